From an optimization exercise on the open Yosys and OpenROAD flow, aimed at small area and a short achievable clock period; shortcuts taken in it are not production practice.
Only simulation tests tie the RTL to the original design; equivalence was not proved.
The runs stand in the order in which they began. Some may have run side by side, so a run need not build on the results above it, and the first need not be the original design.
Some runs may be left out. An edit can pass the tests and still lose a function that they never use.

`design/flow/config.mk`:
```
export PLATFORM = sky130hd
export DESIGN_NAME = fir_reload_ctrl
export DESIGN_NICKNAME = fir_reload_ctrl
export VERILOG_FILES = /design/flow/design.v
export SDC_FILE = /design/flow/constraint.sdc
export NUM_CORES = 4
export LEC_CHECK = 0
export CAP_MARGIN = 20
export CORE_MARGIN = 2
export CORE_UTILIZATION = 40
export SLEW_MARGIN = 20
```
`design/flow/constraint.sdc`:
```
create_clock -name core_clock -period 5.0 [get_ports {ce_clk}]
set_input_delay 1.0000 -clock core_clock [delete_from_list [all_inputs] [get_ports {ce_clk}]]
set_output_delay 1.0000 -clock core_clock [all_outputs]
set_load 0.01 [all_outputs]
```
`design/flow/design.v`:
```
module fir_reload_ctrl #(
    parameter int          NUM_TAPS      = 129,
    parameter int          COEFF_WIDTH   = 16,
    parameter logic [7:0]  SR_COEFF_IDX  = 8'd128,
    parameter logic [7:0]  SR_COEFF_DATA = 8'd129,
    parameter logic [7:0]  SR_COMMIT     = 8'd130
) (
    input  logic                   ce_clk,
    input  logic                   ce_rst_n,
    input  logic                   set_stb,
    input  logic [7:0]             set_addr,
    input  logic [31:0]            set_data,
    output logic [COEFF_WIDTH-1:0] o_reload_tdata,
    output logic                   o_reload_tlast,
    output logic                   o_reload_tvalid,
    input  logic                   o_reload_tready,
    output logic [7:0]             o_config_tdata,
    output logic                   o_config_tvalid,
    input  logic                   o_config_tready,
    output logic                   busy,
    output logic [15:0]            reload_count,
    output logic [1:0]             err,
    output logic [31:0]            checksum
);
    localparam int         AW       = (NUM_TAPS > 1) ? $clog2(NUM_TAPS) : 1;
    localparam logic [7:0] LAST_TAP = 8'(NUM_TAPS - 1);
    localparam logic [8:0] TAP_CNT  = 9'(NUM_TAPS);
    localparam logic [7:0] SR_CLEAR = SR_COMMIT + 8'd1;
    typedef enum logic [1:0] {IDLE, PRIME, STREAM, CONFIG} state_t;
    state_t state_q, state_d;
    logic [COEFF_WIDTH-1:0] ram [NUM_TAPS];
    logic [COEFF_WIDTH-1:0] rd_data_q;
    logic [7:0]             wr_idx_q;
    logic [7:0]             tap_idx_q;
    logic [7:0]             cfg_word_q;
    logic [15:0]            count_q;
    logic [1:0]             err_q, err_d;
    logic       idx_stb, data_stb, commit_stb, clear_stb;
    logic       idle, reload_hs, config_hs, last_tap;
    logic       rd_en, wr_en;
    logic [7:0] rd_addr;
    logic       unused_bits;
    assign idx_stb    = set_stb && (set_addr == SR_COEFF_IDX);
    assign data_stb   = set_stb && (set_addr == SR_COEFF_DATA);
    assign commit_stb = set_stb && (set_addr == SR_COMMIT);
    assign clear_stb  = set_stb && (set_addr == SR_CLEAR);
    assign idle      = (state_q == IDLE);
    assign last_tap  = (tap_idx_q == LAST_TAP);
    assign reload_hs = (state_q == STREAM) && o_reload_tready;
    assign config_hs = (state_q == CONFIG) && o_config_tready;
    always_ff @(posedge ce_clk or negedge ce_rst_n) begin
        if (!ce_rst_n) state_q <= IDLE;
        else           state_q <= state_d;
    end
    always_comb begin
        state_d         = state_q;
        o_reload_tvalid = 1'b0;
        o_reload_tlast  = 1'b0;
        o_config_tvalid = 1'b0;
        busy            = 1'b1;
        case (state_q)
            IDLE: begin
                busy = 1'b0;
                if (commit_stb) state_d = PRIME;
            end
            PRIME: state_d = STREAM;
            STREAM: begin
                o_reload_tvalid = 1'b1;
                o_reload_tlast  = last_tap;
                if (reload_hs && last_tap) state_d = CONFIG;
            end
            CONFIG: begin
                o_config_tvalid = 1'b1;
                if (config_hs) state_d = IDLE;
            end
            default: state_d = IDLE;
        endcase
    end
    assign rd_en   = (state_q == PRIME) || (reload_hs && !last_tap);
    assign rd_addr = (state_q == PRIME) ? 8'd0 : tap_idx_q + 8'd1;
    assign wr_en   = idle && data_stb && ({1'b0, wr_idx_q} < TAP_CNT);
    always_ff @(posedge ce_clk) begin
        if (wr_en) ram[wr_idx_q[AW-1:0]] <= set_data[COEFF_WIDTH-1:0];
    end
    always_ff @(posedge ce_clk or negedge ce_rst_n) begin
        if (!ce_rst_n)  rd_data_q <= '0;
        else if (rd_en) rd_data_q <= ram[rd_addr[AW-1:0]];
    end
    always_ff @(posedge ce_clk or negedge ce_rst_n) begin
        if (!ce_rst_n) begin
            wr_idx_q <= '0;
        end else if (idle && idx_stb) begin
            wr_idx_q <= set_data[7:0];
        end else if (idle && data_stb) begin
            wr_idx_q <= (wr_idx_q == LAST_TAP) ? 8'd0 : wr_idx_q + 8'd1;
        end
    end
    always_ff @(posedge ce_clk or negedge ce_rst_n) begin
        if (!ce_rst_n) begin
            tap_idx_q  <= '0;
            cfg_word_q <= '0;
        end else if (idle && commit_stb) begin
            tap_idx_q  <= '0;
            cfg_word_q <= set_data[7:0];
        end else if (reload_hs && !last_tap) begin
            tap_idx_q  <= tap_idx_q + 8'd1;
        end
    end
    always_ff @(posedge ce_clk or negedge ce_rst_n) begin
        if (!ce_rst_n)      count_q <= '0;
        else if (config_hs) count_q <= count_q + 16'd1;
    end
    always_comb begin
        err_d = clear_stb ? 2'b00 : err_q;
        if (!idle && (idx_stb || data_stb)) err_d[0] = 1'b1;
        if (!idle && commit_stb)            err_d[1] = 1'b1;
    end
    always_ff @(posedge ce_clk or negedge ce_rst_n) begin
        if (!ce_rst_n) err_q <= '0;
        else           err_q <= err_d;
    end
    logic [31:0] acc_q, checksum_q, tap_sext;
    assign tap_sext = 32'($signed(rd_data_q));
    always_ff @(posedge ce_clk or negedge ce_rst_n) begin
        if (!ce_rst_n) begin
            acc_q      <= '0;
            checksum_q <= '0;
        end else begin
            if (idle && commit_stb) acc_q <= '0;
            else if (reload_hs)     acc_q <= acc_q + tap_sext;
            if (config_hs)          checksum_q <= acc_q;
        end
    end
    assign checksum = checksum_q;
    assign o_reload_tdata = rd_data_q;
    assign o_config_tdata = cfg_word_q;
    assign reload_count   = count_q;
    assign err            = err_q;
    assign unused_bits    = ^{set_data, rd_addr};
endmodule
```
`design/flow/run.sh`:
```
#!/bin/bash
# synth_recipe.tcl (not shown) runs the flow's synth.tcl, then flattens the netlist and writes it again
# the make line also repeats each setting of config.mk as NAME=value (left out here)
make -C /OpenROAD-flow-scripts/flow DESIGN_CONFIG=/design/flow/config.mk WORK_HOME=/design/flow/orfs CLKGATE_MAP_FILE= SYNTH_SCRIPT=/design/flow/synth_recipe.tcl finish
```
==> results of run 1 <==
state kept, by name (all words and copies together) (netlist names):
name / cells
wr_idx_q: 8
rd_data_q: 16
err_q: 2
state_q: 2
cfg_word_q: 8
tap_idx_q: 8
ram: 2064
checksum_q: 32
count_q: 16
acc_q: 32
layer usage:
metal	share of wire, %	global-route usage [%]	vias up	wire (um)
met1	41	32.6	26616	104000
met4	2.8	6.43	0	7030
met5	0	0	-	0
met2	46	34.1	2732	115000
li1	-	-	21279	-
met3	10	4.93	380	25800
cell usage after synthesis (all sizes together) (30+ instances only):
cell	instances	area, um^2
mux4	248	5590
mux2i	38	380
nand3	233	1170
a22oi	46	345
ha	42	526
nor3	36	185
nand2	378	1420
o22ai	153	957
nand4	30	188
a211oi	39	293
nor2	211	813
clkbuf	145	544
buf	206	1330
a31oi	43	269
dfrtp	124	3100
a21oi	112	564
o221ai	359	3160
a311oi	38	333
o21ai	126	631
edfxtp	2064	62000
layout make-up:
class                      count  area, um^2
antenna                        5        12.5
tap                         2838        3550
sequential                  2188       65100
clock buffer                 277        5650
timing repair buffer         450        4090
inverter                      17        71.3
clock inverter               120        1180
multi-input combinational   2457       19600
fill                       18259      116000
cell families (layout without fill, tap and decap cells):
family,after synthesis,count (layout)
mux,292,292
compound gates,1069,1069
simple gates,1010,1010
other cells,0,5
buf+inv,368,864
flops,2188,2188
xor+xnor,43,43
fa+ha+maj,43,43
per-stage QoR:
step | hold slack (ns) | instances | setup WS [ns] | utilization [%] | area (um^2)
CTS | 0.256 | 8346 | 0.344 | 46.2 | 99300
global placement | 0.462 | 7949 | 0.669 | 43.0 | 92400
finish | 0.225 | 8352 | 0.388 | 46.2 | 99300
global route | 0.288 | 8347 | 0.281 | 46.2 | 99300
floorplan | 0.452 | 5013 | 0.984 | - | 86500
detailed placement | 0.467 | 7949 | 0.615 | 43.0 | 92400
final timing paths:
| check | depth (start not counted) | start | end |
|---|---|---|---|
| worst min register to register | 1 | count_q[15] | count_q[15] |
| worst max-delay path | 6 | tap_idx_q[0] | o_reload_tlast |
| worst max register to register | 9 | tap_idx_q[0] | rd_data_q[0] |
| max in group asynchronous | 2 | ce_rst_n | tap_idx_q[0] |
| worst min-delay path | 1 | ce_rst_n | cfg_word_q[5] |
| min in group core_clock | 1 | count_q[15] | count_q[15] |
==> results.sh, run 1 <==
export IMPL_outcome="timing/DRC/antenna clean"
export IMPL_clk_transition_reported_paths_ns=0.07
export IMPL_synth_compound_area_share_pct=9.08
export IMPL_cp_arrival_ns=3.61
export IMPL_layout_common_cells="2064 x edfxtp_1, 373 x nand2_1, 357 x o221ai_1"
export IMPL_via_per_inst=6.11
export IMPL_crit_type="flip-flop to primary output"
export IMPL_slew_headroom_pct=18.2
export IMPL_rsz0062_at_grt="no"
export IMPL_final_common_cell="edfxtp_1"
export IMPL_grt_pass1_wl_um=356000
export IMPL_max_cap_violations=0
export IMPL_synthSimpleGateAreaFrac_pct=5.33
export IMPL_post_cts_buffers=0
export IMPL_seq_area_frac_synth_pct=75.2
export IMPL_synth_seq_cells=2188
export IMPL_area_growth_pct=14.8
export IMPL_clock_sinks=2188
export IMPL_pin_count=123
export IMPL_h_tree_depth=4
export IMPL_synth_comb_area_leader="compound AO/OA/AOI/OAI gates"
export IMPL_syn_nets=5101
export IMPL_synth_mux_area_share_pct=6.98
export IMPL_synth_area_um2=86500
export IMPL_die_x_um=469
export IMPL_path_delay_family="simple AND/OR/NAND/NOR gates"
export IMPL_finalMaxSlewViolations=0
export IMPL_max_stage_delay_ns=0.69
export IMPL_vias=51007
export IMPL_dpl_hpwl_um=154000
export IMPL_max_clock_path_buffers=3
export IMPL_cts_tree="built"
export IMPL_first_pass_iters=8
export IMPL_crit_required_ns=4.00
export IMPL_reg2reg_slack_ns=0.56
export IMPL_fp_row_count=170
export IMPL_synth_distinct_cells=90
export IMPL_clock_skew_ns=0.0440
export IMPL_min_period_over_period_pct=92.2
export IMPL_die_y_um=469
export IMPL_synth_edff_count=2064
export IMPL_wl_per_cell_um=30.1
export IMPL_setup_viol=0
export IMPL_grt_pass1_vias=48447
export IMPL_cts_buffers=214
export IMPL_path_max_fanout=36
export IMPL_route_detailed_drc=0
export IMPL_place_congestion=0.931
export IMPL_syn_inst=5013
export IMPL_drive_gt1_share_pct=17.4
export IMPL_core_um2=215000
export IMPL_start_util_pct=40.3
export IMPL_yosysWarnings=1
export IMPL_avgSynthCellArea_um2=17.3
export IMPL_hold_violations=0
export IMPL_yosys_area_share_xor_xnor_pct=0.496
export IMPL_period_needed_ns=4.61
export IMPL_ys_flop_type="edfxtp_1"
export IMPL_grt_overflow=0
export IMPL_postCtsHoldBufs=0
export IMPL_cts_root_buffer="clkbuf_16"
export IMPL_cpMaxStageDelayCell="nor4_2"
export IMPL_wl_um=252000
export IMPL_synthAdderAreaFrac_pct=0.631
export IMPL_io_buffers=106
export IMPL_postRouteAntennaNets=0
export IMPL_worst_pin_slew_ns=1.22
export IMPL_grt_usage_pct=22.4
export IMPL_grt_max_degree=145
export IMPL_end_kind="primary output"
export IMPL_cp_num_buf_inv=2
export IMPL_worstPathCellList="inv_8 -> ha_1 -> nand2_1 -> nor4_2 -> and2_1 -> clkdlybuf4s50_1"
export IMPL_drt_iter0_drc=7156
export IMPL_tns_ns=0
export IMPL_cts_resized=0
export IMPL_insertion_delay_ns=0.86
export IMPL_crit_path_start_kind="flip-flop"
export IMPL_dieArea_um2=220000
export IMPL_hold_path_class="input pin to async pin"
export IMPL_layout_nets=5416
export IMPL_fmax_mhz=217
export IMPL_ys_async_sr_fraction_pct=5.67
export IMPL_antenna_found_initial=13
Power of run 1 is not shown: the default activity estimate is doubtful for this run.
==> inputs of run 2 (changes only) <==
==> design/flow/design.v (replaced) <==
module fir_reload_ctrl #(
    parameter int          NUM_TAPS      = 129,
    parameter int          COEFF_WIDTH   = 16,
    parameter logic [7:0]  SR_COEFF_IDX  = 8'd128,
    parameter logic [7:0]  SR_COEFF_DATA = 8'd129,
    parameter logic [7:0]  SR_COMMIT     = 8'd130
) (
    input  logic                   ce_clk,
    input  logic                   ce_rst_n,
    input  logic                   set_stb,
    input  logic [7:0]             set_addr,
    input  logic [31:0]            set_data,
    output logic [COEFF_WIDTH-1:0] o_reload_tdata,
    output logic                   o_reload_tlast,
    output logic                   o_reload_tvalid,
    input  logic                   o_reload_tready,
    output logic [7:0]             o_config_tdata,
    output logic                   o_config_tvalid,
    input  logic                   o_config_tready,
    output logic                   busy,
    output logic [15:0]            reload_count,
    output logic [1:0]             err,
    output logic [31:0]            checksum
);
    localparam int         LO       = 16;                         
    localparam int         NG       = (NUM_TAPS + LO - 1) / LO;   
    localparam logic [8:0] TAP_CNT  = 9'(NUM_TAPS);
    localparam logic [7:0] LAST_TAP = 8'(NUM_TAPS - 1);
    localparam logic [7:0] SR_CLEAR = SR_COMMIT + 8'd1;
    logic busy_q, prime_q, tvalid_q, tlast_q, cvalid_q;
    logic [15:0] rd_lo_q;    
    logic [8:0]  rd_hi_q;    
    logic idx_stb, data_stb, commit_stb, clear_stb;
    logic idle, start, load, reload_hs, config_hs;
    assign idx_stb    = set_stb && (set_addr == SR_COEFF_IDX);
    assign data_stb   = set_stb && (set_addr == SR_COEFF_DATA);
    assign commit_stb = set_stb && (set_addr == SR_COMMIT);
    assign clear_stb  = set_stb && (set_addr == SR_CLEAR);
    assign idle      = !busy_q;
    assign start     = idle && commit_stb;
    assign reload_hs = tvalid_q && o_reload_tready;
    assign config_hs = cvalid_q && o_config_tready;
    assign load      = prime_q || (reload_hs && !tlast_q);
    always_ff @(posedge ce_clk or negedge ce_rst_n) begin
        if (!ce_rst_n) begin
            busy_q   <= 1'b0;
            prime_q  <= 1'b0;
            tvalid_q <= 1'b0;
            tlast_q  <= 1'b0;
            cvalid_q <= 1'b0;
        end else begin
            prime_q <= start;
            if (start)          busy_q <= 1'b1;
            else if (config_hs) busy_q <= 1'b0;
            if (prime_q)                   tvalid_q <= 1'b1;
            else if (reload_hs && tlast_q) tvalid_q <= 1'b0;
            if (reload_hs && tlast_q)      cvalid_q <= 1'b1;
            else if (config_hs)            cvalid_q <= 1'b0;
            if (load)                      tlast_q  <= rd_hi_q[NG-1];
        end
    end
    logic [COEFF_WIDTH-1:0] ram [NUM_TAPS];
    logic [7:0]             wr_idx_q;
    logic                   pw_en_q;
    logic [7:0]             pw_addr_q;
    logic [COEFF_WIDTH-1:0] pw_data_q;
    always_ff @(posedge ce_clk) begin
        pw_en_q   <= idle && data_stb && ({1'b0, wr_idx_q} < TAP_CNT);
        pw_addr_q <= wr_idx_q;
        pw_data_q <= set_data[COEFF_WIDTH-1:0];
    end
    always_ff @(posedge ce_clk) begin
        for (int i = 0; i < NUM_TAPS; i++)
            if (pw_en_q && pw_addr_q == 8'(i)) ram[i] <= pw_data_q;
    end
    always_ff @(posedge ce_clk or negedge ce_rst_n) begin
        if (!ce_rst_n) begin
            wr_idx_q <= '0;
        end else if (idle && idx_stb) begin
            wr_idx_q <= set_data[7:0];
        end else if (idle && data_stb) begin
            wr_idx_q <= (wr_idx_q == LAST_TAP) ? 8'd0 : wr_idx_q + 8'd1;
        end
    end
    logic [COEFF_WIDTH-1:0] grp [NG];
    logic [COEFF_WIDTH-1:0] rd_word;
    logic [COEFF_WIDTH-1:0] tdata_q;
    always_ff @(posedge ce_clk) begin
        if (start) begin
            rd_lo_q <= LO'(1);
            rd_hi_q <= NG'(1);
        end else if (load) begin
            rd_lo_q <= {rd_lo_q[LO-2:0], rd_lo_q[LO-1]};
            if (rd_lo_q[LO-1]) rd_hi_q <= {rd_hi_q[NG-2:0], rd_hi_q[NG-1]};
        end
    end
    always_comb begin
        for (int g = 0; g < NG; g++) begin
            grp[g] = '0;
            for (int l = 0; l < LO; l++)
                if (g * LO + l < NUM_TAPS)
                    grp[g] = grp[g] | ({COEFF_WIDTH{rd_lo_q[l]}} & ram[g * LO + l]);
        end
        rd_word = '0;
        for (int g = 0; g < NG; g++)
            rd_word = rd_word | ({COEFF_WIDTH{rd_hi_q[g]}} & grp[g]);
    end
    always_ff @(posedge ce_clk) begin
        if (load) tdata_q <= rd_word;
    end
    logic [7:0]  cfg_word_q;
    logic [15:0] count_q;
    logic [1:0]  err_q, err_d;
    always_ff @(posedge ce_clk) begin
        if (start) cfg_word_q <= set_data[7:0];
    end
    always_ff @(posedge ce_clk or negedge ce_rst_n) begin
        if (!ce_rst_n)      count_q <= '0;
        else if (config_hs) count_q <= count_q + 16'd1;
    end
    always_comb begin
        err_d = clear_stb ? 2'b00 : err_q;
        if (!idle && (idx_stb || data_stb)) err_d[0] = 1'b1;
        if (!idle && commit_stb)            err_d[1] = 1'b1;
    end
    always_ff @(posedge ce_clk or negedge ce_rst_n) begin
        if (!ce_rst_n) err_q <= '0;
        else           err_q <= err_d;
    end
    logic        new_q;
    logic [16:0] acc_lo_q;
    logic [15:0] acc_hi_q;
    logic [31:0] checksum_q;
    always_ff @(posedge ce_clk or negedge ce_rst_n) begin
        if (!ce_rst_n) checksum_q <= '0;
        else if (config_hs) checksum_q <= {acc_hi_q + 16'(acc_lo_q[16]), acc_lo_q[15:0]};
    end
    always_ff @(posedge ce_clk) begin
        new_q <= load;
        if (start) begin
            acc_lo_q <= '0;
            acc_hi_q <= '0;
        end else if (new_q) begin
            acc_lo_q <= {1'b0, acc_lo_q[15:0]} + {1'b0, tdata_q};
            acc_hi_q <= acc_hi_q + {16{tdata_q[15]}} + 16'(acc_lo_q[16]);
        end else begin
            acc_lo_q[16] <= 1'b0;
            acc_hi_q     <= acc_hi_q + 16'(acc_lo_q[16]);
        end
    end
    assign checksum = checksum_q;
    assign o_reload_tdata  = tdata_q;
    assign o_reload_tlast  = tlast_q;
    assign o_reload_tvalid = tvalid_q;
    assign o_config_tvalid = cvalid_q;
    assign o_config_tdata  = cfg_word_q;
    assign busy            = busy_q;
    assign reload_count    = count_q;
    assign err             = err_q;
endmodule
==> run 2 against run 1 <==
  * Design area down 5.2%
  * Core utilization up 0.27 points
  * Critical endpoint is now tdata_q[4]
  * Still clean on timing, DRC and antenna
  * Via count down 7.2%
  * Area after synthesis down 5.6%
  * Global-route usage up 0.74 points
  * Synthesized cell count down 11%
  * Critical path depth up 1
  * Flip-flop and latch count up 47
  * Clock-buffer cell count down 2
  * Hold slack better by 0.091 ns
==> results.sh, run 2 <==
export IMPL_outcome="timing/DRC/antenna clean"
export IMPL_largest_reg_flops=2064
export IMPL_clk_transition_reported_paths_ns=0.06
export IMPL_layout_common_cells="2088 x edfxtp_1, 528 x a22o_1, 528 x a221oi_1"
export IMPL_end_kind="flip-flop"
export IMPL_rsz0062_at_grt="no"
export IMPL_final_common_cell="edfxtp_1"
export IMPL_pin_count=123
export IMPL_core_um2=203000
export IMPL_period_needed_ns=3.52
export IMPL_grt_overflow=0
export IMPL_fp_row_count=165
export IMPL_regArea_um2=66100
export IMPL_first_pass_iters=7
export IMPL_synth_area_um2=81700
export IMPL_hold_violations=0
export IMPL_synth_distinct_cells=74
export IMPL_wl_per_cell_um=32.5
export IMPL_die_y_um=456
export IMPL_grt_max_degree=98
export IMPL_grt_usage_pct=23.2
export IMPL_dpl_hpwl_um=135000
export IMPL_worst_pin_slew_ns=1.15
export IMPL_cp_arrival_ns=4.04
export IMPL_setup_viol=0
export IMPL_yosysTopAreaCell="edfxtp_1"
export IMPL_tns_ns=0
export IMPL_ys_async_sr_fraction_pct=2.82
export IMPL_wl_um=246000
export IMPL_postRouteAntennaNets=0
export IMPL_clock_skew_ns=0.0528
export IMPL_syn_nets=4537
export IMPL_cts_root_buffer="clkbuf_16"
export IMPL_yosys_top_cells_area="edfxtp_1 77%, a221oi_1 5.7%, a22o_1 5.7%, dfxtp_1 2.1%, dfrtp_1 1.9%"
export IMPL_insertion_delay_ns=0.86
export IMPL_finalMaxSlewViolations=0
export IMPL_ys_flop_type="edfxtp_1"
export IMPL_design_area_um2=94100
export IMPL_vias=47354
export IMPL_grt_pass1_vias=45812
export IMPL_path_max_fanout=80
export IMPL_synth_edff_count=2088
export IMPL_h_tree_depth=4
export IMPL_syn_inst=4454
export IMPL_die_x_um=456
export IMPL_avgSynthCellArea_um2=18.3
export IMPL_dieArea_um2=208000
export IMPL_synth_most_common_cell="edfxtp_1"
export IMPL_layout_nets=4821
export IMPL_clock_sinks=2235
export IMPL_area_growth_pct=15.3
export IMPL_post_cts_buffers=0
export IMPL_cts_tree="built"
export IMPL_grt_pass1_wl_um=346000
export IMPL_crit_required_ns=5.52
export IMPL_cts_buffers=214
export IMPL_drt_iter0_drc=6482
export IMPL_hold_path_class="input pin to async pin"
export IMPL_io_buffers=106
export IMPL_cts_resized=0
export IMPL_synthTopCellsByCount="2088 x edfxtp_1, 528 x a221oi_1, 528 x a22o_1"
export IMPL_max_clock_path_buffers=3
export IMPL_min_period_over_period_pct=70.4
export IMPL_max_cap_violations=0
export IMPL_synth_seq_cells=2235
export IMPL_netlist_area_leader_share_pct=76.8
export IMPL_route_detailed_drc=0
export IMPL_yosysWarnings=3
export IMPL_multi_input_area_um2=14900
export IMPL_drive_gt1_share_pct=15.1
export IMPL_place_area_um2=87400
export IMPL_crit_path_start_kind="flip-flop"
export IMPL_postCtsHoldBufs=0
export IMPL_fmax_mhz=284
export IMPL_slew_headroom_pct=23.4
export IMPL_fillers=16936
export IMPL_via_per_inst=6.24
export IMPL_place_congestion=0.848
export IMPL_crit_type="flip-flop to flip-flop"
export IMPL_seq_area_frac_synth_pct=80.8
export IMPL_start_util_pct=40.3
export IMPL_antenna_found_initial=4
==> run 2: cell types whose count changed after synthesis, moves of 54 or more <==
cell	delta
a221oi_1	+524
a22o_1	+521
buf_2	-94
clkbuf_1	+54
dfrtp_1	-61
dfxtp_1	+84
mux4_2	-248
nand2_1	-260
nand3_1	-184
nand4_1	+106
o21ai_0	-92
o221ai_1	-357
o22ai_1	-151
==> run 2: worst max-delay path, cell delays in order (launching register included) <==
cell and delay [ns]:
dfxtp_4 0.56, buf_12 0.32, a22o_1 0.33, a221oi_1 0.20
nand4_1 0.20, a22o_1 0.34, a221oi_1 0.87, nand3_1 0.15
==> run 2: path summary, 6_finish.rpt <==
check	from	endpoint	slack, ns	cells past startpoint
max in group asynchronous	ce_rst_n	count_q[6]	4.10	2
hold / removal	ce_rst_n	checksum_q[20]	0.32	2
hold reg to reg	wr_idx_q[7]	pw_addr_q[7]	0.45	0
setup reg to reg	rd_lo_q[6]	tdata_q[4]	1.48	7
setup / recovery	rd_lo_q[6]	tdata_q[4]	1.48	7
min in group core_clock	wr_idx_q[7]	pw_addr_q[7]	0.45	0
==> run 2: logic make-up (layout without fill, tap and decap cells) <==
logic type      Yosys count  after routing  synth area share, %
other cells               0              1                    0
compound gates         1248           1248                 12.9
mux                      36             36                0.483
simple gates            553            553                 3.30
buf+inv                 296            756                 1.41
fa+ha+maj                38             38                0.610
flops                  2235           2235                 80.8
xor+xnor                 48             48                0.515
==> run 2: layout make-up <==
| cell class | count | share of cell area [%] |
|---|---|---|
| flip-flops and latches | 2235 | 70.2 |
| multi-input cells | 1923 | 15.8 |
| clock buffers | 275 | 6.05 |
| well taps | 2672 | 3.55 |
| repair buffers | 344 | 3.22 |
| clock inverters | 117 | 1.05 |
| inverters | 20 | 0.0797 |
| diodes | 1 | 0.00266 |
==> run 2: metal layers <==
metal  routed length, um  up-vias  part of all wire [%]  track usage, %
li1                    -    19466                     -               -
met5                  13        -                0.0053               0
met2              116000     2634                    47            36.9
met3               25700      381                    10            5.19
met4                7520        2                   3.1            7.29
met1               97500    24871                    40            31.7
==> run 2: metrics by stage <==
step / cells / util (%) / hold WS (ns) / setup WS [ns]
final: 7587 / 46.5 / 0.316 / 1.48
after global routing: 7586 / 46.5 / 0.355 / 1.45
after CTS: 7581 / 46.4 / 0.306 / 1.54
after detailed placement: 7189 / 43.1 / 0.440 / 1.52
after global placement: 7189 / 43.1 / 0.440 / 1.51
after floorplan: 4454 / - / 0.390 / 2.18
Power of run 2 is not shown: the default activity estimate is doubtful for this run.
==> inputs of run 3 (changes only) <==
--- a/design/flow/config.mk
+++ b/design/flow/config.mk
@@ -7,5 +7,7 @@
 export LEC_CHECK = 0
 export CAP_MARGIN = 20
 export CORE_MARGIN = 2
-export CORE_UTILIZATION = 40
+export CORE_UTILIZATION = 60
+export SETUP_SLACK_MARGIN = 2.8
 export SLEW_MARGIN = 20
+export TNS_END_PERCENT = 100
==> run 3 against run 2 <==
  * Register-to-register slack improved by 0.38 ns
  * Critical path depth rose by 1
  * Wire length rose by 7.0%
  * Non-clock buffer count rose by 328
  * Flip-flop and latch count did not move
  * Setup slack improved by 0.38 ns
  * Sequential share of layout area fell by 3.4 points
  * Area after synthesis did not move
  * Die area fell by 33%
  * Core utilization rose by 27 points
  * Still clean
==> results.sh, run 3 <==
export IMPL_min_period_over_period_pct=62.8
export IMPL_yosysTopAreaCell="edfxtp_1"
export IMPL_synth_compound_area_share_pct=12.9
export IMPL_first_pass_iters=6
export IMPL_grt_pass1_wl_um=362000
export IMPL_area_growth_pct=21.2
export IMPL_h_tree_depth=4
export IMPL_syn_nets=4537
export IMPL_rr_endpoint="tdata_q[9]"
export IMPL_synth_area_um2=81700
export IMPL_synth_most_common_cell="edfxtp_1"
export IMPL_yosys_top_cells_area="edfxtp_1 77%, a221oi_1 5.7%, a22o_1 5.7%, dfxtp_1 2.1%, dfrtp_1 1.9%"
export IMPL_ys_flop_type="edfxtp_1"
export IMPL_synth_distinct_cells=74
export IMPL_cp_arrival_ns=3.64
export IMPL_finalMaxSlewViolations=0
export IMPL_tns_ns=0
export IMPL_synth_mux_area_share_pct=0.483
export IMPL_layout_common_cells="2088 x edfxtp_1, 522 x a22o_1, 415 x a221oi_1"
export IMPL_largest_reg_flops=2064
export IMPL_max_clock_path_buffers=3
export IMPL_fmax_mhz=319
export IMPL_netlist_area_leader_share_pct=76.8
export IMPL_drive_gt1_share_pct=26.2
export IMPL_vias=50051
export IMPL_synthAdderAreaFrac_pct=0.610
export IMPL_design_area_um2=99000
export IMPL_hold_violations=0
export IMPL_syn_inst=4454
export IMPL_antenna_found_initial=10
export IMPL_period_needed_ns=3.14
export IMPL_place_congestion=0.894
export IMPL_final_common_cell="edfxtp_1"
export IMPL_via_per_inst=7.13
export IMPL_dpl_hpwl_um=137000
export IMPL_yosysWarnings=3
export IMPL_die_x_um=373
export IMPL_postCtsHoldBufs=0
export IMPL_rsz0062_at_grt="yes"
export IMPL_place_area_um2=86500
export IMPL_hold_path_class="input pin to async pin"
export IMPL_reg2reg_slack_ns=1.86
export IMPL_cts_root_buffer="clkbuf_16"
export IMPL_slew_headroom_pct=34.2
export IMPL_pin_count=123
export IMPL_grt_pass1_vias=47081
export IMPL_cts_buffers=214
export IMPL_grt_overflow=0
export IMPL_clock_sinks=2235
export IMPL_synth_edff_count=2088
export IMPL_start_util_pct=60.4
export IMPL_path_max_fanout=7
export IMPL_dieArea_um2=139000
export IMPL_yosys_area_share_xor_xnor_pct=0.515
export IMPL_setup_viol=0
export IMPL_avgSynthCellArea_um2=18.3
export IMPL_synth_seq_cells=2235
export IMPL_outcome="timing/DRC/antenna clean"
export IMPL_postRouteAntennaNets=0
export IMPL_rr_worst_depth=8
export IMPL_crit_path_start_kind="flip-flop"
export IMPL_fp_row_count=135
export IMPL_drt_iter0_drc=7795
export IMPL_synth_comb_area_leader="compound AO/OA/AOI/OAI gates"
export IMPL_insertion_delay_ns=0.84
export IMPL_end_kind="flip-flop"
export IMPL_synthSimpleGateAreaFrac_pct=3.30
export IMPL_seq_area_frac_synth_pct=80.8
export IMPL_ys_async_sr_fraction_pct=2.82
export IMPL_crit_required_ns=5.51
export IMPL_die_y_um=373
export IMPL_grt_max_degree=83
export IMPL_synthTopCellsByCount="2088 x edfxtp_1, 528 x a221oi_1, 528 x a22o_1"
export IMPL_wl_um=264000
export IMPL_clk_transition_reported_paths_ns=0.06
export IMPL_max_cap_violations=0
export IMPL_timing_rr_start="rd_lo_q[1]"
export IMPL_route_detailed_drc=0
export IMPL_cts_tree="built"
export IMPL_worst_pin_slew_ns=0.987
export IMPL_io_buffers=106
export IMPL_wl_per_cell_um=37.5
export IMPL_crit_type="flip-flop to flip-flop"
export IMPL_clock_skew_ns=0.0234
export IMPL_layout_nets=5150
export IMPL_grt_usage_pct=37.3
export IMPL_core_um2=135000
run 3: cell count changes in the layout (fill, tap and decap cells not counted), moves of 21 or more:
cell	previous run	this run
buf_4	220	382
buf_2	1	47
a221oi_2	1	103
clkdlybuf4s50_1	105	27
a221oi_1	528	415
nor2_4	4	54
nor2_2	120	80
buf_12	13	64
buf_6	1	96
nand2_1	116	94
buf_8	0	21
run 3: how the worst max path moves through the flow:
stage,slack (ns),cells after the start,endpoint,start
after floorplan,2.34,11,acc_hi_q[14],tdata_q[15]
after global placement,1.31,9,acc_lo_q[11],set_addr[4]
after detailed placement,1.31,9,acc_lo_q[11],set_addr[4]
after CTS,2.13,7,tdata_q[12],rd_lo_q[4]
after global routing,1.98,6,tdata_q[0],rd_lo_q[2]
final,1.86,8,tdata_q[9],rd_lo_q[1]
run 3: metal layers:
metal	share of wire, %	routed length, um	global-route usage [%]
met1	38	99400	52.3
met2	46	122000	57.4
met3	12	30400	8.09
met4	4.6	12200	15.6
met5	0.0061	16	0
run 3: repair_timing:
item	4_1_cts	5_1_grt
setup buffers	215	83
gates cloned	19	5
gates resized for setup	747	139
pin swaps	164	138
setup endpoints to repair	2139	563
run 3: kinds of logic after synthesis:
group                      count (synthesis)
DFF                                     2235
AOI/OAI and AO/OA                       1248
and+or+nand+nor                          553
buffers and inverters                    296
xor gates and xnor gates                  48
adders and majority gates                 38
muxes                                     36
run 3: metrics by stage:
step / worst slack, ns / hold slack [ns] / cells / util, %
floorplan: 2.34 / 0.390 / 4454 / -
global placement: 1.31 / 0.434 / 6309 / 63.9
detailed placement: 1.31 / 0.438 / 6310 / 63.9
CTS: 2.13 / 0.235 / 6935 / 72.1
global route: 1.98 / 0.307 / 7023 / 73.2
finish: 1.86 / 0.263 / 7024 / 73.2
run 3: area by class of cell:
class	count	area, um^2
inverter	20	100
clock inverter	110	896
clock buffer	281	5760
sequential	2235	66100
antenna	1	2.50
multi-input combinational	1923	16800
fill	8180	36300
tap	1781	2230
timing repair buffer	672	7050
timing repair inverter	1	8.76
run 3: critical path, stage by stage, from the launching register on:
cell and delay [ns]:
dfxtp_4 0.41, buf_4 0.17, buf_8 0.12, buf_4 0.18, a22o_1 0.24, a221oi_2 0.19
nand4_1 0.43, a222oi_1 0.82, nand3_2 0.26
Power of run 3 is not shown: the default activity estimate is doubtful for this run.
==> inputs of run 4 (changes only) <==
--- a/design/flow/config.mk
+++ b/design/flow/config.mk
@@ -8,6 +8,8 @@
 export CAP_MARGIN = 20
 export CORE_MARGIN = 2
 export CORE_UTILIZATION = 60
+export CTS_CLUSTER_DIAMETER = 80
+export CTS_CLUSTER_SIZE = 30
 export SETUP_SLACK_MARGIN = 2.8
 export SLEW_MARGIN = 20
 export TNS_END_PERCENT = 100
==> run 4 against run 3 <==
  * Still clean on timing, DRC and antenna
  * Non-clock buffer count fell by 3
  * Core utilization decreased by 2.7 points
  * Flip-flop and latch count unchanged
  * Fmax rose by 1.9%
  * Area after synthesis unchanged
  * Clock skew increased by 0.0087 ns
  * First-iteration DRC count grew 0.90%
  * Highest routed layer unchanged
==> results.sh, run 4 <==
export IMPL_clock_sinks=2235
export IMPL_fmax_mhz=325
export IMPL_ys_async_sr_fraction_pct=2.82
export IMPL_hold_violations=0
export IMPL_syn_inst=4454
export IMPL_cp_arrival_ns=3.54
export IMPL_grt_max_degree=83
export IMPL_synth_area_um2=81700
export IMPL_syn_nets=4537
export IMPL_io_buffers=106
export IMPL_grt_pass1_wl_um=356000
export IMPL_clk_transition_reported_paths_ns=0.12
export IMPL_place_congestion=0.894
export IMPL_synthTopCellsByCount="2088 x edfxtp_1, 528 x a221oi_1, 528 x a22o_1"
export IMPL_start_util_pct=60.4
export IMPL_grt_pass1_vias=45776
export IMPL_die_x_um=373
export IMPL_cts_buffers=97
export IMPL_synth_seq_cells=2235
export IMPL_met2_usage_pct=56.6
export IMPL_cts_root_buffer="clkbuf_16"
export IMPL_synth_distinct_cells=74
export IMPL_core_um2=135000
export IMPL_max_cap_violations=0
export IMPL_crit_type="flip-flop to flip-flop"
export IMPL_wl_um=260000
export IMPL_max_clock_path_buffers=3
export IMPL_setup_viol=0
export IMPL_cts_tree="built"
export IMPL_drive_gt1_share_pct=24.2
export IMPL_end_kind="flip-flop"
export IMPL_antenna_found_initial=11
export IMPL_top_usage_layer="met2"
export IMPL_clock_skew_ns=0.0321
export IMPL_synth_edff_count=2088
export IMPL_die_y_um=373
export IMPL_grt_util_met3_pct=6.86
export IMPL_avgSynthCellArea_um2=18.3
export IMPL_final_common_cell="edfxtp_1"
export IMPL_path_max_fanout=8
export IMPL_first_pass_iters=8
export IMPL_period_needed_ns=3.08
export IMPL_met1_usage_pct=52.3
export IMPL_crit_required_ns=5.45
export IMPL_netlist_area_leader_share_pct=76.8
export IMPL_wl_per_cell_um=38.2
export IMPL_dieArea_um2=139000
export IMPL_vias=49278
export IMPL_yosysTopAreaCell="edfxtp_1"
export IMPL_grt_overflow=0
export IMPL_area_growth_pct=16.7
export IMPL_via_per_inst=7.25
export IMPL_fp_row_count=135
export IMPL_h_tree_depth=3
export IMPL_yosys_top_cells_area="edfxtp_1 77%, a221oi_1 5.7%, a22o_1 5.7%, dfxtp_1 2.1%, dfrtp_1 1.9%"
export IMPL_hold_path_class="input pin to async pin"
export IMPL_min_period_over_period_pct=61.6
export IMPL_outcome="timing/DRC/antenna clean"
export IMPL_dpl_hpwl_um=137000
export IMPL_slew_headroom_pct=36.4
export IMPL_ys_flop_type="edfxtp_1"
export IMPL_postRouteAntennaNets=0
export IMPL_yosysWarnings=3
export IMPL_finalMaxSlewViolations=0
export IMPL_largest_reg_flops=2064
export IMPL_crit_path_start_kind="flip-flop"
export IMPL_synth_most_common_cell="edfxtp_1"
export IMPL_layout_common_cells="2088 x edfxtp_1, 522 x a22o_1, 436 x a221oi_1"
export IMPL_drt_iter0_drc=7865
export IMPL_pin_count=123
export IMPL_insertion_delay_ns=0.78
export IMPL_rsz0062_at_grt="yes"
export IMPL_fillers=8590
export IMPL_grt_usage_pct=36.6
export IMPL_layout_nets=5030
export IMPL_tns_ns=0
export IMPL_worst_pin_slew_ns=0.954
export IMPL_route_detailed_drc=0
export IMPL_seq_area_frac_synth_pct=80.8
## run 4: cell counts after synthesis
No cell type changed its count.
## run 4: cell families (layout without fill, tap and decap cells)
| logic type | after synthesis | in the layout | share of synthesized area, % |
|---|---|---|---|
| xor gates and xnor gates | 48 | 48 | 0.515 |
| DFF | 2235 | 2235 | 80.8 |
| muxes | 36 | 36 | 0.483 |
| buffers and inverters | 296 | 858 | 1.41 |
| other | 0 | 2 | 0 |
| and+or+nand+nor | 553 | 553 | 3.30 |
| adders and majority gates | 38 | 38 | 0.610 |
| AOI/OAI and AO/OA | 1248 | 1248 | 12.9 |
## run 4: final cells by class
class	instances	area [um^2]	area share, %
multi-input cells	1923	16700	17.5
inverters	20	105	0.110
repair buffers	669	6940	7.28
clock buffers	117	2570	2.69
clock inverters	51	648	0.680
repair inverters	1	8.76	0.00919
diodes	2	5.00	0.00525
well taps	1781	2230	2.34
flip-flops and latches	2235	66100	69.3
## run 4: layer usage
metal  share of wire (%)  wire length, um
met5               0.020               51
met4                 4.5            11800
met2                  46           120000
met3                  11            29100
met1                  38            98400
## run 4: final timing paths
check | depth (start not counted) | slack, ns | from | end
worst min-delay path | 1 | 0.32 | ce_rst_n | checksum_q[6]
max in group asynchronous | 2 | 3.72 | ce_rst_n | busy_q
worst max register to register | 8 | 1.92 | rd_lo_q[1] | tdata_q[2]
min in group core_clock | 0 | 0.48 | wr_idx_q[7] | pw_addr_q[7]
worst min register to register | 0 | 0.48 | wr_idx_q[7] | pw_addr_q[7]
worst max-delay path | 8 | 1.92 | rd_lo_q[1] | tdata_q[2]
## run 4: through the flow
step                util (%)  worst slack [ns]  std cells  area [um^2]  hold slack [ns]
finish                  70.4              1.92       6799        95300            0.325
detailed placement      63.9              1.31       6310        86500            0.438
floorplan                  -              2.34       4454        81800            0.390
global placement        63.9              1.31       6309        86400            0.434
CTS                     69.6              2.19       6724        94100            0.314
global route            70.4              2.03       6797        95300            0.363
## run 4: critical path, cell delays in order (launching register included)
cell and delay (ns):
dfxtp_4 0.43, buf_4 0.17, buf_16 0.18, buf_16 0.19
a22o_1 0.23, a221oi_2 0.20, nand4_1 0.33, a222oi_1 0.77
nand3_1 0.25
## run 4: what timing repair did
item / 4_1_cts / 5_1_grt
hold endpoints to repair: 0 / 0
gates cloned: 16 / 4
pin swaps: 157 / 118
endpoints found under the setup margin: 2152 / 380
setup buffers: 230 / 69
resized for setup: 727 / 104
hold buffers: 0 / 0
Power of run 4 is not shown: the default activity estimate is doubtful for this run.
==> inputs of run 5 (changes only) <==
--- a/design/flow/design.v
+++ b/design/flow/design.v
@@ -22,14 +22,13 @@
     output logic [1:0]             err,
     output logic [31:0]            checksum
 );
-    localparam int         LO       = 16;                         
-    localparam int         NG       = (NUM_TAPS + LO - 1) / LO;   
+    localparam int         BW       = 64;                         
+    localparam int         NB       = (NUM_TAPS - 1) / BW;        
     localparam logic [8:0] TAP_CNT  = 9'(NUM_TAPS);
     localparam logic [7:0] LAST_TAP = 8'(NUM_TAPS - 1);
     localparam logic [7:0] SR_CLEAR = SR_COMMIT + 8'd1;
     logic busy_q, prime_q, tvalid_q, tlast_q, cvalid_q;
-    logic [15:0] rd_lo_q;    
-    logic [8:0]  rd_hi_q;    
+    logic [NB:0] s1_bank_q;    
     logic idx_stb, data_stb, commit_stb, clear_stb;
     logic idle, start, load, reload_hs, config_hs;
     assign idx_stb    = set_stb && (set_addr == SR_COEFF_IDX);
@@ -56,22 +55,24 @@
             else if (reload_hs && tlast_q) tvalid_q <= 1'b0;
             if (reload_hs && tlast_q)      cvalid_q <= 1'b1;
             else if (config_hs)            cvalid_q <= 1'b0;
-            if (load)                      tlast_q  <= rd_hi_q[NG-1];
+            if (load)                      tlast_q  <= !prime_q && s1_bank_q[NB];
         end
     end
     logic [COEFF_WIDTH-1:0] ram [NUM_TAPS];
     logic [7:0]             wr_idx_q;
-    logic                   pw_en_q;
-    logic [7:0]             pw_addr_q;
+    logic [8:0]             pw_hi_q;
+    logic [15:0]            pw_lo_q;
     logic [COEFF_WIDTH-1:0] pw_data_q;
     always_ff @(posedge ce_clk) begin
-        pw_en_q   <= idle && data_stb && ({1'b0, wr_idx_q} < TAP_CNT);
-        pw_addr_q <= wr_idx_q;
+        for (int h = 0; h < 9; h++)
+            pw_hi_q[h] <= idle && data_stb && ({1'b0, wr_idx_q} < TAP_CNT) && (wr_idx_q[7:4] == 4'(h));
+        for (int l = 0; l < 16; l++)
+            pw_lo_q[l] <= (wr_idx_q[3:0] == 4'(l));
         pw_data_q <= set_data[COEFF_WIDTH-1:0];
     end
     always_ff @(posedge ce_clk) begin
         for (int i = 0; i < NUM_TAPS; i++)
-            if (pw_en_q && pw_addr_q == 8'(i)) ram[i] <= pw_data_q;
+            if (pw_hi_q[i / 16] && pw_lo_q[i % 16]) ram[i] <= pw_data_q;
     end
     always_ff @(posedge ce_clk or negedge ce_rst_n) begin
         if (!ce_rst_n) begin
@@ -82,31 +83,46 @@
             wr_idx_q <= (wr_idx_q == LAST_TAP) ? 8'd0 : wr_idx_q + 8'd1;
         end
     end
-    logic [COEFF_WIDTH-1:0] grp [NG];
-    logic [COEFF_WIDTH-1:0] rd_word;
+    logic [7:0]             rd_lo_q;
+    logic [7:0]             rd_mid_q;
+    logic [NB:0]            rd_bank_q;
+    logic [BW-1:0]          rd_sel;
+    logic [COEFF_WIDTH-1:0] s1_d [NB];
+    logic [COEFF_WIDTH-1:0] s1_q [NB];
+    logic [COEFF_WIDTH-1:0] s2_word;
     logic [COEFF_WIDTH-1:0] tdata_q;
     always_ff @(posedge ce_clk) begin
         if (start) begin
-            rd_lo_q <= LO'(1);
-            rd_hi_q <= NG'(1);
+            rd_lo_q   <= 8'd2;
+            rd_mid_q  <= 8'd1;
+            rd_bank_q <= (NB+1)'(1);
         end else if (load) begin
-            rd_lo_q <= {rd_lo_q[LO-2:0], rd_lo_q[LO-1]};
-            if (rd_lo_q[LO-1]) rd_hi_q <= {rd_hi_q[NG-2:0], rd_hi_q[NG-1]};
+            rd_lo_q <= {rd_lo_q[6:0], rd_lo_q[7]};
+            if (rd_lo_q[7]) rd_mid_q <= {rd_mid_q[6:0], rd_mid_q[7]};
+            if (rd_lo_q[7] && rd_mid_q[7]) rd_bank_q <= {rd_bank_q[NB-1:0], rd_bank_q[NB]};
         end
     end
     always_comb begin
-        for (int g = 0; g < NG; g++) begin
-            grp[g] = '0;
-            for (int l = 0; l < LO; l++)
-                if (g * LO + l < NUM_TAPS)
-                    grp[g] = grp[g] | ({COEFF_WIDTH{rd_lo_q[l]}} & ram[g * LO + l]);
+        for (int i = 0; i < BW; i++) rd_sel[i] = rd_mid_q[i / 8] && rd_lo_q[i % 8];
+        for (int b = 0; b < NB; b++) begin
+            s1_d[b] = '0;
+            for (int i = 0; i < BW; i++)
+                s1_d[b] = s1_d[b] | ({COEFF_WIDTH{rd_sel[i]}} & ram[b * BW + i]);
         end
-        rd_word = '0;
-        for (int g = 0; g < NG; g++)
-            rd_word = rd_word | ({COEFF_WIDTH{rd_hi_q[g]}} & grp[g]);
     end
     always_ff @(posedge ce_clk) begin
-        if (load) tdata_q <= rd_word;
+        if (load) begin
+            for (int b = 0; b < NB; b++) s1_q[b] <= s1_d[b];
+            s1_bank_q <= rd_bank_q;
+        end
+    end
+    always_comb begin
+        s2_word = {COEFF_WIDTH{s1_bank_q[NB]}} & ram[NUM_TAPS-1];
+        for (int b = 0; b < NB; b++)
+            s2_word = s2_word | ({COEFF_WIDTH{s1_bank_q[b]}} & s1_q[b]);
+    end
+    always_ff @(posedge ce_clk) begin
+        if (load) tdata_q <= prime_q ? ram[0] : s2_word;
     end
     logic [7:0]  cfg_word_q;
     logic [15:0] count_q;
@@ -128,24 +144,33 @@
         else           err_q <= err_d;
     end
     logic        new_q;
-    logic [16:0] acc_lo_q;
-    logic [15:0] acc_hi_q;
+    logic [7:0]  lo0_q, lo1_q;
+    logic        c0_q, c1_q;
+    logic [8:0]  k_q;
     logic [31:0] checksum_q;
+    logic [7:0]  t0, t1;
+    logic        tneg;
+    logic [8:0]  fold_lo1;
+    logic [8:0]  fold_k;
+    assign t0   = new_q ? tdata_q[7:0]  : 8'd0;
+    assign t1   = new_q ? tdata_q[15:8] : 8'd0;
+    assign tneg = new_q && tdata_q[15];
+    assign fold_lo1 = {1'b0, lo1_q} + 9'(c0_q);
+    assign fold_k   = k_q + 9'(c1_q) + 9'(fold_lo1[8]);
     always_ff @(posedge ce_clk or negedge ce_rst_n) begin
         if (!ce_rst_n) checksum_q <= '0;
-        else if (config_hs) checksum_q <= {acc_hi_q + 16'(acc_lo_q[16]), acc_lo_q[15:0]};
+        else if (config_hs) checksum_q <= {{7{fold_k[8]}}, fold_k, fold_lo1[7:0], lo0_q};
     end
     always_ff @(posedge ce_clk) begin
         new_q <= load;
         if (start) begin
-            acc_lo_q <= '0;
-            acc_hi_q <= '0;
-        end else if (new_q) begin
-            acc_lo_q <= {1'b0, acc_lo_q[15:0]} + {1'b0, tdata_q};
-            acc_hi_q <= acc_hi_q + {16{tdata_q[15]}} + 16'(acc_lo_q[16]);
+            {c0_q, lo0_q} <= '0;
+            {c1_q, lo1_q} <= '0;
+            k_q           <= '0;
         end else begin
-            acc_lo_q[16] <= 1'b0;
-            acc_hi_q     <= acc_hi_q + 16'(acc_lo_q[16]);
+            {c0_q, lo0_q} <= {1'b0, lo0_q} + {1'b0, t0};
+            {c1_q, lo1_q} <= {1'b0, lo1_q} + {1'b0, t1} + 9'(c0_q);
+            k_q           <= k_q + 9'(c1_q) - 9'(tneg);
         end
     end
     assign checksum = checksum_q;
--- a/design/flow/config.mk
+++ b/design/flow/config.mk
@@ -9,7 +9,7 @@
 export CORE_MARGIN = 2
 export CORE_UTILIZATION = 60
 export CTS_CLUSTER_DIAMETER = 80
-export CTS_CLUSTER_SIZE = 30
-export SETUP_SLACK_MARGIN = 2.8
+export CTS_CLUSTER_SIZE = 24
+export SETUP_SLACK_MARGIN = 2.6
 export SLEW_MARGIN = 20
-export TNS_END_PERCENT = 100
+export TNS_END_PERCENT = 20
==> run 5 against run 4 <==
  * Still clean
  * Setup slack worse by 0.080 ns
  * Cell count up 2.4%
  * Fmax down 2.5%
==> results.sh, run 5 <==
export IMPL_fp_row_count=136
export IMPL_cts_buffers=108
export IMPL_ys_async_sr_fraction_pct=2.47
export IMPL_crit_path_start_kind="flip-flop"
export IMPL_dieArea_um2=142000
export IMPL_period_needed_ns=3.16
export IMPL_crit_type="flip-flop to flip-flop"
export IMPL_seq_area_frac_synth_pct=80.0
export IMPL_cpMaxStageDelayCell="or4_1"
export IMPL_synthTopCellsByCount="2123 x edfxtp_1, 600 x a22oi_1, 223 x clkbuf_1"
export IMPL_tns_ns=0
export IMPL_grt_usage_pct=46.7
export IMPL_hold_path_class="input pin to async pin"
export IMPL_cts_tree="built"
export IMPL_drive_gt1_share_pct=17.2
export IMPL_reg2reg_slack_ns=1.84
export IMPL_grt_util_met3_pct=24.1
export IMPL_layout_common_cells="2123 x edfxtp_1, 579 x a22oi_1, 239 x buf_4"
export IMPL_holdWs_ns=0.370
export IMPL_yosysWarnings=4
export IMPL_rr_worst_depth=6
export IMPL_insertion_delay_ns=0.80
export IMPL_setup_viol=0
export IMPL_synth_distinct_cells=68
export IMPL_cts_root_buffer="clkbuf_16"
export IMPL_cp_arrival_ns=3.67
export IMPL_outcome="timing/DRC/antenna clean"
export IMPL_path_max_fanout=7
export IMPL_avgSynthCellArea_um2=17.4
export IMPL_met2_usage_pct=63.4
export IMPL_route_detailed_drc=0
export IMPL_io_buffers=106
export IMPL_core_um2=138000
export IMPL_synth_most_common_cell="edfxtp_1"
export IMPL_wl_um=336000
export IMPL_max_clock_path_buffers=3
export IMPL_end_kind="flip-flop"
export IMPL_largest_reg_flops=2064
export IMPL_crit_required_ns=5.51
export IMPL_final_common_cell="edfxtp_1"
export IMPL_met1_usage_pct=62.8
export IMPL_dpl_hpwl_um=182000
export IMPL_pin_count=123
export IMPL_ys_flop_type="edfxtp_1"
export IMPL_finalMaxSlewViolations=0
export IMPL_via_per_inst=7.96
export IMPL_syn_inst=4796
export IMPL_top_usage_layer="met2"
export IMPL_yosysTopAreaCell="edfxtp_1"
export IMPL_postCtsHoldBufs=0
export IMPL_place_area_um2=87400
export IMPL_clock_sinks=2267
export IMPL_slew_headroom_pct=16.0
export IMPL_netlist_area_leader_share_pct=76.3
export IMPL_min_period_over_period_pct=63.2
export IMPL_grt_overflow=0
export IMPL_synth_area_um2=83600
export IMPL_h_tree_depth=3
export IMPL_antenna_found_initial=18
export IMPL_grt_pass1_wl_um=437000
export IMPL_design_area_um2=95200
export IMPL_max_stage_delay_ns=0.58
export IMPL_clk_transition_reported_paths_ns=0.10
export IMPL_drt_iter0_drc=12986
export IMPL_grt_max_degree=91
export IMPL_first_pass_iters=10
export IMPL_worst_pin_slew_ns=1.26
export IMPL_clock_skew_ns=0.0431
export IMPL_worstPathCellList="and2_1 -> a22o_1 -> a221oi_4 -> nand4_1 -> or4_1 -> or3_1"
export IMPL_yosys_top_cells_area="edfxtp_1 76%, a22oi_1 5.4%, a222oi_1 2.1%, dfxtp_1 2.1%, dfrtp_1 1.7%"
export IMPL_syn_nets=4872
export IMPL_vias=55409
export IMPL_die_x_um=377
export IMPL_die_y_um=377
export IMPL_area_growth_pct=13.9
export IMPL_synth_edff_count=2123
export IMPL_synth_seq_cells=2267
export IMPL_place_congestion=0.922
export IMPL_hold_violations=0
export IMPL_rsz0062_at_grt="yes"
export IMPL_grt_pass1_vias=49236
export IMPL_layout_nets=5147
export IMPL_start_util_pct=60.6
export IMPL_postRouteAntennaNets=0
export IMPL_fmax_mhz=316
export IMPL_wl_per_cell_um=48.3
export IMPL_max_cap_violations=0
run 5: cell types whose count changed in the layout (fill, tap and decap cells not counted), sizes merged, moves of 70 or more:
cell           change
and2             +194
nand4             -90
clkdlybuf4s50     +70
a22o             -459
a221oi           -478
buf              -254
a21oi             +91
a222oi           +161
o22ai            +142
a22oi            +584
run 5: critical path: cells and delay by family, from the launching register on:
| family | cells | cell delay, ns |
|---|---|---|
| DFF | 1 | 0.45 |
| and+or+nand+nor | 4 | 1.75 |
| AOI/OAI and AO/OA | 2 | 0.68 |
run 5: kinds of logic after synthesis:
family	after synthesis	share of synthesized area, %
XOR/XNOR	50	0.524
adder cells (fa/ha/maj)	31	0.491
AND/OR/NAND/NOR	646	4.19
flip-flops	2267	80.0
buffers and inverters	383	1.79
AO/OA/AOI/OAI	1374	12.4
multiplexers	45	0.557
run 5: final timing paths:
check                               startpoint        endpoint
worst max-delay path               rd_mid_q[0]      s1_q[1][7]
worst min-delay path                  ce_rst_n      count_q[8]
worst max register to register     rd_mid_q[0]      s1_q[1][7]
worst min register to register  checksum_q[20]  checksum_q[20]
max in group asynchronous             ce_rst_n  checksum_q[24]
min in group core_clock         checksum_q[20]  checksum_q[20]
run 5: cell type report:
class                           count  area, um^2
Fill cell                        9034       42600
Antenna cell                       18        45.0
Timing Repair Buffer              497        5850
Multi-Input combinational cell   2146       16500
Clock inverter                     24         226
Timing Repair inverter              1        7.51
Tap cell                         1794        2240
Inverter                           50         289
Sequential cell                  2267       67000
Clock buffer                      166        3040
run 5: metrics by stage:
| step | cells | worst slack (ns) | utilization [%] |
|---|---|---|---|
| floorplan | 4796 | 2.13 | - |
| global placement | 6541 | 1.15 | 63.4 |
| detailed placement | 6541 | 1.21 | 63.4 |
| CTS | 6897 | 2.08 | 68.5 |
| global route | 6945 | 1.98 | 69.1 |
| finish | 6963 | 1.84 | 69.1 |
run 5: timing repair:
action	CTS	global route
gates cloned	24	4
setup buffers	142	41
resized for setup	388	75
pin swaps	127	45
endpoints found under the setup margin	214	182
run 5: per-layer routing:
layer | vias to the layer above | part of all wire (%)
met5 | - | 0.070
met4 | 24 | 5.9
met3 | 1014 | 20
met2 | 5871 | 41
met1 | 28124 | 34
li1 | 20376 | -
Power of run 5 is not shown: the default activity estimate is doubtful for this run.
==> inputs of run 6 (changes only) <==
--- a/design/flow/design.v
+++ b/design/flow/design.v
@@ -22,7 +22,7 @@
     output logic [1:0]             err,
     output logic [31:0]            checksum
 );
-    localparam int         BW       = 64;                         
+    localparam int         BW       = 32;                         
     localparam int         NB       = (NUM_TAPS - 1) / BW;        
     localparam logic [8:0] TAP_CNT  = 9'(NUM_TAPS);
     localparam logic [7:0] LAST_TAP = 8'(NUM_TAPS - 1);
@@ -83,31 +83,26 @@
             wr_idx_q <= (wr_idx_q == LAST_TAP) ? 8'd0 : wr_idx_q + 8'd1;
         end
     end
-    logic [7:0]             rd_lo_q;
-    logic [7:0]             rd_mid_q;
+    logic [BW-1:0]          rd_sel_q;
     logic [NB:0]            rd_bank_q;
-    logic [BW-1:0]          rd_sel;
     logic [COEFF_WIDTH-1:0] s1_d [NB];
     logic [COEFF_WIDTH-1:0] s1_q [NB];
     logic [COEFF_WIDTH-1:0] s2_word;
     logic [COEFF_WIDTH-1:0] tdata_q;
     always_ff @(posedge ce_clk) begin
-        if (start) begin
-            rd_lo_q   <= 8'd2;
-            rd_mid_q  <= 8'd1;
+        if (idle) begin
+            rd_sel_q  <= BW'(2);
             rd_bank_q <= (NB+1)'(1);
         end else if (load) begin
-            rd_lo_q <= {rd_lo_q[6:0], rd_lo_q[7]};
-            if (rd_lo_q[7]) rd_mid_q <= {rd_mid_q[6:0], rd_mid_q[7]};
-            if (rd_lo_q[7] && rd_mid_q[7]) rd_bank_q <= {rd_bank_q[NB-1:0], rd_bank_q[NB]};
+            rd_sel_q <= {rd_sel_q[BW-2:0], rd_sel_q[BW-1]};
+            if (rd_sel_q[BW-1]) rd_bank_q <= {rd_bank_q[NB-1:0], rd_bank_q[NB]};
         end
     end
     always_comb begin
-        for (int i = 0; i < BW; i++) rd_sel[i] = rd_mid_q[i / 8] && rd_lo_q[i % 8];
         for (int b = 0; b < NB; b++) begin
             s1_d[b] = '0;
             for (int i = 0; i < BW; i++)
-                s1_d[b] = s1_d[b] | ({COEFF_WIDTH{rd_sel[i]}} & ram[b * BW + i]);
+                s1_d[b] = s1_d[b] | ({COEFF_WIDTH{rd_sel_q[i]}} & ram[b * BW + i]);
         end
     end
     always_ff @(posedge ce_clk) begin
@@ -163,7 +158,7 @@
     end
     always_ff @(posedge ce_clk) begin
         new_q <= load;
-        if (start) begin
+        if (idle) begin
             {c0_q, lo0_q} <= '0;
             {c1_q, lo1_q} <= '0;
             k_q           <= '0;
--- a/design/flow/config.mk
+++ b/design/flow/config.mk
@@ -7,9 +7,9 @@
 export LEC_CHECK = 0
 export CAP_MARGIN = 20
 export CORE_MARGIN = 2
-export CORE_UTILIZATION = 60
+export CORE_UTILIZATION = 45
 export CTS_CLUSTER_DIAMETER = 80
 export CTS_CLUSTER_SIZE = 24
-export SETUP_SLACK_MARGIN = 2.6
+export SETUP_SLACK_MARGIN = 2.5
 export SLEW_MARGIN = 20
-export TNS_END_PERCENT = 20
+export TNS_END_PERCENT = 100
==> run 6 against run 5 <==
  * Register-to-register slack improved by 0.63 ns
  * Flip-flop and latch count up 52
  * Critical endpoint is now checksum[28]
  * Synthesized cell count down 2.8%
  * Sequential share of layout area increased by 3.5 points
==> results.sh, run 6 <==
export IMPL_core_um2=185000
export IMPL_multi_input_area_um2=14400
export IMPL_postRouteAntennaNets=0
export IMPL_synth_distinct_cells=64
export IMPL_crit_required_ns=4.00
export IMPL_cts_buffers=117
export IMPL_drt_iter0_drc=9056
export IMPL_pin_count=123
export IMPL_end_kind="primary output"
export IMPL_postCtsHoldBufs=0
export IMPL_cp_arrival_ns=1.56
export IMPL_hold_path_class="input pin to async pin"
export IMPL_seq_area_frac_synth_pct=81.5
export IMPL_slew_headroom_pct=22.3
export IMPL_cts_tree="built"
export IMPL_insertion_delay_ns=0.80
export IMPL_io_buffers=106
export IMPL_avgSynthCellArea_um2=18.0
export IMPL_first_pass_iters=7
export IMPL_regArea_um2=68500
export IMPL_layout_nets=4894
export IMPL_worst_pin_slew_ns=1.16
export IMPL_dieArea_um2=190000
export IMPL_grt_usage_pct=28.8
export IMPL_yosys_area_share_xor_xnor_pct=0.397
export IMPL_die_y_um=435
export IMPL_fp_row_count=158
export IMPL_wl_um=282000
export IMPL_outcome="timing/DRC/antenna clean"
export IMPL_finalMaxSlewViolations=0
export IMPL_place_congestion=0.827
export IMPL_layout_common_cells="2157 x edfxtp_1, 1041 x a22oi_1, 261 x nand4_1"
export IMPL_yosysWarnings=4
export IMPL_drive_gt1_share_pct=11.4
export IMPL_min_period_over_period_pct=51.2
export IMPL_area_growth_pct=10.6
export IMPL_netlist_area_leader_share_pct=77.3
export IMPL_fillers=15064
export IMPL_hold_violations=0
export IMPL_crit_top_cell="buf_6"
export IMPL_path_delay_family="flip-flops"
export IMPL_synth_compound_area_share_pct=10.5
export IMPL_grt_max_degree=130
export IMPL_final_common_cell="edfxtp_1"
export IMPL_grt_overflow=0
export IMPL_vias=49255
export IMPL_ys_flop_type="edfxtp_1"
export IMPL_fmax_mhz=391
export IMPL_syn_nets=4738
export IMPL_synthAdderAreaFrac_pct=0.490
export IMPL_clock_sinks=2319
export IMPL_rsz0062_at_grt="yes"
export IMPL_h_tree_depth=3
export IMPL_period_needed_ns=2.56
export IMPL_path_max_fanout=4
export IMPL_synth_mux_area_share_pct=0.436
export IMPL_syn_inst=4662
export IMPL_synth_seq_cells=2319
export IMPL_synth_comb_area_leader="compound AO/OA/AOI/OAI gates"
export IMPL_ys_async_sr_fraction_pct=2.41
export IMPL_via_per_inst=6.67
export IMPL_synthSimpleGateAreaFrac_pct=5.15
export IMPL_clock_skew_ns=0.0382
export IMPL_dpl_hpwl_um=146000
export IMPL_max_cap_violations=0
export IMPL_largest_reg_flops=2064
export IMPL_yosysTopAreaCell="edfxtp_1"
export IMPL_worstPathCellList="buf_6 -> buf_6 -> buf_6"
export IMPL_yosys_top_cells_area="edfxtp_1 77%, a22oi_1 9.3%, dfxtp_1 2.5%, nand4_1 1.9%, dfrtp_1 1.7%"
export IMPL_cp_num_buf_inv=3
export IMPL_max_stage_delay_ns=0.43
export IMPL_synth_most_common_cell="edfxtp_1"
export IMPL_crit_path_start_kind="flip-flop"
export IMPL_synthTopCellsByCount="2157 x edfxtp_1, 1041 x a22oi_1, 261 x nand4_1"
export IMPL_route_detailed_drc=0
export IMPL_synth_edff_count=2157
export IMPL_grt_pass1_wl_um=379000
export IMPL_antenna_found_initial=3
export IMPL_clk_transition_reported_paths_ns=0.10
export IMPL_die_x_um=435
export IMPL_crit_type="flip-flop to primary output"
export IMPL_wl_per_cell_um=38.2
export IMPL_cpMaxStageDelayCell="dfrtp_2"
export IMPL_synth_area_um2=83800
export IMPL_cts_root_buffer="clkbuf_16"
export IMPL_max_clock_path_buffers=3
export IMPL_grt_pass1_vias=45874
export IMPL_start_util_pct=45.2
export IMPL_setup_viol=0
export IMPL_tns_ns=0
run 6: worst register-to-register path: stages (launching register included):
cell and delay [ns]:
dfxtp_4 0.55, buf_4 0.45, a22oi_1 0.31, nand4_1 0.12, or4_1 0.76
run 6: cell families after synthesis:
group | Yosys count
AO/OA/AOI/OAI | 1192
AND/OR/NAND/NOR | 739
flip-flops | 2319
XOR/XNOR | 38
multiplexers | 33
adder cells (fa/ha/maj) | 31
buffers and inverters | 310
run 6: repair_timing:
| item | 4_1_cts | 5_1_grt |
|---|---|---|
| pin swaps | 1 | 1 |
| resized for setup | 229 | 23 |
| setup endpoints to repair | 114 | 18 |
| setup buffers | 37 | 5 |
run 6: area by class of cell:
cell class | instances | area share [%]
diodes | 2 | 0.00540
multi-input cells | 2033 | 15.5
well taps | 2480 | 3.35
repair buffers | 322 | 3.12
inverters | 25 | 0.107
clock buffers | 155 | 3.36
clock inverters | 48 | 0.632
flip-flops and latches | 2319 | 73.9
run 6: path summary, 6_finish.rpt:
check | start | endpoint | slack (ns) | depth (start not counted)
setup / recovery | checksum_q[24] | checksum[28] | 2.44 | 3
hold / removal | ce_rst_n | err_q[0] | 0.37 | 2
setup reg to reg | rd_sel_q[2] | s1_q[2][2] | 2.47 | 4
hold reg to reg | rd_bank_q[3] | s1_bank_q[3] | 0.47 | 0
max in group asynchronous | ce_rst_n | count_q[7] | 4.02 | 2
min in group core_clock | rd_bank_q[3] | s1_bank_q[3] | 0.47 | 0
run 6: metal layers:
layer,vias up,wire [um],part of all wire (%),track usage (%)
met2,3500,132000,47,46.0
met3,528,34100,12,5.63
met1,25748,105000,37,39.9
li1,19479,-,-,-
met4,0,10600,3.8,9.46
met5,-,0,0,0
run 6: per-stage QoR:
stage	util [%]	hold WS, ns	worst slack, ns	instance area [um^2]	cells
after floorplan	-	0.431	2.61	83800	4662
after global placement	47.8	0.438	1.56	88500	7136
after detailed placement	47.8	0.445	1.56	88500	7136
after CTS	49.9	0.351	2.33	92500	7376
after global routing	50.0	0.440	2.41	92700	7382
final	50.0	0.367	2.44	92700	7384
Power of run 6 is not shown: the default activity estimate is doubtful for this run.
==> inputs of run 7 (changes only) <==
--- a/design/flow/config.mk
+++ b/design/flow/config.mk
@@ -8,8 +8,9 @@
 export CAP_MARGIN = 20
 export CORE_MARGIN = 2
 export CORE_UTILIZATION = 45
-export CTS_CLUSTER_DIAMETER = 80
-export CTS_CLUSTER_SIZE = 24
+export CTS_CLUSTER_DIAMETER = 70
+export CTS_CLUSTER_SIZE = 30
+export PLACE_DENSITY = 0.5
 export SETUP_SLACK_MARGIN = 2.5
 export SLEW_MARGIN = 20
 export TNS_END_PERCENT = 100
==> run 7 against run 6 <==
  * Still clean on timing, DRC and antenna
  * Clock-buffer cell count down 4
  * First-iteration DRC count is 8.2% lower
  * Die area unchanged
  * Critical path depth grew 1
  * Via count hardly changed
  * Setup slack got worse by 0.046 ns
  * Wire length grew 7.4%
  * Non-clock buffer count fell by 45
  * Global-route usage increased by 2.6 points
  * Register-to-register slack worse by 0.08 ns
  * Sequential share of layout area fell by 0.62 points
==> results.sh, run 7 <==
export IMPL_outcome="timing/DRC/antenna clean"
export IMPL_synth_compound_area_share_pct=10.5
export IMPL_synthTopCellsByCount="2157 x edfxtp_1, 1041 x a22oi_1, 261 x nand4_1"
export IMPL_fmax_mhz=384
export IMPL_max_clock_path_buffers=3
export IMPL_clk_transition_reported_paths_ns=0.09
export IMPL_wl_per_cell_um=41.0
export IMPL_syn_nets=4738
export IMPL_start_util_pct=45.2
export IMPL_stdcell_count=7385
export IMPL_die_x_um=435
export IMPL_yosysTopAreaCell="edfxtp_1"
export IMPL_crit_required_ns=5.57
export IMPL_wl_um=303000
export IMPL_grt_usage_pct=31.4
export IMPL_cts_root_buffer="clkbuf_16"
export IMPL_synth_comb_area_leader="compound AO/OA/AOI/OAI gates"
export IMPL_cts_tree="built"
export IMPL_multi_input_area_um2=14400
export IMPL_syn_inst=4662
export IMPL_ys_async_sr_fraction_pct=2.41
export IMPL_regArea_um2=68500
export IMPL_vias=49280
export IMPL_synthSimpleGateAreaFrac_pct=5.15
export IMPL_critPathLaunch="s1_bank_q[1]"
export IMPL_grt_pass1_vias=46069
export IMPL_period_needed_ns=2.61
export IMPL_synth_most_common_cell="edfxtp_1"
export IMPL_path_max_fanout=14
export IMPL_worst_pin_slew_ns=1.28
export IMPL_io_buffers=106
export IMPL_netlist_area_leader_share_pct=77.3
export IMPL_clock_skew_ns=0.0416
export IMPL_grt_pass1_wl_um=405000
export IMPL_grt_overflow=0
export IMPL_cp_endpoint="tdata_q[2]"
export IMPL_via_per_inst=6.67
export IMPL_first_pass_iters=6
export IMPL_hold_path_class="input pin to async pin"
export IMPL_place_inst=7104
export IMPL_antenna_found_initial=14
export IMPL_tns_ns=0
export IMPL_insertion_delay_ns=0.85
export IMPL_postRouteAntennaNets=0
export IMPL_drt_iter0_drc=8316
export IMPL_largest_reg_flops=2064
export IMPL_h_tree_depth=4
export IMPL_yosysWarnings=4
export IMPL_crit_type="flip-flop to flip-flop"
export IMPL_synth_distinct_cells=64
export IMPL_fp_row_count=158
export IMPL_finalMaxSlewViolations=0
export IMPL_route_detailed_drc=0
export IMPL_rr_worst_depth=4
export IMPL_synth_edff_count=2157
export IMPL_slew_headroom_pct=14.6
export IMPL_crit_path_start_kind="flip-flop"
export IMPL_synth_area_um2=83800
export IMPL_yosys_area_share_xor_xnor_pct=0.397
export IMPL_avgSynthCellArea_um2=18.0
export IMPL_place_congestion=0.818
export IMPL_fillers=15226
export IMPL_area_growth_pct=11.6
export IMPL_final_common_cell="edfxtp_1"
export IMPL_timing_rr_start="s1_bank_q[1]"
export IMPL_dieArea_um2=190000
export IMPL_ys_flop_type="edfxtp_1"
export IMPL_cp_arrival_ns=3.18
export IMPL_synth_seq_cells=2319
export IMPL_grt_max_degree=95
export IMPL_pin_count=123
export IMPL_cts_buffers=139
export IMPL_synthAdderAreaFrac_pct=0.490
export IMPL_clock_sinks=2319
export IMPL_yosys_top_cells_area="edfxtp_1 77%, a22oi_1 9.3%, dfxtp_1 2.5%, nand4_1 1.9%, dfrtp_1 1.7%"
export IMPL_drive_gt1_share_pct=13.1
export IMPL_layout_common_cells="2157 x edfxtp_1, 1041 x a22oi_1, 261 x nand4_1"
export IMPL_synth_mux_area_share_pct=0.436
export IMPL_layout_nets=4871
export IMPL_seq_area_frac_synth_pct=81.5
export IMPL_dpl_hpwl_um=154000
export IMPL_end_kind="flip-flop"
export IMPL_setup_viol=0
export IMPL_core_um2=185000
export IMPL_rsz0062_at_grt="yes"
export IMPL_max_cap_violations=0
export IMPL_reg2reg_slack_ns=2.39
export IMPL_hold_violations=0
export IMPL_die_y_um=435
export IMPL_min_period_over_period_pct=52.1
export IMPL_rr_endpoint="tdata_q[2]"
-- run 7: cell counts after synthesis --
Identical to the previous run, type by type.
-- run 7: how the worst min path moves through the flow --
stage / cells after the start / start / slack (ns) / endpoint
after floorplan: 0 / rd_bank_q[0] / 0.43 / s1_bank_q[0]
after global placement: 0 / rd_bank_q[2] / 0.45 / s1_bank_q[2]
after detailed placement: 0 / rd_bank_q[0] / 0.45 / s1_bank_q[0]
after CTS: 2 / ce_rst_n / 0.32 / wr_idx_q[5]
after global routing: 2 / ce_rst_n / 0.38 / wr_idx_q[5]
final: 2 / ce_rst_n / 0.34 / wr_idx_q[5]
-- run 7: metal layers --
metal  track usage (%)  routed length [um]  share of wire (%)  vias to the layer above
li1                  -                   -                  -                    19509
met1              45.7              125000                 41                    26590
met2              49.5              141000                 46                     2762
met3              4.58               28000                9.2                      417
met4              8.64                9230                3.0                        2
met5                 0                  13             0.0043                        -
-- run 7: kinds of logic after synthesis --
group           Yosys count
compound gates         1192
simple gates            739
fa+ha+maj                31
mux                      33
xor+xnor                 38
flops                  2319
buf+inv                 310
-- run 7: stage by stage --
stage	hold slack, ns	util [%]	setup WS (ns)	instance area [um^2]
finish	0.339	50.4	2.39	93400
global route	0.381	50.4	2.40	93400
CTS	0.320	50.4	2.42	93300
detailed placement	0.452	47.7	1.59	88300
global placement	0.451	47.7	1.59	88300
floorplan	0.431	-	2.61	83800
-- run 7: layout make-up --
class                   instances  share of cell area [%]
diodes                          2                 0.00536
clock buffers                 151                    3.87
clock inverters                98                    1.33
inverters                      25                   0.106
multi-input cells            2033                    15.4
flip-flops and latches       2319                    73.3
well taps                    2480                    3.32
repair buffers                277                    2.65
-- run 7: timing repair --
item                                    in CTS  in global routing
setup buffers                               28                  2
endpoints found under the setup margin     111                 31
pin swaps                                    1                  2
hold buffers                                 0                  0
resized for setup                          280                 20
-- run 7: worst max-delay path, stage by stage (launching register included) --
cell and delay (ns):
edfxtp_1 0.50, buf_4 0.30, a22oi_1 1.03, nand2_1 0.18, mux2_2 0.31
Power of run 7 is not shown: the default activity estimate is doubtful for this run.
==> inputs of run 8 (changes only) <==
--- a/design/flow/config.mk
+++ b/design/flow/config.mk
@@ -8,9 +8,8 @@
 export CAP_MARGIN = 20
 export CORE_MARGIN = 2
 export CORE_UTILIZATION = 45
-export CTS_CLUSTER_DIAMETER = 70
-export CTS_CLUSTER_SIZE = 30
-export PLACE_DENSITY = 0.5
-export SETUP_SLACK_MARGIN = 2.5
+export CTS_CLUSTER_DIAMETER = 90
+export CTS_CLUSTER_SIZE = 28
+export SETUP_SLACK_MARGIN = 2.6
 export SLEW_MARGIN = 20
 export TNS_END_PERCENT = 100
==> run 8 against run 7 <==
  * Still clean
  * Design area fell by 1.4%
  * Hold slack improved by 0.051 ns
  * Clock-buffer cell count fell by 1
  * Critical path type is now flip-flop to primary output
  * Critical endpoint is now checksum[28]
==> results.sh, run 8 <==
export IMPL_outcome="timing/DRC/antenna clean"
export IMPL_yosys_area_share_xor_xnor_pct=0.397
export IMPL_tns_ns=0
export IMPL_max_clock_path_buffers=3
export IMPL_first_pass_iters=7
export IMPL_fp_row_count=158
export IMPL_utilization_pct=49.8
export IMPL_postRouteAntennaNets=0
export IMPL_setup_viol=0
export IMPL_vias=49375
export IMPL_postCtsHoldBufs=0
export IMPL_slew_headroom_pct=23.9
export IMPL_grt_pass1_vias=45788
export IMPL_synthAdderAreaFrac_pct=0.490
export IMPL_end_kind="primary output"
export IMPL_io_buffers=106
export IMPL_synth_distinct_cells=64
export IMPL_synth_compound_area_share_pct=10.5
export IMPL_max_cap_violations=0
export IMPL_yosysWarnings=4
export IMPL_place_congestion=0.827
export IMPL_dieArea_um2=190000
export IMPL_grt_pass1_wl_um=381000
export IMPL_crit_required_ns=4.00
export IMPL_grt_overflow=0
export IMPL_die_x_um=435
export IMPL_cts_tree="built"
export IMPL_largest_reg_flops=2064
export IMPL_worst_slack_ns=2.45
export IMPL_hold_path_class="input pin to async pin"
export IMPL_pin_count=123
export IMPL_min_period_over_period_pct=50.9
export IMPL_hold_violations=0
export IMPL_area_growth_pct=10.0
export IMPL_grt_usage_pct=29.1
export IMPL_core_um2=185000
export IMPL_synthTopCellsByCount="2157 x edfxtp_1, 1041 x a22oi_1, 261 x nand4_1"
export IMPL_rr_endpoint="s1_q[2][10]"
export IMPL_rr_worst_depth=4
export IMPL_crit_type="flip-flop to primary output"
export IMPL_clock_skew_ns=0.0407
export IMPL_period_needed_ns=2.55
export IMPL_reg2reg_slack_ns=2.53
export IMPL_grt_max_degree=130
export IMPL_drt_iter0_drc=9185
export IMPL_clk_transition_reported_paths_ns=0.11
export IMPL_synth_seq_cells=2319
export IMPL_avgSynthCellArea_um2=18.0
export IMPL_finalMaxSlewViolations=0
export IMPL_antenna_found_initial=6
export IMPL_place_inst=7136
export IMPL_synthSimpleGateAreaFrac_pct=5.15
export IMPL_crit_path_start_kind="flip-flop"
export IMPL_synth_most_common_cell="edfxtp_1"
export IMPL_insertion_delay_ns=0.77
export IMPL_wl_um=285000
export IMPL_fmax_mhz=393
export IMPL_drive_gt1_share_pct=12.0
export IMPL_timing_rr_start="rd_sel_q[25]"
export IMPL_clock_sinks=2319
export IMPL_synth_edff_count=2157
export IMPL_route_detailed_drc=0
export IMPL_rsz0062_at_grt="yes"
export IMPL_start_util_pct=45.2
export IMPL_cp_arrival_ns=1.55
export IMPL_wl_per_cell_um=38.7
export IMPL_synth_mux_area_share_pct=0.436
export IMPL_syn_nets=4738
export IMPL_layout_nets=4891
export IMPL_yosysTopAreaCell="edfxtp_1"
export IMPL_die_y_um=435
export IMPL_layout_common_cells="2157 x edfxtp_1, 1040 x a22oi_1, 261 x nand4_1"
export IMPL_seq_area_frac_synth_pct=81.5
export IMPL_via_per_inst=6.70
export IMPL_synth_comb_area_leader="compound AO/OA/AOI/OAI gates"
export IMPL_final_common_cell="edfxtp_1"
export IMPL_synth_area_um2=83800
export IMPL_syn_inst=4662
export IMPL_yosys_top_cells_area="edfxtp_1 77%, a22oi_1 9.3%, dfxtp_1 2.5%, nand4_1 1.9%, dfrtp_1 1.7%"
export IMPL_fillers=15105
export IMPL_cts_root_buffer="clkbuf_16"
export IMPL_netlist_area_leader_share_pct=77.3
export IMPL_worst_pin_slew_ns=1.14
export IMPL_stdcell_count=7368
export IMPL_ys_async_sr_fraction_pct=2.41
export IMPL_dpl_hpwl_um=146000
export IMPL_h_tree_depth=3
export IMPL_pre_cts_ws_ns=1.56
export IMPL_cts_buffers=99
export IMPL_path_max_fanout=4
export IMPL_ys_flop_type="edfxtp_1"
run 8: per-layer routing:
| metal | vias to the layer above | routed length [um] | GRT usage (%) |
|---|---|---|---|
| li1 | 19468 | - | - |
| met1 | 25810 | 106000 | 40.0 |
| met2 | 3523 | 132000 | 46.2 |
| met3 | 568 | 35900 | 6.02 |
| met4 | 6 | 11700 | 9.83 |
| met5 | - | 57 | 0 |
run 8: worst max path at each step:
stage	startpoint	endpoint	slack (ns)	cells after the start
after global routing	checksum_q[24]	checksum[28]	2.43	3
after CTS	checksum_q[24]	checksum[25]	2.36	2
after floorplan	set_addr[5]	cfg_word_q[0]	2.61	5
after global placement	set_addr[5]	pw_hi_q[4]	1.56	6
final	checksum_q[24]	checksum[28]	2.45	3
after detailed placement	set_addr[5]	pw_hi_q[4]	1.56	6
run 8: metrics by stage:
step	area (um^2)	hold slack, ns
after floorplan	83800	0.431
after global placement	88500	0.438
after detailed placement	88500	0.445
after CTS	91900	0.394
after global routing	92200	0.468
final	92200	0.390
run 8: timing repair:
item	CTS	global route
setup buffers	48	8
endpoints found under the setup margin	144	46
resized for setup	352	32
gates cloned	0	0
pin swaps	1	3
run 8: cell type report:
cell class	count	area [um^2]	area share, %
flip-flops and latches	2319	68500	74.3
multi-input cells	2033	14400	15.6
well taps	2480	3100	3.37
repair buffers	337	2950	3.20
clock buffers	150	2820	3.06
clock inverters	23	298	0.323
inverters	25	98.8	0.107
diodes	1	2.50	0.00271
run 8: critical path: stages, from the launching register on:
cell	delay, ns
dfrtp_2	0.43
buf_6	0.12
buf_6	0.12
buf_6	0.11
run 8: cell families (layout without fill, tap and decap cells):
kind of cell	after synthesis	after routing
AO/OA/AOI/OAI	1192	1192
XOR/XNOR	38	38
adder cells (fa/ha/maj)	31	31
buffers and inverters	310	535
flip-flops	2319	2319
multiplexers	33	33
other	0	1
AND/OR/NAND/NOR	739	739
Power of run 8 is not shown: the default activity estimate is doubtful for this run.
==> inputs of run 9 (changes only) <==
--- a/design/flow/design.v
+++ b/design/flow/design.v
@@ -58,21 +58,21 @@
             if (load)                      tlast_q  <= !prime_q && s1_bank_q[NB];
         end
     end
-    logic [COEFF_WIDTH-1:0] ram [NUM_TAPS];
+    logic [COEFF_WIDTH-1:0] ram_n [NUM_TAPS];    
     logic [7:0]             wr_idx_q;
-    logic [8:0]             pw_hi_q;
-    logic [15:0]            pw_lo_q;
+    logic [8:0]             pw_hi_n_q;
+    logic [15:0]            pw_lo_n_q;
     logic [COEFF_WIDTH-1:0] pw_data_q;
     always_ff @(posedge ce_clk) begin
         for (int h = 0; h < 9; h++)
-            pw_hi_q[h] <= idle && data_stb && ({1'b0, wr_idx_q} < TAP_CNT) && (wr_idx_q[7:4] == 4'(h));
+            pw_hi_n_q[h] <= !(idle && data_stb && ({1'b0, wr_idx_q} < TAP_CNT) && (wr_idx_q[7:4] == 4'(h)));
         for (int l = 0; l < 16; l++)
-            pw_lo_q[l] <= (wr_idx_q[3:0] == 4'(l));
+            pw_lo_n_q[l] <= (wr_idx_q[3:0] != 4'(l));
         pw_data_q <= set_data[COEFF_WIDTH-1:0];
     end
     always_ff @(posedge ce_clk) begin
         for (int i = 0; i < NUM_TAPS; i++)
-            if (pw_hi_q[i / 16] && pw_lo_q[i % 16]) ram[i] <= pw_data_q;
+            if (!(pw_hi_n_q[i / 16] || pw_lo_n_q[i % 16])) ram_n[i] <= ~pw_data_q;
     end
     always_ff @(posedge ce_clk or negedge ce_rst_n) begin
         if (!ce_rst_n) begin
@@ -83,7 +83,7 @@
             wr_idx_q <= (wr_idx_q == LAST_TAP) ? 8'd0 : wr_idx_q + 8'd1;
         end
     end
-    logic [BW-1:0]          rd_sel_q;
+    logic [BW-1:0]          rd_sel_n_q;
     logic [NB:0]            rd_bank_q;
     logic [COEFF_WIDTH-1:0] s1_d [NB];
     logic [COEFF_WIDTH-1:0] s1_q [NB];
@@ -91,18 +91,18 @@
     logic [COEFF_WIDTH-1:0] tdata_q;
     always_ff @(posedge ce_clk) begin
         if (idle) begin
-            rd_sel_q  <= BW'(2);
+            rd_sel_n_q <= {{(BW-2){1'b1}}, 2'b01};
             rd_bank_q <= (NB+1)'(1);
         end else if (load) begin
-            rd_sel_q <= {rd_sel_q[BW-2:0], rd_sel_q[BW-1]};
-            if (rd_sel_q[BW-1]) rd_bank_q <= {rd_bank_q[NB-1:0], rd_bank_q[NB]};
+            rd_sel_n_q <= {rd_sel_n_q[BW-2:0], rd_sel_n_q[BW-1]};
+            if (!rd_sel_n_q[BW-1]) rd_bank_q <= {rd_bank_q[NB-1:0], rd_bank_q[NB]};
         end
     end
     always_comb begin
         for (int b = 0; b < NB; b++) begin
             s1_d[b] = '0;
             for (int i = 0; i < BW; i++)
-                s1_d[b] = s1_d[b] | ({COEFF_WIDTH{rd_sel_q[i]}} & ram[b * BW + i]);
+                s1_d[b] = s1_d[b] | ~({COEFF_WIDTH{rd_sel_n_q[i]}} | ram_n[b * BW + i]);
         end
     end
     always_ff @(posedge ce_clk) begin
@@ -112,12 +112,12 @@
         end
     end
     always_comb begin
-        s2_word = {COEFF_WIDTH{s1_bank_q[NB]}} & ram[NUM_TAPS-1];
+        s2_word = {COEFF_WIDTH{s1_bank_q[NB]}} & ~ram_n[NUM_TAPS-1];
         for (int b = 0; b < NB; b++)
             s2_word = s2_word | ({COEFF_WIDTH{s1_bank_q[b]}} & s1_q[b]);
     end
     always_ff @(posedge ce_clk) begin
-        if (load) tdata_q <= prime_q ? ram[0] : s2_word;
+        if (load) tdata_q <= prime_q ? ~ram_n[0] : s2_word;
     end
     logic [7:0]  cfg_word_q;
     logic [15:0] count_q;
==> run 9 against run 8 <==
  * Still clean on timing, DRC and antenna
  * Via count increased by 3.7%
  * First-iteration DRC count increased by 8.1%
  * Synthesized cell count increased by 2.0%
  * Sequential share of layout area decreased by 1.2 points
  * Global-route usage increased by 1.6 points
  * Die area decreased by 0.80%
  * Non-clock buffer count increased by 149
  * Area after synthesis decreased by 0.81%
  * Design area increased by 1.5%
  * Cell count increased by 2.6%
  * Core utilization increased by 1.3 points
  * Clock skew increased by 0.031 ns
  * Highest routed layer unchanged
==> results.sh, run 9 <==
export IMPL_synth_compound_area_share_pct=10.3
export IMPL_worst_pin_slew_ns=1.19
export IMPL_grt_usage_pct=30.6
export IMPL_netlist_area_leader_share_pct=78.0
export IMPL_vias=51197
export IMPL_yosysTopAreaCell="edfxtp_1"
export IMPL_end_kind="primary output"
export IMPL_cts_tree="built"
export IMPL_first_pass_iters=9
export IMPL_hold_violations=0
export IMPL_die_x_um=434
export IMPL_max_stage_delay_ns=0.43
export IMPL_synthAdderAreaFrac_pct=0.509
export IMPL_drt_iter0_drc=9931
export IMPL_synth_mux_area_share_pct=0.0361
export IMPL_synthSimpleGateAreaFrac_pct=4.86
export IMPL_yosysWarnings=4
export IMPL_fillers=14692
export IMPL_synth_comb_area_leader="compound AO/OA/AOI/OAI gates"
export IMPL_core_um2=183000
export IMPL_cts_root_buffer="clkbuf_16"
export IMPL_fp_row_count=157
export IMPL_hold_path_class="input pin to async pin"
export IMPL_postRouteAntennaNets=0
export IMPL_clock_skew_ns=0.0713
export IMPL_layout_nets=5108
export IMPL_pin_count=123
export IMPL_grt_pass1_wl_um=392000
export IMPL_slew_headroom_pct=20.7
export IMPL_start_util_pct=45.3
export IMPL_final_common_cell="edfxtp_1"
export IMPL_largest_reg_flops=2064
export IMPL_synth_seq_cells=2319
export IMPL_met1_usage_pct=42.3
export IMPL_dieArea_um2=188000
export IMPL_via_per_inst=6.77
export IMPL_cts_buffers=97
export IMPL_wl_per_cell_um=38.8
export IMPL_worstPathCellList="buf_6 -> buf_6"
export IMPL_wl_um=293000
export IMPL_seq_area_frac_synth_pct=82.2
export IMPL_avgSynthCellArea_um2=17.5
export IMPL_crit_top_cell="buf_6"
export IMPL_grt_util_met3_pct=7.93
export IMPL_finalMaxSlewViolations=0
export IMPL_crit_type="flip-flop to primary output"
export IMPL_dpl_hpwl_um=152000
export IMPL_place_congestion=0.875
export IMPL_outcome="timing/DRC/antenna clean"
export IMPL_period_needed_ns=2.43
export IMPL_worst_slack_ns=2.57
export IMPL_die_y_um=434
export IMPL_min_period_over_period_pct=48.6
export IMPL_grt_max_degree=119
export IMPL_clk_transition_reported_paths_ns=0.11
export IMPL_antenna_found_initial=16
export IMPL_yosys_top_cells_area="edfxtp_1 78%, o22ai_1 3.9%, o221ai_1 2.7%, o22a_1 2.7%, dfxtp_1 2.6%"
export IMPL_h_tree_depth=3
export IMPL_rsz0062_at_grt="yes"
export IMPL_pre_cts_ws_ns=1.53
export IMPL_crit_path_start_kind="flip-flop"
export IMPL_top_usage_layer="met2"
export IMPL_cpMaxStageDelayCell="dfrtp_2"
export IMPL_syn_nets=4833
export IMPL_synth_edff_count=2157
export IMPL_route_detailed_drc=0
export IMPL_drive_gt1_share_pct=15.2
export IMPL_setup_viol=0
export IMPL_insertion_delay_ns=0.79
export IMPL_grt_pass1_vias=46494
export IMPL_crit_required_ns=4.00
export IMPL_cp_arrival_ns=1.43
export IMPL_layout_common_cells="2157 x edfxtp_1, 524 x o22ai_1, 283 x buf_4"
export IMPL_ys_async_sr_fraction_pct=2.41
export IMPL_max_clock_path_buffers=3
export IMPL_fmax_mhz=411
export IMPL_ys_flop_type="edfxtp_1"
export IMPL_grt_overflow=0
export IMPL_synth_distinct_cells=59
export IMPL_syn_inst=4756
export IMPL_tns_ns=0
export IMPL_path_max_fanout=5
export IMPL_synthTopCellsByCount="2157 x edfxtp_1, 524 x o22ai_1, 260 x nor3_1"
export IMPL_area_growth_pct=12.6
export IMPL_max_cap_violations=0
export IMPL_met2_usage_pct=46.7
export IMPL_io_buffers=106
export IMPL_clock_sinks=2319
export IMPL_synth_area_um2=83100
export IMPL_yosys_area_share_xor_xnor_pct=0.441
export IMPL_synth_most_common_cell="edfxtp_1"
[run 9: worst paths after layout]
kind                                 from             end  slack [ns]  cells past startpoint
hold reg to reg                  lo0_q[5]   checksum_q[5]        0.45                      2
hold / removal                   ce_rst_n     wr_idx_q[4]        0.37                      2
min in group core_clock          lo0_q[5]   checksum_q[5]        0.45                      2
max in group asynchronous        ce_rst_n  checksum_q[24]        4.06                      2
setup / recovery           checksum_q[24]    checksum[31]        2.57                      2
setup reg to reg           rd_sel_n_q[30]      s1_q[3][3]        2.58                      4
[run 9: worst max-delay path, delay by kind of cell, from the launching register on]
kind,cells,cell delay [ns]
flip-flops,1,0.43
buffers and inverters,2,0.25
[run 9: layout make-up]
| class | count | area [um^2] | area share, % |
|---|---|---|---|
| antenna | 4 | 10.0 | 0.0107 |
| clock buffer | 141 | 2690 | 2.87 |
| clock inverter | 17 | 215 | 0.230 |
| inverter | 44 | 205 | 0.219 |
| multi-input combinational | 2083 | 14100 | 15.1 |
| sequential | 2319 | 68400 | 73.1 |
| tap | 2464 | 3080 | 3.29 |
| timing repair buffer | 486 | 4830 | 5.16 |
[run 9: cell families after synthesis]
family / Yosys count
flip-flops: 2319
AO/OA/AOI/OAI: 1158
AND/OR/NAND/NOR: 849
buffers and inverters: 354
XOR/XNOR: 41
adder cells (fa/ha/maj): 32
multiplexers: 3
[run 9: metrics by stage]
step	area, um^2	hold slack, ns	utilization (%)	instances
6_report	93600	0.366	51.1	7558
5_1_grt	93600	0.393	51.1	7555
4_1_cts	93300	0.365	50.9	7535
3_5_place_dp	88700	0.434	48.4	7223
3_3_place_gp	88700	0.433	48.4	7223
2_1_floorplan	83100	0.417	-	4756
[run 9: layer usage]
metal,wire length (um),vias up
met5,74,-
met4,13900,12
met3,42300,654
met2,131000,4040
met1,106000,26582
li1,-,19909
[run 9: timing repair]
item | 4_1_cts | 5_1_grt
setup buffers | 154 | 19
pin swaps | 5 | 3
gates resized for setup | 335 | 20
endpoints found under the setup margin | 186 | 45
hold buffers | 0 | 0
Power of run 9 is not shown: the default activity estimate is doubtful for this run.
==> inputs of run 10 (changes only) <==
==> design/flow/design.v: back to that of run 6 <==
--- a/design/flow/config.mk
+++ b/design/flow/config.mk
@@ -10,6 +10,7 @@
 export CORE_UTILIZATION = 45
 export CTS_CLUSTER_DIAMETER = 90
 export CTS_CLUSTER_SIZE = 28
-export SETUP_SLACK_MARGIN = 2.6
+export PLACE_DENSITY = 0.55
+export SETUP_SLACK_MARGIN = 2.75
 export SLEW_MARGIN = 20
 export TNS_END_PERCENT = 100
==> run 10 against run 9 <==
  * First-iteration DRC count down 7.3%
  * Critical endpoint is now o_reload_tdata[15]
  * Still clean
  * Via count down 2.1%
  * Highest routed layer unchanged
  * Clock-buffer cell count up 1
  * Clock skew down 0.019 ns
  * Design area down 0.55%
  * Synthesized cell count down 2.0%
  * Critical path depth down 1
  * Core utilization down 0.82 points
  * Wire length up 3.9%
  * Setup slack better by 0.0062 ns
==> results.sh, run 10 <==
export IMPL_grt_pass1_wl_um=405000
export IMPL_critPathLaunch="tdata_q[15]"
export IMPL_path_max_fanout=2
export IMPL_synth_edff_count=2157
export IMPL_grt_overflow=0
export IMPL_vias=50118
export IMPL_drive_gt1_share_pct=13.8
export IMPL_yosysTopAreaCell="edfxtp_1"
export IMPL_met2WireLength_um=140000
export IMPL_rr_worst_depth=4
export IMPL_worst_pin_slew_ns=1.14
export IMPL_hold_violations=0
export IMPL_synth_most_common_cell="edfxtp_1"
export IMPL_hold_path_class="input pin to async pin"
export IMPL_tns_ns=0
export IMPL_h_tree_depth=3
export IMPL_route_detailed_drc=0
export IMPL_max_clock_path_buffers=3
export IMPL_crit_cells=1
export IMPL_antenna_found_initial=7
export IMPL_synthTopCellsByCount="2157 x edfxtp_1, 1041 x a22oi_1, 261 x nand4_1"
export IMPL_period_needed_ns=2.43
export IMPL_cts_buffers=100
export IMPL_cts_tree="built"
export IMPL_layout_nets=4925
export IMPL_design_area_um2=93100
export IMPL_wl_per_cell_um=41.1
export IMPL_fp_row_count=158
export IMPL_max_stage_delay_ns=0.49
export IMPL_avgSynthCellArea_um2=18.0
export IMPL_layout_common_cells="2157 x edfxtp_1, 1038 x a22oi_1, 261 x nand4_1"
export IMPL_netlist_area_leader_share_pct=77.3
export IMPL_clk_transition_reported_paths_ns=0.11
export IMPL_wl_um=305000
export IMPL_end_kind="primary output"
export IMPL_place_congestion=0.812
export IMPL_finalMaxSlewViolations=0
export IMPL_dieArea_um2=190000
export IMPL_cts_root_buffer="clkbuf_16"
export IMPL_rr_endpoint="tdata_q[5]"
export IMPL_met1_length_um=119000
export IMPL_cpMaxStageDelayCell="edfxtp_1"
export IMPL_postRouteAntennaNets=0
export IMPL_grt_pass1_vias=45958
export IMPL_pre_cts_ws_ns=1.63
export IMPL_syn_inst=4662
export IMPL_grt_usage_pct=31.3
export IMPL_syn_nets=4738
export IMPL_clock_skew_ns=0.0527
export IMPL_cp_num_buf_inv=1
export IMPL_worstPathCellList="buf_2"
export IMPL_final_common_cell="edfxtp_1"
export IMPL_postCtsHoldBufs=0
export IMPL_area_growth_pct=11.1
export IMPL_outcome="timing/DRC/antenna clean"
export IMPL_max_cap_violations=0
export IMPL_pin_count=123
export IMPL_die_y_um=435
export IMPL_slew_headroom_pct=23.8
export IMPL_seq_area_frac_synth_pct=81.5
export IMPL_cp_endpoint="o_reload_tdata[15]"
export IMPL_stdcell_count=7412
export IMPL_synth_seq_cells=2319
export IMPL_core_um2=185000
export IMPL_crit_type="flip-flop to primary output"
export IMPL_drt_iter0_drc=9203
export IMPL_grt_max_degree=97
export IMPL_worst_slack_ns=2.57
export IMPL_setup_viol=0
export IMPL_routed_top_layer="met5"
export IMPL_yosys_top_cells_area="edfxtp_1 77%, a22oi_1 9.3%, dfxtp_1 2.5%, nand4_1 1.9%, dfrtp_1 1.7%"
export IMPL_dpl_hpwl_um=150000
export IMPL_met3WireLength_um=34000
export IMPL_crit_path_start_kind="flip-flop"
export IMPL_ys_async_sr_fraction_pct=2.41
export IMPL_min_period_over_period_pct=48.5
export IMPL_largest_reg_flops=2064
export IMPL_die_x_um=435
export IMPL_io_buffers=106
export IMPL_place_area_um2=88400
export IMPL_first_pass_iters=8
export IMPL_yosysWarnings=4
export IMPL_crit_required_ns=4.00
export IMPL_cp_arrival_ns=1.43
export IMPL_clock_sinks=2319
export IMPL_reg2reg_slack_ns=2.62
export IMPL_fmax_mhz=412
export IMPL_start_util_pct=45.2
export IMPL_place_inst=7117
export IMPL_path_delay_family="flip-flops"
export IMPL_timing_rr_start="s1_bank_q[1]"
export IMPL_via_per_inst=6.76
export IMPL_insertion_delay_ns=0.78
export IMPL_rsz0062_at_grt="yes"
export IMPL_synth_area_um2=83800
export IMPL_ys_flop_type="edfxtp_1"
export IMPL_synth_distinct_cells=64
[run 10: cell types whose count changed in the layout (fill, tap and decap cells not counted), sizes merged, moves of 119 or more]
cell / previous run / this run
nor2: 184 / 44
nor3: 260 / 13
nand4: 77 / 262
o22a: 253 / 0
o221ai: 253 / 1
buf: 459 / 340
and2: 20 / 159
a22oi: 0 / 1041
o22ai: 524 / 3
[run 10: area by class of cell]
cell class / instances / area (um^2)
fillers: 15143 / 92200
clock inverters: 32 / 384
clock buffers: 142 / 2820
diodes: 11 / 27.5
inverters: 25 / 106
multi-input cells: 2033 / 14600
flip-flops and latches: 2319 / 68500
repair buffers: 370 / 3580
well taps: 2480 / 3100
[run 10: how the worst min path moves through the flow]
stage / startpoint / to / slack, ns / cells after the start
global route: ce_rst_n / wr_idx_q[1] / 0.11 / 1
CTS: ce_rst_n / err_q[0] / 0.1 / 1
floorplan: rd_bank_q[0] / s1_bank_q[0] / 0.43 / 0
global placement: rd_bank_q[4] / s1_bank_q[4] / 0.44 / 0
detailed placement: rd_bank_q[4] / s1_bank_q[4] / 0.45 / 0
finish: ce_rst_n / wr_idx_q[7] / 0.11 / 1
[run 10: cells by family after synthesis]
kind of cell               share of synthesized area (%)
muxes                                              0.436
DFF                                                 81.5
adders and majority gates                          0.490
and+or+nand+nor                                     5.15
xor gates and xnor gates                           0.397
buffers and inverters                               1.45
AOI/OAI and AO/OA                                   10.5
[run 10: repair_timing]
item / in CTS / in global routing
setup endpoints to repair: 211 / 144
cloned: 3 / 0
pin swaps: 3 / 7
gates resized for setup: 389 / 53
setup buffers: 84 / 23
[run 10: layer usage]
metal	vias up	track usage, %
li1	19534	-
met1	26734	44.6
met2	3361	48.9
met3	483	5.52
met4	6	10.7
met5	-	0
[run 10: through the flow]
step | util, % | hold WS, ns
floorplan | - | 0.431
global placement | 47.7 | 0.444
detailed placement | 47.7 | 0.452
CTS | 50.0 | 0.0957
global route | 50.2 | 0.113
finish | 50.2 | 0.112
Power of run 10 is not shown: the default activity estimate is doubtful for this run.
==> inputs of run 11 (changes only) <==
==> design/flow/design.v: back to that of run 9 <==
==> run 11 against run 10 <==
  * Global-route usage increased by 1.1 points
  * Setup slack got worse by 0.0057 ns
  * Via count increased by 3.6%
  * Flip-flop and latch count unchanged
  * Critical path type unchanged
  * Largest cell class unchanged
==> results.sh, run 11 <==
export IMPL_outcome="timing/DRC/antenna clean"
export IMPL_worst_pin_slew_ns=1.11
export IMPL_grt_max_degree=119
export IMPL_min_period_over_period_pct=48.6
export IMPL_cts_root_buffer="clkbuf_16"
export IMPL_end_kind="primary output"
export IMPL_rsz0062_at_grt="yes"
export IMPL_hold_path_class="input pin to async pin"
export IMPL_grt_util_met3_pct=7.71
export IMPL_yosys_area_share_xor_xnor_pct=0.441
export IMPL_synth_edff_count=2157
export IMPL_wl_per_cell_um=40.4
export IMPL_io_buffers=106
export IMPL_rr_endpoint="s1_q[3][1]"
export IMPL_synth_seq_cells=2319
export IMPL_syn_nets=4833
export IMPL_fp_row_count=157
export IMPL_yosys_top_cells_area="edfxtp_1 78%, o22ai_1 3.9%, o221ai_1 2.7%, o22a_1 2.7%, dfxtp_1 2.6%"
export IMPL_die_y_um=434
export IMPL_postRouteAntennaNets=0
export IMPL_wl_um=310000
export IMPL_h_tree_depth=3
export IMPL_area_growth_pct=14.1
export IMPL_avgSynthCellArea_um2=17.5
export IMPL_synthTopCellsByCount="2157 x edfxtp_1, 524 x o22ai_1, 260 x nor3_1"
export IMPL_route_detailed_drc=0
export IMPL_rr_worst_depth=6
export IMPL_seq_area_frac_synth_pct=82.2
export IMPL_first_pass_iters=9
export IMPL_crit_type="flip-flop to primary output"
export IMPL_clk_transition_reported_paths_ns=0.11
export IMPL_yosysTopAreaCell="edfxtp_1"
export IMPL_hold_violations=0
export IMPL_synth_distinct_cells=59
export IMPL_grt_pass1_wl_um=409000
export IMPL_synth_most_common_cell="edfxtp_1"
export IMPL_layout_common_cells="2157 x edfxtp_1, 524 x o22ai_1, 336 x buf_4"
export IMPL_synth_compound_area_share_pct=10.3
export IMPL_synth_mux_area_share_pct=0.0361
export IMPL_tns_ns=0
export IMPL_clock_sinks=2319
export IMPL_max_clock_path_buffers=3
export IMPL_fmax_mhz=411
export IMPL_yosysWarnings=4
export IMPL_grt_pass1_vias=46737
export IMPL_drt_iter0_drc=9134
export IMPL_place_congestion=0.842
export IMPL_ys_async_sr_fraction_pct=2.41
export IMPL_ys_flop_type="edfxtp_1"
export IMPL_start_util_pct=45.3
export IMPL_cts_buffers=99
export IMPL_cts_tree="built"
export IMPL_synth_area_um2=83100
export IMPL_max_cap_violations=0
export IMPL_finalMaxSlewViolations=0
export IMPL_largest_reg_flops=2064
export IMPL_period_needed_ns=2.43
export IMPL_crit_required_ns=4.00
export IMPL_final_common_cell="edfxtp_1"
export IMPL_drive_gt1_share_pct=17.4
export IMPL_top_usage_layer="met2"
export IMPL_synthAdderAreaFrac_pct=0.509
export IMPL_vias=51902
export IMPL_setup_viol=0
export IMPL_netlist_area_leader_share_pct=78.0
export IMPL_syn_inst=4756
export IMPL_dpl_hpwl_um=159000
export IMPL_layout_nets=5188
export IMPL_cp_arrival_ns=1.43
export IMPL_insertion_delay_ns=0.79
export IMPL_path_max_fanout=4
export IMPL_via_per_inst=6.77
export IMPL_postCtsHoldBufs=0
export IMPL_die_x_um=434
export IMPL_crit_path_start_kind="flip-flop"
export IMPL_met1_usage_pct=45.6
export IMPL_timing_rr_start="rd_sel_n_q[6]"
export IMPL_synth_comb_area_leader="compound AO/OA/AOI/OAI gates"
export IMPL_met2_usage_pct=49.1
export IMPL_core_um2=183000
export IMPL_synthSimpleGateAreaFrac_pct=4.86
export IMPL_pin_count=123
export IMPL_slew_headroom_pct=25.5
export IMPL_grt_overflow=0
export IMPL_reg2reg_slack_ns=2.65
export IMPL_clock_skew_ns=0.0655
export IMPL_dieArea_um2=188000
export IMPL_antenna_found_initial=26
export IMPL_grt_usage_pct=32.4
==> run 11: cell count changes in the layout (fill, tap and decap cells not counted), moves of 55 or more <==
cell      before  now
nand2_1      119  174
nor3_1        12  244
o22ai_1        3  524
nor2_2         0   71
o221ai_1       1  252
and2_2        61    1
nor2_4         0   59
o22a_1         0  253
buf_4        191  336
a22oi_1     1038    0
and2_1        97   18
nand4_1      261   77
==> run 11: logic make-up (layout without fill, tap and decap cells) <==
family | Yosys count | in the layout
multiplexers | 3 | 3
buffers and inverters | 354 | 783
flip-flops | 2319 | 2319
AO/OA/AOI/OAI | 1158 | 1159
adder cells (fa/ha/maj) | 32 | 32
XOR/XNOR | 41 | 41
other | 0 | 17
AND/OR/NAND/NOR | 849 | 849
==> run 11: worst max path at each step <==
stage / depth (start not counted) / to / slack (ns) / start
after CTS: 2 / checksum[30] / 2.52 / checksum_q[24]
after global routing: 2 / checksum[30] / 2.51 / checksum_q[24]
final: 2 / checksum[30] / 2.57 / checksum_q[24]
after detailed placement: 6 / wr_idx_q[7] / 1.54 / set_addr[5]
after global placement: 6 / wr_idx_q[7] / 1.62 / set_addr[5]
after floorplan: 4 / cfg_word_q[0] / 2.74 / set_addr[5]
==> run 11: worst max-delay path, cell delays in order (launching register included) <==
cell and delay, ns:
dfrtp_2 0.44, buf_6 0.13, buf_6 0.11
==> run 11: cell type report <==
| cell class | instances | area [um^2] |
|---|---|---|
| flip-flops and latches | 2319 | 68400 |
| clock buffers | 148 | 2720 |
| repair buffers | 563 | 5770 |
| clock inverters | 28 | 265 |
| well taps | 2464 | 3080 |
| inverters | 44 | 219 |
| multi-input cells | 2084 | 14300 |
| diodes | 17 | 42.5 |
| fillers | 14749 | 88400 |
==> run 11: per-layer routing <==
| metal | part of all wire, % | vias to the layer above | wire [um] |
|---|---|---|---|
| li1 | - | 20120 | - |
| met1 | 38 | 27286 | 116000 |
| met2 | 45 | 3865 | 138000 |
| met3 | 13 | 611 | 41200 |
| met4 | 4.5 | 20 | 14000 |
| met5 | 0.040 | - | 124 |
==> run 11: what timing repair did <==
action / CTS / global route
gates cloned: 2 / 3
resized for setup: 372 / 62
setup buffers: 204 / 30
endpoints found under the setup margin: 174 / 114
pin swaps: 15 / 23
==> run 11: per-stage QoR <==
step	std cells	area, um^2	hold WS [ns]	utilization [%]	worst slack [ns]
after CTS	7617	94200	0.000277	51.4	2.52
final	7667	94800	0.0386	51.7	2.57
after detailed placement	7235	88700	0.434	48.4	1.54
after global placement	7235	88700	0.432	48.4	1.62
after floorplan	4756	83100	0.417	-	2.74
after global routing	7652	94800	0.0175	51.7	2.51
Power of run 11 is not shown: the default activity estimate is doubtful for this run.
==> inputs of run 12 (changes only) <==
==> design/flow/design.v: back to that of run 6 <==
--- a/design/flow/config.mk
+++ b/design/flow/config.mk
@@ -11,6 +11,6 @@
 export CTS_CLUSTER_DIAMETER = 90
 export CTS_CLUSTER_SIZE = 28
 export PLACE_DENSITY = 0.55
-export SETUP_SLACK_MARGIN = 2.75
+export SETUP_SLACK_MARGIN = 2.9
 export SLEW_MARGIN = 20
 export TNS_END_PERCENT = 100
==> run 12 against run 11 <==
  * Largest cell class unchanged
  * Design area decreased by 0.45%
  * Still clean
  * Hold slack improved by 0.32 ns
  * Synthesized cell count is 2.0% lower
  * Global-route usage is 0.36 points lower
==> results.sh, run 12 <==
export IMPL_outcome="timing/DRC/antenna clean"
export IMPL_h_tree_depth=3
export IMPL_insertion_delay_ns=0.79
export IMPL_vias=50918
export IMPL_path_delay_family="flip-flops"
export IMPL_cp_arrival_ns=1.45
export IMPL_synth_area_um2=83800
export IMPL_wl_um=312000
export IMPL_place_area_um2=88400
export IMPL_fmax_mhz=407
export IMPL_first_pass_iters=6
export IMPL_route_detailed_drc=0
export IMPL_layout_nets=5008
export IMPL_synth_distinct_cells=64
export IMPL_antenna_found_initial=16
export IMPL_cp_num_buf_inv=1
export IMPL_io_buffers=106
export IMPL_die_x_um=435
export IMPL_avgSynthCellArea_um2=18.0
export IMPL_area_growth_pct=12.7
export IMPL_max_clock_path_buffers=3
export IMPL_hold_path_class="input pin to async pin"
export IMPL_clock_sinks=2319
export IMPL_hold_violations=0
export IMPL_rr_worst_depth=10
export IMPL_via_per_inst=6.80
export IMPL_ys_flop_type="edfxtp_1"
export IMPL_crit_type="flip-flop to primary output"
export IMPL_cts_buffers=102
export IMPL_drt_iter0_drc=9814
export IMPL_largest_reg_flops=2064
export IMPL_end_kind="primary output"
export IMPL_multi_input_area_um2=14800
export IMPL_seq_area_frac_synth_pct=81.5
export IMPL_path_max_fanout=2
export IMPL_tns_ns=0
export IMPL_postRouteAntennaNets=0
export IMPL_layout_common_cells="2157 x edfxtp_1, 1030 x a22oi_1, 261 x nand4_1"
export IMPL_syn_nets=4738
export IMPL_pin_count=123
export IMPL_final_common_cell="edfxtp_1"
export IMPL_yosys_top_cells_area="edfxtp_1 77%, a22oi_1 9.3%, dfxtp_1 2.5%, nand4_1 1.9%, dfrtp_1 1.7%"
export IMPL_cts_root_buffer="clkbuf_16"
export IMPL_yosysWarnings=4
export IMPL_synth_most_common_cell="edfxtp_1"
export IMPL_clk_transition_reported_paths_ns=0.12
export IMPL_cpMaxStageDelayCell="edfxtp_1"
export IMPL_syn_inst=4662
export IMPL_grt_usage_pct=32.0
export IMPL_wl_per_cell_um=41.7
export IMPL_place_inst=7112
export IMPL_clock_skew_ns=0.0468
export IMPL_worstPathCellList="buf_2"
export IMPL_grt_pass1_wl_um=412000
export IMPL_max_stage_delay_ns=0.50
export IMPL_period_needed_ns=2.45
export IMPL_max_cap_violations=0
export IMPL_grt_max_degree=97
export IMPL_cts_tree="built"
export IMPL_yosysTopAreaCell="edfxtp_1"
export IMPL_grt_overflow=0
export IMPL_synth_edff_count=2157
export IMPL_dpl_hpwl_um=150000
export IMPL_ys_async_sr_fraction_pct=2.41
export IMPL_synth_seq_cells=2319
export IMPL_synthTopCellsByCount="2157 x edfxtp_1, 1041 x a22oi_1, 261 x nand4_1"
export IMPL_core_um2=185000
export IMPL_stdcell_count=7488
export IMPL_die_y_um=435
export IMPL_regArea_um2=68500
export IMPL_dieArea_um2=190000
export IMPL_finalMaxSlewViolations=0
export IMPL_design_area_um2=94400
export IMPL_start_util_pct=45.2
export IMPL_crit_cells=1
export IMPL_setup_viol=0
export IMPL_grt_pass1_vias=46724
export IMPL_rr_endpoint="c1_q"
export IMPL_min_period_over_period_pct=49.1
export IMPL_crit_required_ns=4.00
export IMPL_place_congestion=0.835
export IMPL_netlist_area_leader_share_pct=77.3
export IMPL_timing_rr_start="tdata_q[8]"
export IMPL_rsz0062_at_grt="yes"
export IMPL_crit_path_start_kind="flip-flop"
export IMPL_slew_headroom_pct=25.2
export IMPL_drive_gt1_share_pct=16.3
export IMPL_fp_row_count=158
export IMPL_worst_pin_slew_ns=1.12
export IMPL_fillers=15052
export IMPL_reg2reg_slack_ns=2.72
run 12: area by class of cell:
class                   count  share of cell area, %
inverters                  25                  0.127
clock inverters            41                  0.508
repair buffers            451                   4.91
clock buffers             137                   2.96
diodes                      2                0.00530
flip-flops and latches   2319                   72.6
well taps                2480                   3.29
multi-input cells        2033                   15.6
run 12: logic make-up after synthesis:
family / share of synthesized area [%]
and+or+nand+nor: 5.15
AOI/OAI and AO/OA: 10.5
buffers and inverters: 1.45
xor gates and xnor gates: 0.397
muxes: 0.436
DFF: 81.5
adders and majority gates: 0.490
run 12: per-layer routing:
layer  GRT usage, %  vias up  part of all wire (%)  wire (um)
met1           45.4    26889                    38     118000
met4           12.7        4                   4.4      13800
met3           5.87      555                    12      38900
met5              0        -                 0.011         33
met2           49.2     3752                    45     142000
li1               -    19718                     -          -
run 12: how the worst max path moves through the flow:
stage                   start            endpoint  slack (ns)
2_1_floorplan     set_addr[5]         wr_idx_q[5]        2.75
3_3_place_gp      set_addr[5]          pw_hi_q[4]        1.71
3_5_place_dp      set_addr[5]          pw_hi_q[4]        1.68
4_1_cts           tdata_q[11]  o_reload_tdata[11]        2.49
5_1_grt        checksum_q[24]        checksum[31]        2.51
6_report          tdata_q[11]  o_reload_tdata[11]        2.55
run 12: what timing repair did:
item / 4_1_cts / 5_1_grt
cloned: 6 / 2
resized for setup: 449 / 72
hold buffers: 0 / 0
pin swaps: 16 / 30
setup buffers: 139 / 49
endpoints found under the setup margin: 276 / 232
run 12: stage by stage:
stage	util, %	hold slack (ns)	setup slack [ns]
after floorplan	-	0.431	2.75
after global placement	47.7	0.445	1.71
after detailed placement	47.7	0.442	1.68
after CTS	50.6	0.352	2.49
after global routing	51.0	0.431	2.51
final	51.0	0.358	2.55
Power of run 12 is not shown: the default activity estimate is doubtful for this run.
==> inputs of run 13 (changes only) <==
--- a/design/flow/config.mk
+++ b/design/flow/config.mk
@@ -7,10 +7,10 @@
 export LEC_CHECK = 0
 export CAP_MARGIN = 20
 export CORE_MARGIN = 2
-export CORE_UTILIZATION = 45
+export CORE_UTILIZATION = 50
 export CTS_CLUSTER_DIAMETER = 90
 export CTS_CLUSTER_SIZE = 28
-export PLACE_DENSITY = 0.55
-export SETUP_SLACK_MARGIN = 2.9
+export PLACE_DENSITY = 0.6
+export SETUP_SLACK_MARGIN = 2.75
 export SLEW_MARGIN = 20
 export TNS_END_PERCENT = 100
==> run 13 against run 12 <==
  * Die area decreased by 9.9%
  * Clock skew decreased by 0.0069 ns
  * Via count down 1.2%
  * Register-to-register slack lost 0.07 ns
  * Setup slack improved by 0.012 ns
  * Sequential share of layout area up 1.3 points
  * Critical path depth is the same
  * Core utilization is 4.6 points higher
  * Flip-flop and latch count did not move
  * Fmax increased by 0.47%
  * Critical endpoint is now o_reload_tdata[12]
  * Highest routed layer unchanged
==> results.sh, run 13 <==
export IMPL_cp_arrival_ns=1.44
export IMPL_cts_tree="built"
export IMPL_hold_violations=0
export IMPL_finalMaxSlewViolations=0
export IMPL_antenna_found_initial=18
export IMPL_setup_viol=0
export IMPL_path_delay_family="flip-flops"
export IMPL_crit_type="flip-flop to primary output"
export IMPL_cp_num_buf_inv=1
export IMPL_max_stage_delay_ns=0.50
export IMPL_postCtsHoldBufs=0
export IMPL_netlist_area_leader_share_pct=77.3
export IMPL_fmax_mhz=409
export IMPL_path_max_fanout=2
export IMPL_slew_headroom_pct=13.3
export IMPL_ys_flop_type="edfxtp_1"
export IMPL_yosysWarnings=4
export IMPL_regArea_um2=68500
export IMPL_fillers=12752
export IMPL_drt_iter0_drc=10055
export IMPL_rsz0062_at_grt="yes"
export IMPL_hold_path_class="input pin to async pin"
export IMPL_synth_seq_cells=2319
export IMPL_worstPathCellList="buf_2"
export IMPL_max_cap_violations=0
export IMPL_min_period_over_period_pct=48.9
export IMPL_grt_usage_pct=33.9
export IMPL_route_detailed_drc=0
export IMPL_die_x_um=413
export IMPL_synth_most_common_cell="edfxtp_1"
export IMPL_via_per_inst=7.03
export IMPL_die_y_um=413
export IMPL_start_util_pct=50.2
export IMPL_max_clock_path_buffers=3
export IMPL_first_pass_iters=7
export IMPL_synth_distinct_cells=64
export IMPL_dpl_hpwl_um=146000
export IMPL_syn_inst=4662
export IMPL_vias=50301
export IMPL_tns_ns=0
export IMPL_synth_area_um2=83800
export IMPL_yosysTopAreaCell="edfxtp_1"
export IMPL_core_um2=167000
export IMPL_pin_count=123
export IMPL_grt_pass1_vias=45991
export IMPL_clk_transition_reported_paths_ns=0.11
export IMPL_fp_row_count=150
export IMPL_grt_pass1_wl_um=391000
export IMPL_grt_max_degree=130
export IMPL_layout_nets=4949
export IMPL_synthTopCellsByCount="2157 x edfxtp_1, 1041 x a22oi_1, 261 x nand4_1"
export IMPL_wl_um=298000
export IMPL_insertion_delay_ns=0.76
export IMPL_wl_per_cell_um=41.6
export IMPL_h_tree_depth=3
export IMPL_utilization_pct=55.5
export IMPL_worst_pin_slew_ns=1.30
export IMPL_end_kind="primary output"
export IMPL_drive_gt1_share_pct=13.7
export IMPL_syn_nets=4738
export IMPL_final_common_cell="edfxtp_1"
export IMPL_cts_root_buffer="clkbuf_16"
export IMPL_cts_buffers=98
export IMPL_area_growth_pct=10.7
export IMPL_multi_input_area_um2=14600
export IMPL_place_congestion=0.852
export IMPL_crit_required_ns=4.00
export IMPL_period_needed_ns=2.44
export IMPL_synth_edff_count=2157
export IMPL_postRouteAntennaNets=0
export IMPL_layout_common_cells="2157 x edfxtp_1, 1036 x a22oi_1, 261 x nand4_1"
export IMPL_clock_sinks=2319
export IMPL_crit_path_start_kind="flip-flop"
export IMPL_ys_async_sr_fraction_pct=2.41
export IMPL_largest_reg_flops=2064
export IMPL_grt_overflow=0
export IMPL_seq_area_frac_synth_pct=81.5
export IMPL_cpMaxStageDelayCell="edfxtp_1"
export IMPL_yosys_top_cells_area="edfxtp_1 77%, a22oi_1 9.3%, dfxtp_1 2.5%, nand4_1 1.9%, dfrtp_1 1.7%"
export IMPL_dieArea_um2=171000
export IMPL_clock_skew_ns=0.0399
export IMPL_io_buffers=106
export IMPL_avgSynthCellArea_um2=18.0
export IMPL_outcome="timing/DRC/antenna clean"
==> run 13: cell counts after synthesis <==
No cell type changed its count.
==> run 13: cell families (layout without fill, tap and decap cells) <==
kind of cell | after synthesis | in the layout | synth area share, %
simple gates | 739 | 739 | 5.15
compound gates | 1192 | 1192 | 10.5
other cells | 0 | 4 | 0
mux | 33 | 33 | 0.436
flops | 2319 | 2319 | 81.5
xor+xnor | 38 | 38 | 0.397
buf+inv | 310 | 592 | 1.45
fa+ha+maj | 31 | 31 | 0.490
==> run 13: path summary, 6_finish.rpt <==
check	startpoint	endpoint	slack [ns]	cells past startpoint
max in group asynchronous	ce_rst_n	checksum_q[24]	3.98	2
setup reg to reg	s1_bank_q[1]	tdata_q[7]	2.65	4
hold reg to reg	rd_bank_q[2]	s1_bank_q[2]	0.49	0
setup / recovery	tdata_q[12]	o_reload_tdata[12]	2.56	1
min in group core_clock	rd_bank_q[2]	s1_bank_q[2]	0.49	0
hold / removal	ce_rst_n	wr_idx_q[5]	0.41	2
==> run 13: area by class of cell <==
type | instances | area share [%]
inverters | 25 | 0.122
flip-flops and latches | 2319 | 73.9
repair buffers | 396 | 4.09
clock buffers | 150 | 2.91
diodes | 4 | 0.0108
well taps | 2204 | 2.98
multi-input cells | 2033 | 15.7
clock inverters | 21 | 0.277
==> run 13: stage by stage <==
step	hold WS (ns)	cell area [um^2]	setup WS, ns	instances
after floorplan	0.431	83800	2.75	4662
after global placement	0.441	88100	1.61	6850
after detailed placement	0.448	88100	1.59	6850
after CTS	0.403	91900	2.42	7097
after global routing	0.476	92700	2.55	7148
final	0.412	92700	2.56	7152
==> run 13: layer usage <==
layer / wire length, um / track usage (%)
met5: 86 / 0
met4: 15000 / 14.6
met3: 39500 / 7.03
met2: 135000 / 52.2
met1: 108000 / 47.3
==> run 13: worst register-to-register path: stages, from the launching register on <==
cell and delay [ns]:
edfxtp_1 0.51, buf_4 0.29, a22oi_1 0.81, nand2_1 0.15, mux2_2 0.33
==> run 13: repair_timing <==
action | 4_1_cts | 5_1_grt
setup endpoints to repair | 242 | 143
setup buffers | 75 | 50
cloned | 1 | 0
gates resized for setup | 398 | 50
pin swaps | 5 | 11
Power of run 13 is not shown: the default activity estimate is doubtful for this run.
==> inputs of run 14 (changes only) <==
--- a/design/flow/config.mk
+++ b/design/flow/config.mk
@@ -7,10 +7,11 @@
 export LEC_CHECK = 0
 export CAP_MARGIN = 20
 export CORE_MARGIN = 2
-export CORE_UTILIZATION = 50
+export CORE_UTILIZATION = 45
+export CTS_BUF_LIST = sky130_fd_sc_hd__clkbuf_8 sky130_fd_sc_hd__clkbuf_16
 export CTS_CLUSTER_DIAMETER = 90
 export CTS_CLUSTER_SIZE = 28
-export PLACE_DENSITY = 0.6
+export PLACE_DENSITY = 0.55
 export SETUP_SLACK_MARGIN = 2.75
 export SLEW_MARGIN = 20
 export TNS_END_PERCENT = 100
==> run 14 against run 13 <==
  * Critical path depth stayed put
  * Via count is 0.24% lower
  * Wire length is 2.4% higher
  * Largest cell class unchanged
  * Synthesized cell count stayed put
  * Flip-flop and latch count stayed put
  * Clock-buffer cell count is 41 lower
==> results.sh, run 14 <==
export IMPL_outcome="timing/DRC/antenna clean"
export IMPL_rr_worst_depth=4
export IMPL_fp_row_count=158
export IMPL_route_detailed_drc=0
export IMPL_cts_root_buffer="clkbuf_16"
export IMPL_synth_distinct_cells=64
export IMPL_tns_ns=0
export IMPL_clock_skew_ns=0.0517
export IMPL_reg2reg_slack_ns=2.60
export IMPL_layout_common_cells="2157 x edfxtp_1, 1038 x a22oi_1, 261 x nand4_1"
export IMPL_grt_overflow=0
export IMPL_finalMaxSlewViolations=0
export IMPL_worstPathCellList="buf_2"
export IMPL_vias=50182
export IMPL_min_period_over_period_pct=48.6
export IMPL_grt_usage_pct=31.3
export IMPL_slew_headroom_pct=23.0
export IMPL_ys_async_sr_fraction_pct=2.41
export IMPL_path_max_fanout=2
export IMPL_wl_um=305000
export IMPL_yosysTopAreaCell="edfxtp_1"
export IMPL_synth_area_um2=83800
export IMPL_clock_sinks=2319
export IMPL_max_stage_delay_ns=0.49
export IMPL_ys_flop_type="edfxtp_1"
export IMPL_postCtsHoldBufs=0
export IMPL_yosysWarnings=4
export IMPL_cp_arrival_ns=1.43
export IMPL_grt_max_degree=97
export IMPL_synthTopCellsByCount="2157 x edfxtp_1, 1041 x a22oi_1, 261 x nand4_1"
export IMPL_antenna_found_initial=7
export IMPL_io_buffers=106
export IMPL_largest_reg_flops=2064
export IMPL_timing_rr_start="s1_bank_q[1]"
export IMPL_rr_endpoint="tdata_q[5]"
export IMPL_crit_path_start_kind="flip-flop"
export IMPL_utilization_pct=50.2
export IMPL_die_x_um=435
export IMPL_fmax_mhz=412
export IMPL_drt_iter0_drc=9132
export IMPL_max_clock_path_buffers=3
export IMPL_hold_violations=0
export IMPL_area_growth_pct=11.1
export IMPL_drive_gt1_share_pct=13.8
export IMPL_period_needed_ns=2.43
export IMPL_h_tree_depth=3
export IMPL_first_pass_iters=6
export IMPL_cts_buffers=100
export IMPL_cts_tree="built"
export IMPL_setup_viol=0
export IMPL_crit_required_ns=4.00
export IMPL_cpMaxStageDelayCell="edfxtp_1"
export IMPL_hold_path_class="input pin to async pin"
export IMPL_synth_seq_cells=2319
export IMPL_final_common_cell="edfxtp_1"
export IMPL_crit_type="flip-flop to primary output"
export IMPL_max_cap_violations=0
export IMPL_path_delay_family="flip-flops"
export IMPL_place_congestion=0.812
export IMPL_dpl_hpwl_um=150000
export IMPL_core_um2=185000
export IMPL_grt_pass1_vias=45957
export IMPL_synth_edff_count=2157
export IMPL_die_y_um=435
export IMPL_grt_pass1_wl_um=405000
export IMPL_yosys_top_cells_area="edfxtp_1 77%, a22oi_1 9.3%, dfxtp_1 2.5%, nand4_1 1.9%, dfrtp_1 1.7%"
export IMPL_pin_count=123
export IMPL_via_per_inst=6.77
export IMPL_avgSynthCellArea_um2=18.0
export IMPL_seq_area_frac_synth_pct=81.5
export IMPL_cp_num_buf_inv=1
export IMPL_postRouteAntennaNets=0
export IMPL_syn_nets=4738
export IMPL_synth_most_common_cell="edfxtp_1"
export IMPL_netlist_area_leader_share_pct=77.3
export IMPL_rsz0062_at_grt="yes"
export IMPL_insertion_delay_ns=0.78
export IMPL_clk_transition_reported_paths_ns=0.11
export IMPL_start_util_pct=45.2
export IMPL_worst_pin_slew_ns=1.16
export IMPL_wl_per_cell_um=41.1
export IMPL_dieArea_um2=190000
export IMPL_syn_inst=4662
export IMPL_end_kind="primary output"
export IMPL_layout_nets=4925
run 14: cell types whose count changed in the layout (fill, tap and decap cells not counted), moves of 11 or more:
cell,before,now
clkbuf_1,48,0
inv_1,22,56
buf_4,209,191
and2_1,108,97
and2_2,50,61
run 14: worst max path at each step:
stage                              end  slack, ns            from  cells past startpoint
global route              checksum[25]       2.54  checksum_q[24]                      2
finish              o_reload_tdata[15]       2.57     tdata_q[15]                      1
CTS                       checksum[25]       2.43  checksum_q[24]                      2
floorplan                  wr_idx_q[5]       2.75     set_addr[5]                      7
detailed placement          pw_hi_q[4]       1.63     set_addr[5]                      6
global placement            pw_hi_q[4]       1.62     set_addr[5]                      6
run 14: area by class of cell:
type / count / area, um^2
Fill cell: 15143 / 92200
Sequential cell: 2319 / 68500
Multi-Input combinational cell: 2033 / 14600
Timing Repair Buffer: 370 / 3580
Tap cell: 2480 / 3100
Clock buffer: 109 / 2690
Clock inverter: 65 / 508
Inverter: 25 / 106
Antenna cell: 9 / 22.5
run 14: repair_timing:
action                                  in CTS  in global routing
endpoints found under the setup margin     211                144
gates cloned                                 3                  0
setup buffers                               84                 23
gates resized for setup                    389                 53
pin swaps                                    3                  7
run 14: per-stage QoR:
step,worst slack (ns),instance area (um^2),instances,hold WS [ns]
after floorplan,2.75,83800,4662,0.431
after global placement,1.62,88400,7117,0.444
after detailed placement,1.63,88400,7117,0.452
after CTS,2.43,92700,7378,0.0957
after global routing,2.54,93000,7403,0.113
final,2.57,93100,7410,0.113
run 14: logic make-up (layout without fill, tap and decap cells):
kind of cell / after synthesis / after routing / share of synthesized area (%)
AOI/OAI and AO/OA: 1192 / 1192 / 10.5
xor gates and xnor gates: 38 / 38 / 0.397
adders and majority gates: 31 / 31 / 0.490
buffers and inverters: 310 / 569 / 1.45
DFF: 2319 / 2319 / 81.5
muxes: 33 / 33 / 0.436
other: 0 / 9 / 0
and+or+nand+nor: 739 / 739 / 5.15
run 14: per-layer routing:
layer / wire, um / vias up / track usage, %
li1: - / 19537 / -
met1: 119000 / 26774 / 44.6
met2: 140000 / 3376 / 48.9
met3: 33400 / 489 / 5.52
met4: 11800 / 6 / 10.7
met5: 46 / - / 0
Power of run 14 is not shown: the default activity estimate is doubtful for this run.

==> re-timing with driven ports <==
No port has a modelled driver above. Below, the same layouts with a new extraction and two added sets of constraints.
Step 1 (the two cells are an assumption about what drives the block):
set clk [get_ports {ce_clk}]
set_driving_cell -lib_cell sky130_fd_sc_hd__clkbuf_16 $clk
set_driving_cell -lib_cell sky130_fd_sc_hd__buf_2 [delete_from_list [all_inputs] $clk]
Step 2, shift: input delay + t, output delay - t, t = (earliest + latest rising clock arrival at the registers) / 2. This alone moves slack from input paths to output paths.
a / b / c = no drivers / after step 1 / after step 2; a / b = the first two.
run	t, ns	setup slack, ns	worst hold slack (ns)	pins driven straight from the clock port
run 1	0.925	0.388 / 0.296 / 0.482	0.225 / 0.173 / 0.475	1
run 2	0.919	1.479 / 1.479 / 1.479	0.316 / 0.248 / 0.453	1
run 3	0.917	1.861 / 1.861 / 1.861	0.263 / 0.194 / 0.474	1
run 4	0.836	1.919 / 1.919 / 1.919	0.325 / 0.261 / 0.479	1
run 5	0.871	1.839 / 1.839 / 1.498	0.370 / 0.300 / 0.483	1
run 6	0.864	2.440 / 2.360 / 1.910	0.367 / 0.307 / 0.475	1
run 7	0.918	2.395 / 2.395 / 1.863	0.339 / 0.265 / 0.461	1
run 8	0.835	2.453 / 2.371 / 1.995	0.390 / 0.327 / 0.472	1
run 9	0.838	2.569 / 2.484 / 1.900	0.366 / 0.306 / 0.452	1
run 10	0.838	2.575 / 2.493 / 2.065	0.112 / 0.050 / 0.475	1
run 11	0.843	2.569 / 2.485 / 2.044	0.039 / -0.020 / 0.447	1
run 12	0.845	2.545 / 2.465 / 2.121	0.358 / 0.299 / 0.470	1
run 13	0.832	2.557 / 2.473 / 2.015	0.412 / 0.348 / 0.485	1
run 14	0.839	2.572 / 2.490 / 2.072	0.113 / 0.051 / 0.475	1
After both steps setup and hold are still met in every run listed. For run 9, which loses most, drivers alone change the setup slack by -0.085 ns; drivers and shift together by -0.669 ns.
